Source: an optimization exercise on an open RTL-to-GDS flow (aim: small area). Production flows keep margins and buffers that such runs may drop.
Where RTL was checked, it was by simulation tests only, not by an equivalence proof against the original.
Runs are listed by start time; runs that overlapped did not see each other's results, and the first one shown may already differ from the original design.
The series may have gaps, and a smaller design here may also do less where the tests do not look.
Only the layout flow was run in run 2; the RTL was not checked for function there.

==> flow/design.v <==
package periph_pkg;
	localparam int DATA_WIDTH = 32;
	localparam int STRB_WIDTH = DATA_WIDTH / 8;
	localparam int SLOT_BITS  = 4;
	localparam int N_SLOTS    = 1 << SLOT_BITS;
	localparam int SLOT_PIC      = 0;
	localparam int SLOT_WDOG     = 1;
	localparam int SLOT_TMRA     = 4;
	localparam int SLOT_MCLOCKS  = 8;
	localparam int SLOT_MOPSTALL = 9;
	localparam int SLOT_MPFSTALL = 10;
	localparam int SLOT_MICOUNT  = 11;
	localparam int N_INTS   = 15;
	localparam int INT_EXT  = 0;
	localparam int INT_TMRA = 1;
endpackage
module cpu_periphs #(
	parameter int C_AXI_ADDR_WIDTH = 6
) (
	input  logic                        S_AXI_ACLK,
	input  logic                        i_cpu_reset,
	input  logic                        S_AXI_AWVALID,
	output logic                        S_AXI_AWREADY,
	input  logic [C_AXI_ADDR_WIDTH-1:0] S_AXI_AWADDR,
	input  logic                        S_AXI_WVALID,
	output logic                        S_AXI_WREADY,
	input  logic [31:0]                 S_AXI_WDATA,
	input  logic [3:0]                  S_AXI_WSTRB,
	output logic                        S_AXI_BVALID,
	input  logic                        S_AXI_BREADY,
	output logic [1:0]                  S_AXI_BRESP,
	input  logic                        S_AXI_ARVALID,
	output logic                        S_AXI_ARREADY,
	input  logic [C_AXI_ADDR_WIDTH-1:0] S_AXI_ARADDR,
	output logic                        S_AXI_RVALID,
	input  logic                        S_AXI_RREADY,
	output logic [31:0]                 S_AXI_RDATA,
	output logic [1:0]                  S_AXI_RRESP,
	input  logic                        i_cpu_halted,
	input  logic                        i_cpu_opstall,
	input  logic                        i_cpu_pfstall,
	input  logic                        i_cpu_icount,
	input  logic                        i_ext_int,
	output logic                        o_interrupt,
	output logic                        o_watchdog_reset
);
	logic rst;
	assign rst = i_cpu_reset;
	logic awready, bvalid, rvalid;
	logic [31:0] rdata;
	always_ff @(posedge S_AXI_ACLK) begin
		awready <= !rst && !awready && S_AXI_AWVALID && S_AXI_WVALID
			&& (!bvalid || S_AXI_BREADY);
		bvalid  <= !rst && (awready || (bvalid && !S_AXI_BREADY));
		rvalid  <= !rst && (!rvalid ? S_AXI_ARVALID : !S_AXI_RREADY);
	end
	assign S_AXI_AWREADY = awready;
	assign S_AXI_WREADY  = awready;
	assign S_AXI_BVALID  = bvalid;
	assign S_AXI_BRESP   = 2'b00;
	assign S_AXI_ARREADY = !rvalid;
	assign S_AXI_RVALID  = rvalid;
	assign S_AXI_RDATA   = rdata;
	assign S_AXI_RRESP   = 2'b00;
	logic [3:0] aw_slot;
	assign aw_slot = S_AXI_AWADDR[5:2];
	logic wr_pic, wr_wdog, wr_tmra;
	logic [3:0] wr_cnt;
	assign wr_pic  = awready && (aw_slot == 4'd0);
	assign wr_wdog = awready && (aw_slot == 4'd1);
	assign wr_tmra = awready && (aw_slot == 4'd4);
	assign wr_cnt[0] = awready && (aw_slot == 4'd8);
	assign wr_cnt[1] = awready && (aw_slot == 4'd9);
	assign wr_cnt[2] = awready && (aw_slot == 4'd10);
	assign wr_cnt[3] = awready && (aw_slot == 4'd11);
	logic [31:0] wd;
	assign wd = S_AXI_WDATA & {32{!rst}};
	logic [1:0]  pending;
	logic [14:0] enable;
	logic        wdog_int, tmra_int;
	logic [1:0]  src;
	assign src = {tmra_int, i_ext_int};
	always_ff @(posedge S_AXI_ACLK) begin
		pending <= {2{!rst}} & ((pending & ~({2{wr_pic}} & S_AXI_WDATA[1:0])) | src);
		if (rst || wr_pic)
			enable <= {15{!rst}} & (S_AXI_WDATA[31] ? (enable | S_AXI_WDATA[30:16])
				: (enable & ~S_AXI_WDATA[30:16]));
	end
	assign o_interrupt = |(pending & enable[1:0]);
	logic cpu_ce;
	assign cpu_ce = !i_cpu_halted;
	logic [30:0] wcount;
	logic        w_one;
	assign w_one = (wcount == 31'd1);
	always_ff @(posedge S_AXI_ACLK) begin
		wdog_int <= !rst && !wr_wdog && cpu_ce && w_one;
		if (rst || wr_wdog)
			wcount <= wd[30:0];
		else if (cpu_ce && (wcount != 31'd0))
			wcount <= wcount - 31'd1;
	end
	assign o_watchdog_reset = wdog_int;
	logic [30:0] tcount, tinterval;
	logic        treload;
	logic        t_one;
	assign t_one = (tcount == 31'd1);
	always_ff @(posedge S_AXI_ACLK) begin
		tmra_int <= !rst && !wr_tmra && cpu_ce && t_one;
		if (rst || wr_tmra) begin
			tcount    <= wd[30:0];
			tinterval <= wd[30:0];
			treload   <= wd[31] && (wd[30:1] != 30'd0);
		end else if (cpu_ce && (tcount != 31'd0)) begin
			if (t_one && treload)
				tcount <= tinterval;
			else
				tcount <= tcount - 31'd1;
		end
	end
	logic [3:0]  ev;
	logic [31:0] cnt [4];
	assign ev = {i_cpu_icount, i_cpu_pfstall, i_cpu_opstall, !i_cpu_halted};
	for (genvar k = 0; k < 4; k++) begin : g_cnt
		logic [31:0] inc;
		assign inc = cnt[k] + {31'd0, ev[k]};
		for (genvar b = 0; b < 4; b++) begin : g_byte
			logic ld;
			assign ld = rst || (wr_cnt[k] && S_AXI_WSTRB[b]);
			always_ff @(posedge S_AXI_ACLK)
				cnt[k][8*b +: 8] <= ld ? wd[8*b +: 8] : inc[8*b +: 8];
		end
	end
	logic [3:0]  ar_slot;
	logic [31:0] rsel;
	assign ar_slot = S_AXI_ARADDR[5:2];
	always_comb begin
		case (ar_slot)
			4'd0:    rsel = {o_interrupt, enable, 14'd0, pending};
			4'd1:    rsel = {1'b0, wcount};
			4'd4:    rsel = {treload, tcount};
			4'd8:    rsel = cnt[0];
			4'd9:    rsel = cnt[1];
			4'd10:   rsel = cnt[2];
			4'd11:   rsel = cnt[3];
			default: rsel = 32'd0;
		endcase
	end
	always_ff @(posedge S_AXI_ACLK)
		if (!rvalid && S_AXI_ARVALID)
			rdata <= rsel;
endmodule
==> flow/run.sh <==
#!/bin/bash
# synth_recipe.tcl (not shown) runs the flow's synth.tcl, then flattens the netlist and writes it again
# the make line also repeats each setting of config.mk as NAME=value (left out here)
make -C /OpenROAD-flow-scripts/flow DESIGN_CONFIG=/design/flow/config.mk WORK_HOME=/design/flow/orfs CLKGATE_MAP_FILE= SYNTH_SCRIPT=/design/flow/synth_recipe.tcl finish
==> flow/config.mk <==
export PLATFORM = sky130hd
export DESIGN_NAME = cpu_periphs
export DESIGN_NICKNAME = cpu_periphs
export VERILOG_FILES = /design/flow/design.v
export SDC_FILE = /design/flow/constraint.sdc
export NUM_CORES = 4
export LEC_CHECK = 0
export CAP_MARGIN = 20
export CORE_MARGIN = 2
export CORE_UTILIZATION = 40
export SLEW_MARGIN = 20
==> flow/constraint.sdc <==
create_clock -name core_clock -period 6.0 [get_ports {S_AXI_ACLK}]
set_input_delay 1.2000 -clock core_clock [delete_from_list [all_inputs] [get_ports {S_AXI_ACLK}]]
set_output_delay 1.2000 -clock core_clock [all_outputs]
set_load 0.01 [all_outputs]
==> run summary, run 1 <==
final-report setup violation count 0; met1 layer wirelength in the final routing about 21000 um; area delta synth->final 16.19%; clk buf depth 3; Die Footprint 0.03979 mm2; per-instance average area after synthesis 9.435 um2; unrepaired setup endpoints after global routing no; headroom to the max-slew limit 28.68%; die boundary height between 150 and 200 um; wire length of the first global-routing pass 75250 um; vias in the first global route approximately 12000; run status no timing/DRC/antenna violations; required time at the worst-slack endpoint 6.13 ns; async set or reset register ratio after synthesis 0%; top routing layer used met4; final standard cell count with taps included and fillers excluded about 2200; number of search-and-repair iterations in the first detailed-routing pass 8; fraction of layout cells with a size suffix above 1 5.994%; endpoint of the worst hold-timing path bvalid; number of cells produced by synthesis 1620; flop2flop setup slack 2.61 ns; net count of the finished layout 1732; clock net sink count 276; global routing usage summed across all routing layers between 20% and 30%; synth cell count leaders 199 x sky130_fd_sc_hd__nor2_1, 141 x sky130_fd_sc_hd__edfxtp_1, 135 x sky130_fd_sc_hd__dfxtp_1, 131 x sky130_fd_sc_hd__a211oi_1, 107 x sky130_fd_sc_hd__nand2_1; Netlist Area Pre-Place 0.01528 mm2; area share of the leading cell type in the synthesized netlist between 20% and 30%; instance count after placement with tap cells included 2135; peak fanout along the critical path 55; Crit. End Element register; routed len/inst 22.52 um; clock skew after layout 0.01510 ns; signal arrival time at the worst endpoint 3.99 ns; origin of the worst min-delay path bvalid; clock tree from TritonCTS done; count of instances resized after the clock tree is built 0; total count of hold-check failures in the final report 0; clock slew seen by the registers of the worst setup and hold paths about 0.060 ns; Post-synth EDFFs roughly 140; initial antenna violation count 1; r2r endpoint tcount[27]; violation count after the first detailed-routing iteration 1456; cell with the most instances after synthesis sky130_fd_sc_hd__nor2_1; number of core rows 71; register bit total from synthesis 276; slew at the pin closest to its max-slew limit 1.070 ns; reg-to-reg startpoint tcount[7]; count of buffers inserted at the top-level ports 94; number of buffers added by the clock tree synthesis step 34; Post-CTS Setup Bufs 0; weighted congestion at the end of routability-driven global placement between 0.9 and 1; global route total overflow 0; maximum number of pins on one net before global-route repair 102; top achievable clock speed 259.2 MHz; Synthesis Warnings 2; ratio of final minimum period to clock period 64.31%; remaining design rule violation count 0; area of the core 0.03767 mm2; top-level port count ~100; number of vias per cell after detailed routing 6.086; wire length on met3 3554 um; crit path launch type primary input; Max Cap Viol 0; clock tree root driver cell sky130_fd_sc_hd__clkbuf_16; Horiz. Die Dim ~200 um; Starting Density between 40% and 50%; sequential fraction of the synthesis area 45.38%; classification of the worst setup path in -> reg; number of different library cells in the post-synthesis netlist 70; Skew-Pair Late Insertion Delay 0.52 ns; number of inserted diodes 0; total number of H-tree levels 2; Worst Reg2Reg Path Length in Cells 5; Post-synth top flop sky130_fd_sc_hd__edfxtp_1; cells taking the most area after synthesis sky130_fd_sc_hd__edfxtp_1 28%, sky130_fd_sc_hd__dfxtp_1 18%, sky130_fd_sc_hd__a211oi_1 6.4%, sky130_fd_sc_hd__xnor2_1 5.9%, sky130_fd_sc_hd__nor2_1 4.9%; Detailed Route WL approximately 50000 um; HPWL after detailed placement 34830 um; vias after detailed routing 13370; Worst Hold Class reg -> reg; Setup TNS 0 ns; length of routed met2 wiring 22300 um; final slew viol count 0; minimum clock period after layout 3.858 ns; number of hold-repair buffers added at the cts stage 0; count of cells along the worst hold path 2; number of nets with antenna violations after detailed routing 0; most area-hungry cell type in the Yosys netlist sky130_fd_sc_hd__edfxtp_1
==> worst max-delay path, cell delays in order <==
cell                              delay (ns)
sky130_fd_sc_hd__clkdlybuf4s50_1        0.43
sky130_fd_sc_hd__nor2b_1                0.18
sky130_fd_sc_hd__nor2b_1                0.51
sky130_fd_sc_hd__nand3b_1               0.16
sky130_fd_sc_hd__buf_4                  0.33
sky130_fd_sc_hd__nand2_1                0.38
sky130_fd_sc_hd__or2_2                  0.76
==> sequential cells by signal (all words and copies together) (netlist names) <==
| name | cells |
|---|---|
| cnt | 128 |
| rdata | 32 |
| tcount | 31 |
| tinterval | 31 |
| wcount | 31 |
| enable | 15 |
| pending | 2 |
| awready | 1 |
| bvalid | 1 |
| rvalid | 1 |
| tmra_int | 1 |
| treload | 1 |
| wdog_int | 1 |
==> routing by layer <==
layer  vias up  GRT usage, %
li1       6211             -
met1      6470         34.15
met2       573         39.11
met3       111         2.852
met4         0         12.13
met5         -             0
==> per-stage QoR <==
step / util, % / hold WS (ns) / area (um2) / worst slack, ns
after global routing: 47.15 / 0.5448 / 17760 / 1.928
after CTS: 47.15 / 0.5047 / 17760 / 2.206
after detailed placement: 44.07 / 0.4914 / 16600 / 1.689
after global placement: 44.01 / 0.4828 / 16580 / 1.764
after floorplan: - / 0.4130 / 15300 / 1.877
final: 47.15 / 0.4949 / 17760 / 2.142
==> layout by cell type (no fill, tap or decap), types with 34 or more instances in the layout <==
master / count
sky130_fd_sc_hd__nor2_1: 198
sky130_fd_sc_hd__a22oi_1: 45
sky130_fd_sc_hd__a222oi_1: 34
sky130_fd_sc_hd__nand2_1: 107
sky130_fd_sc_hd__nor4_1: 49
sky130_fd_sc_hd__nor3_1: 52
sky130_fd_sc_hd__xnor2_1: 103
sky130_fd_sc_hd__xor2_1: 53
sky130_fd_sc_hd__nand4_1: 41
sky130_fd_sc_hd__nand3_1: 97
sky130_fd_sc_hd__a211oi_1: 131
sky130_fd_sc_hd__clkbuf_16: 37
sky130_fd_sc_hd__edfxtp_1: 141
sky130_fd_sc_hd__dfxtp_1: 135
sky130_fd_sc_hd__clkdlybuf4s50_1: 93
==> worst max-delay path by stage <==
stage / from / end / slack (ns)
6_report: S_AXI_AWADDR[5] / wcount[18] / 2.14
4_1_cts: S_AXI_AWADDR[5] / wcount[17] / 2.21
3_3_place_gp: S_AXI_AWADDR[5] / wcount[0] / 1.76
3_5_place_dp: S_AXI_AWADDR[5] / wcount[0] / 1.69
5_1_grt: S_AXI_AWADDR[5] / wcount[18] / 1.93
2_1_floorplan: tcount[0] / tcount[0] / 1.88
==> cell type report <==
cell class	instances	area, um2
multi-input combinational	1204	7809
sequential	276	6937
fill	3613	19910
clock buffer	48	997.2
clock inverter	13	161.4
tap	511	639.4
timing repair buffer	115	1107
inverter	29	108.9
==> logic make-up (layout without fill, tap and decap cells) <==
kind of cell	Yosys count	count (layout)	share of synthesized area, %
and+or+nand+nor	691	691	23.04
AOI/OAI and AO/OA	311	311	15.72
DFF	276	276	45.38
xor gates and xnor gates	156	156	8.939
buffers and inverters	143	205	3.937
muxes	30	30	1.973
adders and majority gates	12	12	0.9823
other	1	4	0.02453
Power of run 1 is not shown: the default activity estimate is doubtful for this run.
==> run 2, diff against run 1 <==
--- a/flow/design.v
+++ b/flow/design.v
@@ -90,32 +90,30 @@
 	logic cpu_ce;
 	assign cpu_ce = !i_cpu_halted;
 	logic [30:0] wcount;
-	logic        w_one;
-	assign w_one = (wcount == 31'd1);
+	logic        w_up0, w_one, w_dec;
+	assign w_up0 = (wcount[30:1] == 30'd0);
+	assign w_one = w_up0 && wcount[0];
+	assign w_dec = cpu_ce && !(w_up0 && !wcount[0]);
 	always_ff @(posedge S_AXI_ACLK) begin
 		wdog_int <= !rst && !wr_wdog && cpu_ce && w_one;
-		if (rst || wr_wdog)
-			wcount <= wd[30:0];
-		else if (cpu_ce && (wcount != 31'd0))
-			wcount <= wcount - 31'd1;
+		wcount   <= (rst || wr_wdog) ? wd[30:0] : wcount - {30'd0, w_dec};
 	end
 	assign o_watchdog_reset = wdog_int;
 	logic [30:0] tcount, tinterval;
 	logic        treload;
-	logic        t_one;
-	assign t_one = (tcount == 31'd1);
+	logic        t_up0, t_one, t_dec, t_rl;
+	assign t_up0 = (tcount[30:1] == 30'd0);
+	assign t_one = t_up0 && tcount[0];
+	assign t_dec = cpu_ce && !(t_up0 && !tcount[0]);
+	assign t_rl  = cpu_ce && t_one && treload;
 	always_ff @(posedge S_AXI_ACLK) begin
 		tmra_int <= !rst && !wr_tmra && cpu_ce && t_one;
 		if (rst || wr_tmra) begin
-			tcount    <= wd[30:0];
 			tinterval <= wd[30:0];
 			treload   <= wd[31] && (wd[30:1] != 30'd0);
-		end else if (cpu_ce && (tcount != 31'd0)) begin
-			if (t_one && treload)
-				tcount <= tinterval;
-			else
-				tcount <= tcount - 31'd1;
 		end
+		tcount <= (rst || wr_tmra) ? wd[30:0]
+			: t_rl ? tinterval : tcount - {30'd0, t_dec};
 	end
 	logic [3:0]  ev;
 	logic [31:0] cnt [4];
@@ -146,6 +144,6 @@
 		endcase
 	end
 	always_ff @(posedge S_AXI_ACLK)
-		if (!rvalid && S_AXI_ARVALID)
+		if (!rvalid)
 			rdata <= rsel;
 endmodule
==> flow/flow/run.sh (new file) <==
#!/bin/bash
# Standard layout, unchanged; each tool's output is logged by standard.sh
bash standard.sh > standard.log 2>&1
==> flow/standard.sh (new file) <==
#!/bin/bash
# synth_recipe.tcl (not shown) runs the flow's synth.tcl, then flattens the netlist and writes it again
# the make line also repeats each setting of config.mk as NAME=value (left out here)
make -C /OpenROAD-flow-scripts/flow DESIGN_CONFIG=/design/flow/config.mk WORK_HOME=/design/flow/orfs CLKGATE_MAP_FILE= SYNTH_SCRIPT=/design/flow/synth_recipe.tcl "${@:-finish}"
removed: flow/run.sh
==> run summary, run 2 <==
run status no timing/DRC/antenna violations; most common cell after layout, fill and taps aside sky130_fd_sc_hd__nor2_1; number of nets with antenna violations after detailed routing 0 (unchanged); routed len/inst 22.05 um (-2.1%); origin of the worst min-delay path tinterval[23]; count of buffers inserted at the top-level ports 94 (unchanged); clock tree from TritonCTS done; critical path, cell by cell clkdlybuf4s50_1 -> nor2_1 -> ha_1 -> or3b_2 -> nor3_1 -> nand3_1 -> o21ai_0 -> a311oi_1; flop2flop setup slack 2.53 ns (-0.08 ns); weighted congestion at the end of routability-driven global placement 0.9055 (-0.59%); number of hold-repair buffers added at the cts stage 0 (unchanged); Post-CTS Setup Bufs 0 (unchanged); number of core rows 69 (-2.8%); per-instance average area after synthesis 8.913 um2 (-5.5%); remaining design rule violation count 0 (unchanged); unrepaired setup endpoints after global routing no; final slew viol count 0 (unchanged); final-report setup violation count 0 (unchanged); register containing the most flip-flops in the final layout cnt; top-level port count 103 (unchanged); Worst Hold Class reg -> reg; final standard cell count with taps included and fillers excluded 2163 (-1.5%); delay contributed by the slowest stage of the critical path 0.79 ns (+0.03 ns); Setup TNS 0 ns (unchanged); worst-path cell with the longest stage delay sky130_fd_sc_hd__nor3_1; initial antenna violation count 0 (-1); required time at the worst-slack endpoint 6.36 ns (+0.23 ns); global route total overflow 0 (unchanged); HPWL after detailed placement 34300 um (-1.5%); registers with the most flip-flops cnt x128, rdata x32; classification of the worst setup path in -> reg; violation count after the first detailed-routing iteration 1697 (+17%); cell with the most instances after synthesis sky130_fd_sc_hd__nor2_1; async set or reset register ratio after synthesis 0% (unchanged); Die Footprint 0.03807 mm2 (-4.3%); clock tree root driver cell sky130_fd_sc_hd__clkbuf_16; net count of the finished layout 1751 (+1.1%); highest-count cells in the layout ignoring fill and taps 218 x sky130_fd_sc_hd__nor2_1, 197 x sky130_fd_sc_hd__dfxtp_1, 123 x sky130_fd_sc_hd__a211oi_1, 108 x sky130_fd_sc_hd__nand2_1, 100 x sky130_fd_sc_hd__xnor2_1; vias in the first global route 11990 (-3.0%); Synthesis Warnings 2 (unchanged); number of search-and-repair iterations in the first detailed-routing pass 6 (-2); number of inserted diodes 0 (unchanged); Crit. End Element register; max FFs per register 128 (unchanged); global routing usage summed across all routing layers 24.42% (-0.48 points); area delta synth->final 15.69%; maximum number of pins on one net before global-route repair 79 (-23%); wire length of the first global-routing pass 72170 um (-4.1%); Max Cap Viol 0 (unchanged); area of the core 0.03574 mm2 (-5.1%); clk buf depth 3 (unchanged); PnR worst setup slack 2.342 ns (+0.2005 ns); Skew-Pair Late Insertion Delay 0.51 ns (about the same); Setup WS pre-CTS 1.853 ns (+0.1634 ns); clock net sink count 276 (unchanged); die boundary height 195.1 um (-2.2%); slew at the pin closest to its max-slew limit 1.085 ns (+0.01495 ns); total number of H-tree levels 2 (unchanged); top achievable clock speed 273.4 MHz (+5.5%); endpoint of the worst hold-timing path tcount[23]; Worst Reg2Reg Path Length in Cells 11 (+6); fin util 47.29% (+0.14 points); number of buffers added by the clock tree synthesis step 34 (unchanged); crit path launch type primary input; cells taking the most area after synthesis sky130_fd_sc_hd__dfxtp_1 27%, sky130_fd_sc_hd__edfxtp_1 16%, sky130_fd_sc_hd__a211oi_1 6.3%, sky130_fd_sc_hd__xnor2_1 6.0%, sky130_fd_sc_hd__nor2_1 5.7%; total count of hold-check failures in the final report 0 (unchanged); number of vias per cell after detailed routing 6.031 (-0.90%); count of instances resized after the clock tree is built 0 (unchanged); Horiz. Die Dim 195.1 um (-2.2%); register bit total from synthesis 276 (unchanged); count of cells along the worst hold path 2 (unchanged); reg-to-reg startpoint wcount[3]; number of cells produced by synthesis 1639 (+1.2%); instance count after placement with tap cells included 2102 (-1.5%); fill cell count 3482 (-3.6%); sequential fraction of the synthesis area 43.23% (-2.1 points); number of different library cells in the post-synthesis netlist 61 (-13%); signal arrival time at the worst endpoint 4.02 ns (+0.03 ns); minimum clock period after layout 3.658 ns (-0.2005 ns); Detailed Route WL 47690 um (-3.6%); peak fanout along the critical path 9 (-84%); Post-synth top flop sky130_fd_sc_hd__dfxtp_1; area share of the leading cell type in the synthesized netlist 27.00% (-0.71 points); vias after detailed routing 13050 (-2.4%); ratio of final minimum period to clock period 60.96% (-3.3 points); fraction of layout cells with a size suffix above 1 5.347% (-0.65 points); clock skew after layout 0.01754 ns (+0.002441 ns); startpoint of the most critical setup path i_cpu_halted; r2r endpoint wcount[29]; Starting Density 40.87% (+0.29 points); Netlist Area Pre-Place 0.01461 mm2 (-4.4%); synth cell count leaders 220 x sky130_fd_sc_hd__nor2_1, 197 x sky130_fd_sc_hd__dfxtp_1, 123 x sky130_fd_sc_hd__a211oi_1, 108 x sky130_fd_sc_hd__nand2_1, 100 x sky130_fd_sc_hd__xnor2_1; headroom to the max-slew limit 27.14% (-1.5 points); clock slew seen by the registers of the worst setup and hold paths 0.06 ns (about the same); Post-synth EDFFs 79 (-44%); most area-hungry cell type in the Yosys netlist sky130_fd_sc_hd__dfxtp_1
-- run 2: worst max-delay path by stage --
stage	endpoint	slack, ns	cells past startpoint
floorplan	tinterval[0]	2.82	4
global placement	wcount[29]	1.87	8
detailed placement	wcount[29]	1.85	8
CTS	wcount[29]	2.34	8
global route	wcount[29]	2.21	8
finish	wcount[29]	2.34	8
-- run 2: cells by family after synthesis --
family,share of synthesized area [%]
and+or+nand+nor,24.16
AOI/OAI and AO/OA,16.06
DFF,43.23
xor gates and xnor gates,9.712
buffers and inverters,4.376
muxes,1.233
adders and majority gates,1.199
other,0.02567
-- run 2: per-stage QoR --
step           instance area (um2)  hold WS (ns)
2_1_floorplan                14620        0.4130
3_3_place_gp                 15860        0.4670
3_5_place_dp                 15860        0.4818
4_1_cts                      16900        0.4949
5_1_grt                      16900        0.5320
6_report                     16900        0.4926
-- run 2: critical path: cells and delay by family --
family	cells	cell delay [ns]
AO/OA/AOI/OAI	2	0.33
adder cells (fa/ha/maj)	1	0.17
AND/OR/NAND/NOR	4	1.77
buffers and inverters	1	0.52
-- run 2: routing by layer --
metal / wire length, um / GRT usage (%) / up-vias
met5: 0 / 0 / -
met4: 1310 / 7.125 / 0
met3: 3704 / 4.991 / 81
met2: 21370 / 38.13 / 476
met1: 21310 / 34.12 / 6317
li1: - / - / 6172
-- run 2: layout make-up --
type	instances	area (um2)	share of cell area, %
Clock inverter	8	43.79	0.2591
Timing Repair Buffer	113	1085	6.418
Clock buffer	53	994.7	5.885
Sequential cell	276	6316	37.37
Tap cell	461	576.8	3.413
Inverter	46	172.7	1.022
Multi-Input combinational cell	1206	7712	45.63
Power of run 2 is not shown: the default activity estimate is doubtful for this run.
==> run 3, diff against run 2 <==
--- a/flow/design.v
+++ b/flow/design.v
@@ -80,11 +80,13 @@
 	logic        wdog_int, tmra_int;
 	logic [1:0]  src;
 	assign src = {tmra_int, i_ext_int};
+	logic en_set, en_clr;
+	assign en_set = wr_pic && S_AXI_WDATA[31];
+	assign en_clr = wr_pic && !S_AXI_WDATA[31];
 	always_ff @(posedge S_AXI_ACLK) begin
 		pending <= {2{!rst}} & ((pending & ~({2{wr_pic}} & S_AXI_WDATA[1:0])) | src);
-		if (rst || wr_pic)
-			enable <= {15{!rst}} & (S_AXI_WDATA[31] ? (enable | S_AXI_WDATA[30:16])
-				: (enable & ~S_AXI_WDATA[30:16]));
+		enable  <= {15{!rst}} & ((enable & ~({15{en_clr}} & S_AXI_WDATA[30:16]))
+			| ({15{en_set}} & S_AXI_WDATA[30:16]));
 	end
 	assign o_interrupt = |(pending & enable[1:0]);
 	logic cpu_ce;
@@ -113,7 +115,7 @@
 			treload   <= wd[31] && (wd[30:1] != 30'd0);
 		end
 		tcount <= (rst || wr_tmra) ? wd[30:0]
-			: t_rl ? tinterval : tcount - {30'd0, t_dec};
+			: ((tcount - {30'd0, t_dec}) | ({31{t_rl}} & tinterval));
 	end
 	logic [3:0]  ev;
 	logic [31:0] cnt [4];
@@ -128,22 +130,24 @@
 				cnt[k][8*b +: 8] <= ld ? wd[8*b +: 8] : inc[8*b +: 8];
 		end
 	end
-	logic [3:0]  ar_slot;
-	logic [31:0] rsel;
+	logic [3:0] ar_slot;
+	logic       s_pic, s_wd, s_ta;
+	logic [3:0] s_cnt;
 	assign ar_slot = S_AXI_ARADDR[5:2];
-	always_comb begin
-		case (ar_slot)
-			4'd0:    rsel = {o_interrupt, enable, 14'd0, pending};
-			4'd1:    rsel = {1'b0, wcount};
-			4'd4:    rsel = {treload, tcount};
-			4'd8:    rsel = cnt[0];
-			4'd9:    rsel = cnt[1];
-			4'd10:   rsel = cnt[2];
-			4'd11:   rsel = cnt[3];
-			default: rsel = 32'd0;
-		endcase
-	end
+	assign s_pic    = !rvalid && (ar_slot == 4'd0);
+	assign s_wd     = !rvalid && (ar_slot == 4'd1);
+	assign s_ta     = !rvalid && (ar_slot == 4'd4);
+	assign s_cnt[0] = !rvalid && (ar_slot == 4'd8);
+	assign s_cnt[1] = !rvalid && (ar_slot == 4'd9);
+	assign s_cnt[2] = !rvalid && (ar_slot == 4'd10);
+	assign s_cnt[3] = !rvalid && (ar_slot == 4'd11);
 	always_ff @(posedge S_AXI_ACLK)
-		if (!rvalid)
-			rdata <= rsel;
+		rdata <= ({32{rvalid}} & rdata)
+			| ({32{s_pic}} & {o_interrupt, enable, 14'd0, pending})
+			| ({32{s_wd}} & {1'b0, wcount})
+			| ({32{s_ta}} & {treload, tcount})
+			| ({32{s_cnt[0]}} & cnt[0])
+			| ({32{s_cnt[1]}} & cnt[1])
+			| ({32{s_cnt[2]}} & cnt[2])
+			| ({32{s_cnt[3]}} & cnt[3]);
 endmodule
==> flow/flow/run.sh (replaced) <==
#!/bin/bash
# Standard ORFS layout with two changes: synthesis maps logic with an
# area-oriented ABC script (flow/abc_area.script), and the port buffers
# are the smallest buffer cell. Registers and everything else as standard.
set -euo pipefail
rm -rf scripts_custom
cp -r "$FLOW_HOME/scripts" scripts_custom
cp flow/abc_area.script scripts_custom/abc_speed.script
bash standard.sh SCRIPTS_DIR="$PWD/scripts_custom" \
	"BUFFER_PORTS_ARGS=-buffer_cell sky130_fd_sc_hd__buf_1" finish > standard.log 2>&1
==> flow/flow/abc_area.script (new file) <==
&get -n
&st
&dc2
&dc2
&dc2
&st
&dc2
&dch -f
&nf -a -R 1000
&st
&dc2
&dch -f
&nf -a -R 1000
&st
&dc2
&dch -f
&nf -a -R 1000
&put
--- a/flow/config.mk
+++ b/flow/config.mk
@@ -8,4 +8,7 @@
 export CAP_MARGIN = 20
 export CORE_MARGIN = 2
 export CORE_UTILIZATION = 40
+export CTS_BUF_LIST = sky130_fd_sc_hd__clkbuf_8
+export CTS_CLUSTER_DIAMETER = 50
+export CTS_CLUSTER_SIZE = 20
 export SLEW_MARGIN = 20
==> run summary, run 3 <==
minimum clock period after layout 4.636 ns (+0.9778 ns); cells taking the most area after synthesis sky130_fd_sc_hd__dfxtp_1 40%, sky130_fd_sc_hd__edfxtp_1 7.8%, sky130_fd_sc_hd__o32ai_1 6.4%, sky130_fd_sc_hd__a21oi_1 5.3%, sky130_fd_sc_hd__a222oi_1 4.9%; unrepaired setup endpoints after global routing no; number of nets with antenna violations after detailed routing 0 (unchanged); most numerous cell on the critical path sky130_fd_sc_hd__and3_1; number of vias per cell after detailed routing 6.368 (+5.6%); number of cells produced by synthesis 1289 (-21%); register bit total from synthesis 276 (unchanged); final slew viol count 0 (unchanged); register containing the most flip-flops in the final layout cnt; clock slew seen by the registers of the worst setup and hold paths 0.09 ns (+0.03 ns); most common cell after layout, fill and taps aside sky130_fd_sc_hd__dfxtp_1; Post-synth EDFFs 32 (-59%); net count of the finished layout 1507 (-14%); count of buffers inserted at the top-level ports 94 (unchanged); crit path launch type primary input; required time at the worst-slack endpoint 6.46 ns (+0.10 ns); critical path, cell by cell buf_1 -> clkinv_1 -> ha_1 -> ha_1 -> and4_1 -> and3_1 -> and3_1 -> and3_1 -> and3_1 -> and3_1 -> and3_1 -> and3_1 -> and3_1 -> and3_1 -> and3_1 -> and3_1 -> a311o_1 -> o21ai_0; Skew-Pair Late Insertion Delay 0.58 ns (+0.07 ns); Synthesis Warnings 2 (unchanged); number of inserted diodes 0 (unchanged); total count of hold-check failures in the final report 0 (unchanged); highest-count cells in the layout ignoring fill and taps 243 x sky130_fd_sc_hd__dfxtp_1, 130 x sky130_fd_sc_hd__a21oi_1, 93 x sky130_fd_sc_hd__buf_1, 90 x sky130_fd_sc_hd__o32ai_1, 88 x sky130_fd_sc_hd__nand2_1; clock tree from TritonCTS done; Post-CTS Setup Bufs 0 (unchanged); fraction of layout cells with a size suffix above 1 5.826% (+0.48 points); clock tree root driver cell sky130_fd_sc_hd__clkbuf_8; Starting Density 40.41% (-0.46 points); number of core rows 64 (-7.2%); global route total overflow 0 (unchanged); Max Cap Viol 0 (unchanged); remaining design rule violation count 0 (unchanged); initial antenna violation count 0 (unchanged); number of different library cells in the post-synthesis netlist 47 (-23%); max FFs per register 128 (unchanged); peak fanout along the critical path 5 (-4); sequential fraction of the synthesis area 47.54% (+4.3 points); Worst Hold Class reg -> reg; signal arrival time at the worst endpoint 5.09 ns (+1.07 ns); die boundary height 179.3 um (-8.1%); per-instance average area after synthesis 9.540 um2 (+7.0%); fill cell count 2991 (-14%); ratio of final minimum period to clock period 77.26% (+16 points); Detailed Route WL 43500 um (-8.8%); count of cells along the worst hold path 2 (unchanged); classification of the worst setup path in -> reg; Worst Reg2Reg Path Length in Cells 17 (+6); clock skew after layout 0.05612 ns (+0.03858 ns); maximum number of pins on one net before global-route repair 44 (-44%); registers with the most flip-flops cnt x128, rdata x32; synth cell count leaders 244 x sky130_fd_sc_hd__dfxtp_1, 130 x sky130_fd_sc_hd__a21oi_1, 90 x sky130_fd_sc_hd__o32ai_1, 88 x sky130_fd_sc_hd__nand2_1, 84 x sky130_fd_sc_hd__o22ai_1; total number of H-tree levels 2 (unchanged); vias after detailed routing 11810 (-9.5%); number of logic stages on the critical path including buffering 18 (+10); number of search-and-repair iterations in the first detailed-routing pass 6 (unchanged); weighted congestion at the end of routability-driven global placement 0.8746 (-3.4%); area share of the leading cell type in the synthesized netlist 39.72% (+13 points); violation count after the first detailed-routing iteration 1470 (-13%); area delta synth->final 14.70%; Horiz. Die Dim 179.3 um (-8.1%); Setup TNS 0 ns (unchanged); global routing usage summed across all routing layers 26.65% (+2.2 points); clk buf depth 3 (unchanged); Die Footprint 0.03216 mm2 (-16%); slew at the pin closest to its max-slew limit 1.054 ns (-0.03119 ns); number of buffers and inverters on the critical path 2 (+1); cell with the most instances after synthesis sky130_fd_sc_hd__dfxtp_1; area of the core 0.03043 mm2 (-15%); async set or reset register ratio after synthesis 0% (unchanged); top-level port count 103 (unchanged); most area-hungry cell type in the Yosys netlist sky130_fd_sc_hd__dfxtp_1; Post-synth top flop sky130_fd_sc_hd__dfxtp_1; final-report setup violation count 0 (unchanged); HPWL after detailed placement 29750 um (-13%); clock net sink count 276 (unchanged); Netlist Area Pre-Place 0.01230 mm2 (-16%); count of instances resized after the clock tree is built 0 (unchanged); number of buffers added by the clock tree synthesis step 35 (+2.9%); run status no timing/DRC/antenna violations; vias in the first global route 10800 (-10%); Crit. End Element register; worst-path cell with the longest stage delay sky130_fd_sc_hd__a311o_1; number of hold-repair buffers added at the cts stage 0 (unchanged); wire length of the first global-routing pass 65200 um (-9.7%); headroom to the max-slew limit 29.76% (+2.6 points); delay contributed by the slowest stage of the critical path 0.34 ns (-0.45 ns); top achievable clock speed 215.7 MHz (-21%); routed len/inst 23.45 um (+6.4%); gate family responsible for the most delay along the worst path simple AND/OR/NAND/NOR gates
[run 3: worst paths after layout]
kind	to	slack, ns	startpoint
hold reg to reg	pending[1]	0.43	tmra_int
setup reg to reg	wcount[30]	1.37	wcount[5]
hold / removal	pending[1]	0.43	tmra_int
setup / recovery	cnt[0][30]	1.36	i_cpu_halted
[run 3: per-stage QoR]
stage	area (um2)	std cells	hold slack, ns	utilization (%)	setup WS, ns
after CTS	14100	1855	0.4390	46.35	1.427
after global placement	13280	1792	0.4337	43.64	0.9770
after floorplan	12310	1292	0.4130	-	1.527
after detailed placement	13280	1792	0.4308	43.64	0.8720
final	14100	1855	0.4330	46.35	1.364
after global routing	14100	1855	0.4803	46.35	1.028
[run 3: kinds of logic after synthesis]
group | share of synthesized area, %
DFF | 47.54
other | 0.03050
buffers and inverters | 1.740
xor gates and xnor gates | 4.060
AOI/OAI and AO/OA | 26.00
and+or+nand+nor | 19.21
adders and majority gates | 1.425
[run 3: final cells by class]
cell class	instances	area [um2]	share of cell area, %
clock inverter	25	302.8	2.147
timing repair buffer	109	466.7	3.309
clock buffer	38	523.0	3.708
inverter	47	176.4	1.251
tap	396	495.5	3.513
sequential	276	5847	41.45
multi-input combinational	964	6294	44.62
[run 3: layer usage]
metal	vias to the layer above	share of wire [%]	GRT usage, %
met2	581	44	40.90
met3	100	8.0	4.705
met5	-	0	0
met4	0	4.1	11.06
met1	5654	44	37.04
li1	5478	-	-
[run 3: worst reg2reg max path, stage by stage (launching register included)]
cell and delay (ns):
sky130_fd_sc_hd__dfxtp_1 0.45, sky130_fd_sc_hd__or4_1 0.21, sky130_fd_sc_hd__or2_0 0.42, sky130_fd_sc_hd__nor2_1 0.10, sky130_fd_sc_hd__nand2_1 0.15, sky130_fd_sc_hd__nor2_1 0.06
sky130_fd_sc_hd__nor2_1 0.14, sky130_fd_sc_hd__ha_1 0.24, sky130_fd_sc_hd__nand3_1 0.30, sky130_fd_sc_hd__or3_1 0.53, sky130_fd_sc_hd__nor3_1 0.33, sky130_fd_sc_hd__or4b_1 0.56
sky130_fd_sc_hd__nor4_1 0.29, sky130_fd_sc_hd__nand2_1 0.16, sky130_fd_sc_hd__nor3_1 0.26, sky130_fd_sc_hd__a21oi_1 0.11, sky130_fd_sc_hd__o21ai_0 0.08, sky130_fd_sc_hd__o21ai_0 0.09
Power of run 3 is not shown: the default activity estimate is doubtful for this run.
==> run 4, diff against run 3 <==
==> flow/flow/run.sh (replaced) <==
#!/bin/bash
# Standard ORFS layout with three changes: synthesis maps logic with an
# area-oriented ABC script (flow/abc_area.script); the port buffers are the
# smallest buffer cell; and clock tree synthesis uses small clusters of
# clkbuf_4 without dummy loads. Registers and everything else as standard.
set -euo pipefail
rm -rf scripts_custom
cp -r "$FLOW_HOME/scripts" scripts_custom
cp flow/abc_area.script scripts_custom/abc_speed.script
bash standard.sh SCRIPTS_DIR="$PWD/scripts_custom" \
	"BUFFER_PORTS_ARGS=-buffer_cell sky130_fd_sc_hd__buf_1" \
	"CTS_ARGS=-sink_clustering_enable -repair_clock_nets -dont_use_dummy_load -sink_clustering_size 10 -sink_clustering_max_diameter 40 -buf_list sky130_fd_sc_hd__clkbuf_4" \
	finish > standard.log 2>&1
--- a/flow/config.mk
+++ b/flow/config.mk
@@ -8,7 +8,4 @@
 export CAP_MARGIN = 20
 export CORE_MARGIN = 2
 export CORE_UTILIZATION = 40
-export CTS_BUF_LIST = sky130_fd_sc_hd__clkbuf_8
-export CTS_CLUSTER_DIAMETER = 50
-export CTS_CLUSTER_SIZE = 20
 export SLEW_MARGIN = 20
==> run summary, run 4 <==
registers with the most flip-flops cnt x128, rdata x32; most common cell after layout, fill and taps aside sky130_fd_sc_hd__dfxtp_1; area delta synth->final 10.82%; final-report setup violation count 0 (unchanged); required time at the worst-slack endpoint 6.48 ns (+0.02 ns); per-instance average area after synthesis 9.540 um2 (unchanged); weighted congestion at the end of routability-driven global placement 0.8746 (unchanged); clock slew seen by the registers of the worst setup and hold paths 0.09 ns (about the same); Worst Hold Class reg -> reg; unrepaired setup endpoints after global routing no; initial antenna violation count 1 (+1); most area-hungry cell type in the Yosys netlist sky130_fd_sc_hd__dfxtp_1; number of core rows 64 (unchanged); Horiz. Die Dim 179.3 um (unchanged); worst-path cell with the longest stage delay sky130_fd_sc_hd__or4b_1; minimum clock period after layout 4.681 ns (+0.04510 ns); HPWL after detailed placement 29750 um (unchanged); clock tree from TritonCTS done; register bit total from synthesis 276 (unchanged); max FFs per register 128 (unchanged); number of different library cells in the post-synthesis netlist 47 (unchanged); cell with the most instances after synthesis sky130_fd_sc_hd__dfxtp_1; wire length of the first global-routing pass 64810 um (-0.59%); maximum number of pins on one net before global-route repair 44 (unchanged); total count of hold-check failures in the final report 0 (unchanged); violation count after the first detailed-routing iteration 1433 (-2.5%); crit path launch type register; clock net sink count 276 (unchanged); number of vias per cell after detailed routing 6.392 (+0.37%); Max Cap Viol 0 (unchanged); Post-CTS Setup Bufs 0 (unchanged); Setup TNS 0 ns (unchanged); highest-count cells in the layout ignoring fill and taps 243 x sky130_fd_sc_hd__dfxtp_1, 130 x sky130_fd_sc_hd__a21oi_1, 93 x sky130_fd_sc_hd__buf_1, 90 x sky130_fd_sc_hd__o32ai_1, 88 x sky130_fd_sc_hd__nand2_1; peak fanout along the critical path 7 (+2); slew at the pin closest to its max-slew limit 1.029 ns (-0.02435 ns); global route total overflow 0 (unchanged); Starting Density 40.41% (unchanged); cells taking the most area after synthesis sky130_fd_sc_hd__dfxtp_1 40%, sky130_fd_sc_hd__edfxtp_1 7.8%, sky130_fd_sc_hd__o32ai_1 6.4%, sky130_fd_sc_hd__a21oi_1 5.3%, sky130_fd_sc_hd__a222oi_1 4.9%; run status no timing/DRC/antenna violations; count of instances resized after the clock tree is built 0 (unchanged); final slew viol count 0 (unchanged); headroom to the max-slew limit 31.39% (+1.6 points); number of nets with antenna violations after detailed routing 0 (unchanged); number of hold-repair buffers added at the cts stage 0 (unchanged); top-level port count 103 (unchanged); clock tree root driver cell sky130_fd_sc_hd__clkbuf_4; Netlist Area Pre-Place 0.01230 mm2 (unchanged); delay contributed by the slowest stage of the critical path 0.56 ns (+0.22 ns); sequential fraction of the synthesis area 47.54% (unchanged); count of buffers inserted at the top-level ports 94 (unchanged); top achievable clock speed 213.6 MHz (-0.96%); area of the core 0.03043 mm2 (unchanged); ratio of final minimum period to clock period 78.01% (+0.75 points); Skew-Pair Late Insertion Delay 0.71 ns (+0.13 ns); synth cell count leaders 244 x sky130_fd_sc_hd__dfxtp_1, 130 x sky130_fd_sc_hd__a21oi_1, 90 x sky130_fd_sc_hd__o32ai_1, 88 x sky130_fd_sc_hd__nand2_1, 84 x sky130_fd_sc_hd__o22ai_1; die boundary height 179.3 um (unchanged); total number of H-tree levels 2 (unchanged); net count of the finished layout 1518 (+0.73%); most numerous cell on the critical path sky130_fd_sc_hd__nor2_1; vias in the first global route 10760 (-0.31%); fraction of layout cells with a size suffix above 1 4.993% (-0.83 points); Detailed Route WL 43390 um (-0.26%); critical path, cell by cell or4_1 -> or2_0 -> nor2_1 -> nand2_1 -> nor2_1 -> nor2_1 -> ha_1 -> nand3_1 -> or3_1 -> nor3_1 -> or4b_1 -> nor4_1 -> nand2_1 -> nor3_1 -> a21oi_1 -> o21ai_0 -> o21ai_0; classification of the worst setup path reg -> reg; global routing usage summed across all routing layers 26.48% (-0.17 points); routed len/inst 23.59 um (+0.61%); vias after detailed routing 11760 (-0.49%); area share of the leading cell type in the synthesized netlist 39.72% (unchanged); remaining design rule violation count 0 (unchanged); Post-synth EDFFs 32 (unchanged); signal arrival time at the worst endpoint 5.16 ns (+0.07 ns); Crit. End Element register; Die Footprint 0.03216 mm2 (unchanged); Post-synth top flop sky130_fd_sc_hd__dfxtp_1; register containing the most flip-flops in the final layout cnt; clock skew after layout 0.1240 ns (+0.06789 ns); Synthesis Warnings 2 (unchanged); number of cells produced by synthesis 1289 (unchanged); async set or reset register ratio after synthesis 0% (unchanged); number of search-and-repair iterations in the first detailed-routing pass 9 (+3); number of buffers added by the clock tree synthesis step 46 (+31%); clk buf depth 3 (unchanged)
==> run 4: cell types whose count changed in the layout (fill, tap and decap cells not counted), sizes merged <==
cell / change
bufinv: -5
clkbuf: +8
clkinv: -5
diode: +1
clkinvlp: -3
inv: -12
==> run 4: worst max-delay path: cells and delay by family, from the launching register on <==
family                   cells  cell delay, ns
AO/OA/AOI/OAI                3            0.28
AND/OR/NAND/NOR             13            3.51
flip-flops                   1            0.45
adder cells (fa/ha/maj)      1            0.23
==> run 4: final timing paths <==
path / start / to / slack (ns) / depth (start not counted)
hold / removal: tmra_int / pending[1] / 0.45 / 2
setup reg to reg: wcount[5] / wcount[30] / 1.32 / 17
setup / recovery: wcount[5] / wcount[30] / 1.32 / 17
hold reg to reg: tmra_int / pending[1] / 0.45 / 2
==> run 4: logic make-up (layout without fill, tap and decap cells) <==
logic type	count (synthesis)	after routing	synth area share, %
and+or+nand+nor	425	425	19.21
DFF	276	276	47.54
xor gates and xnor gates	57	57	4.060
other	1	5	0.03050
adders and majority gates	14	14	1.425
AOI/OAI and AO/OA	464	464	26.00
buffers and inverters	52	202	1.740
==> run 4: through the flow <==
step	instances	util [%]	instance area [um2]	hold WS [ns]	setup WS, ns
6_report	1839	44.78	13630	0.4536	1.319
5_1_grt	1839	44.78	13630	0.4911	0.9695
4_1_cts	1838	44.77	13620	0.4540	1.416
3_5_place_dp	1792	43.64	13280	0.4308	0.8720
3_3_place_gp	1792	43.64	13280	0.4337	0.9770
2_1_floorplan	1292	-	12310	0.4130	1.527
==> run 4: final cells by class <==
cell class,instances,area (um2)
inverters,47,176.4
repair buffers,109,466.7
diodes,1,2.502
flip-flops and latches,276,5847
fillers,3028,16800
multi-input cells,964,6294
clock buffers,46,345.3
well taps,396,495.5
==> run 4: metal layers <==
layer | routed length (um) | part of all wire, % | global-route usage, %
met2 | 19260 | 44 | 41.01
met4 | 1627 | 3.7 | 10.55
met5 | 0 | 0 | 0
met1 | 18850 | 43 | 36.60
met3 | 3655 | 8.4 | 4.768
Power of run 4 is not shown: the default activity estimate is doubtful for this run.
==> run 5, diff against run 4 <==
--- a/flow/config.mk
+++ b/flow/config.mk
@@ -7,5 +7,5 @@
 export LEC_CHECK = 0
 export CAP_MARGIN = 20
 export CORE_MARGIN = 2
-export CORE_UTILIZATION = 40
+export CORE_UTILIZATION = 60
 export SLEW_MARGIN = 20
==> run summary, run 5 <==
run status no timing/DRC/antenna violations; vias in the first global route 11030 (+2.5%); slew at the pin closest to its max-slew limit 1.056 ns (+0.02706 ns); required time at the worst-slack endpoint 6.58 ns (+0.10 ns); total count of hold-check failures in the final report 0 (unchanged); clock tree from TritonCTS done; count of instances resized after the clock tree is built 0 (unchanged); number of cells produced by synthesis 1289 (unchanged); Horiz. Die Dim 147.2 um (-18%); per-instance average area after synthesis 9.540 um2 (unchanged); most area-hungry cell type in the Yosys netlist sky130_fd_sc_hd__dfxtp_1; synth cell count leaders 244 x sky130_fd_sc_hd__dfxtp_1, 130 x sky130_fd_sc_hd__a21oi_1, 90 x sky130_fd_sc_hd__o32ai_1, 88 x sky130_fd_sc_hd__nand2_1, 84 x sky130_fd_sc_hd__o22ai_1; maximum number of pins on one net before global-route repair 56 (+27%); async set or reset register ratio after synthesis 0% (unchanged); clk buf depth 3 (unchanged); wire length of the first global-routing pass 60840 um (-6.1%); final slew viol count 0 (unchanged); remaining design rule violation count 0 (unchanged); crit path launch type primary input; clock skew after layout 0.08373 ns (-0.04028 ns); delay contributed by the slowest stage of the critical path 0.34 ns (-0.22 ns); global routing usage summed across all routing layers 35.46% (+9.0 points); register bit total from synthesis 276 (unchanged); count of buffers inserted at the top-level ports 94 (unchanged); highest-count cells in the layout ignoring fill and taps 243 x sky130_fd_sc_hd__dfxtp_1, 130 x sky130_fd_sc_hd__a21oi_1, 93 x sky130_fd_sc_hd__buf_1, 90 x sky130_fd_sc_hd__o32ai_1, 88 x sky130_fd_sc_hd__nand2_1; Skew-Pair Late Insertion Delay 0.68 ns (-0.03 ns); net count of the finished layout 1520 (+0.13%); flop2flop setup slack 1.55 ns (+0.23 ns); register containing the most flip-flops in the final layout cnt; number of different library cells in the post-synthesis netlist 47 (unchanged); total number of H-tree levels 2 (unchanged); origin of the worst min-delay path tmra_int; registers with the most flip-flops cnt x128, rdata x32; sequential fraction of the synthesis area 47.54% (unchanged); final standard cell count with taps included and fillers excluded 1716 (-6.7%); number of buffers added by the clock tree synthesis step 43 (-6.5%); Netlist Area Pre-Place 0.01230 mm2 (unchanged); cell with the most instances after synthesis sky130_fd_sc_hd__dfxtp_1; initial antenna violation count 1 (unchanged); die boundary height 147.2 um (-18%); headroom to the max-slew limit 29.58% (-1.8 points); most numerous cell on the critical path sky130_fd_sc_hd__and3_1; Crit. End Element register; number of nets with antenna violations after detailed routing 0 (unchanged); instance count after placement with tap cells included 1671 (-6.8%); worst-path cell with the longest stage delay sky130_fd_sc_hd__a311o_1; PnR worst setup slack 1.428 ns (+0.1083 ns); count of cells along the worst hold path 2 (unchanged); number of hold-repair buffers added at the cts stage 0 (unchanged); top-level port count 103 (unchanged); Min Hold Slack 0.4461 ns (-0.007519 ns); Max Cap Viol 0 (unchanged); final-report setup violation count 0 (unchanged); Synthesis Warnings 2 (unchanged); max FFs per register 128 (unchanged); area of the core 0.02017 mm2 (-34%); Setup WS pre-CTS 0.8550 ns (-0.01699 ns); Post-synth EDFFs 32 (unchanged); peak fanout along the critical path 5 (-2); reg-to-reg startpoint wcount[23]; HPWL after detailed placement 26710 um (-10%); Worst Reg2Reg Path Length in Cells 18 (+1); area share of the leading cell type in the synthesized netlist 39.72% (unchanged); Worst Hold Class reg -> reg; most common cell after layout, fill and taps aside sky130_fd_sc_hd__dfxtp_1; Setup TNS 0 ns (unchanged); Post-CTS Setup Bufs 0 (unchanged); number of vias per cell after detailed routing 6.970 (+9.0%); weighted congestion at the end of routability-driven global placement 0.9153 (+4.7%); top achievable clock speed 218.7 MHz (+2.4%); clock slew seen by the registers of the worst setup and hold paths 0.10 ns (about the same); cells taking the most area after synthesis sky130_fd_sc_hd__dfxtp_1 40%, sky130_fd_sc_hd__edfxtp_1 7.8%, sky130_fd_sc_hd__o32ai_1 6.4%, sky130_fd_sc_hd__a21oi_1 5.3%, sky130_fd_sc_hd__a222oi_1 4.9%; Die Footprint 0.02166 mm2 (-33%); Starting Density 60.97% (+21 points); classification of the worst setup path in -> reg; violation count after the first detailed-routing iteration 1504 (+5.0%); vias after detailed routing 11960 (+1.8%); signal arrival time at the worst endpoint 5.16 ns (about the same); clock net sink count 276 (unchanged); critical path, cell by cell buf_1 -> clkinv_1 -> ha_1 -> ha_1 -> and4_1 -> and3_1 -> and3_1 -> and3_1 -> and3_1 -> and3_1 -> and3_1 -> and3_1 -> and3_1 -> and3_1 -> and3_1 -> and3_1 -> a311o_1 -> o21ai_0; endpoint of the worst hold-timing path pending[1]; minimum clock period after layout 4.572 ns (-0.1083 ns); gate family responsible for the most delay along the worst path simple AND/OR/NAND/NOR gates; Detailed Route WL 38930 um (-10%); ratio of final minimum period to clock period 76.21% (-1.8 points); number of core rows 52 (-19%); area delta synth->final 9.544%; global route total overflow 0 (unchanged); clock tree root driver cell sky130_fd_sc_hd__clkbuf_4; number of search-and-repair iterations in the first detailed-routing pass 6 (-3); routed len/inst 22.68 um (-3.9%); fraction of layout cells with a size suffix above 1 4.986% (-0.0069 points); Post-synth top flop sky130_fd_sc_hd__dfxtp_1; unrepaired setup endpoints after global routing no; r2r endpoint wcount[30]; number of buffers and inverters on the critical path 2 (+2)
-- run 5: changes by cell type in the layout (fill, tap and decap cells not counted) --
cell and change:
sky130_fd_sc_hd__buf_4 +5, sky130_fd_sc_hd__clkbuf_4 -3, sky130_fd_sc_hd__nor3_4 -1, sky130_fd_sc_hd__nor3b_1 +2, sky130_fd_sc_hd__nor3_2 +1, sky130_fd_sc_hd__nor3b_2 -2
sky130_fd_sc_hd__diode_2 +1
-- run 5: worst max-delay path by stage --
| stage | from | end | slack, ns | depth (start not counted) |
|---|---|---|---|---|
| detailed placement | i_cpu_halted | cnt[0][30] | 0.86 | 18 |
| floorplan | i_cpu_halted | cnt[0][30] | 1.53 | 17 |
| CTS | i_cpu_halted | cnt[0][30] | 1.54 | 18 |
| finish | i_cpu_halted | cnt[0][30] | 1.43 | 18 |
| global placement | i_cpu_halted | cnt[0][30] | 0.90 | 18 |
| global route | i_cpu_halted | cnt[0][30] | 1.21 | 19 |
-- run 5: cell families after synthesis --
group / synth area share, %
flip-flops: 47.54
AND/OR/NAND/NOR: 19.21
XOR/XNOR: 4.060
AO/OA/AOI/OAI: 26.00
buffers and inverters: 1.740
adder cells (fa/ha/maj): 1.425
other: 0.03050
-- run 5: layout make-up --
type | instances | area, um2
Antenna cell | 2 | 5.005
Clock buffer | 43 | 322.8
Fill cell | 1737 | 6699
Inverter | 47 | 176.4
Multi-Input combinational cell | 964 | 6277
Sequential cell | 276 | 5847
Tap cell | 270 | 337.8
Timing Repair Buffer | 114 | 504.2
-- run 5: per-layer routing --
layer	wire [um]	GRT usage [%]	vias to the layer above
li1	-	-	5493
met1	16700	51.89	5688
met2	16880	52.69	694
met3	4216	6.211	86
met4	1129	13.08	0
met5	0	0	-
-- run 5: stage by stage --
stage,instance area (um2),utilization [%]
2_1_floorplan,12310,-
3_3_place_gp,13140,65.16
3_5_place_dp,13140,65.16
4_1_cts,13470,66.76
5_1_grt,13470,66.79
6_report,13470,66.79
-- run 5: worst reg2reg max path, stage by stage (launching register included) --
cell and delay [ns]:
sky130_fd_sc_hd__dfxtp_1 0.43, sky130_fd_sc_hd__nor3_1 0.15, sky130_fd_sc_hd__nor3b_1 0.17, sky130_fd_sc_hd__nor4bb_1 0.20, sky130_fd_sc_hd__nand2_1 0.12, sky130_fd_sc_hd__nor2_1 0.05, sky130_fd_sc_hd__nor2_1 0.13, sky130_fd_sc_hd__ha_1 0.21
sky130_fd_sc_hd__nand3_1 0.30, sky130_fd_sc_hd__or3_1 0.53, sky130_fd_sc_hd__nor3_1 0.35, sky130_fd_sc_hd__or4b_1 0.58, sky130_fd_sc_hd__nor4_1 0.21, sky130_fd_sc_hd__buf_4 0.20, sky130_fd_sc_hd__nand2_1 0.13, sky130_fd_sc_hd__nor3_1 0.24
sky130_fd_sc_hd__a21oi_1 0.10, sky130_fd_sc_hd__o21ai_0 0.10, sky130_fd_sc_hd__o21ai_0 0.09
Power of run 5 is not shown: the default activity estimate is doubtful for this run.
==> run 6, diff against run 5 <==
==> flow/flow/abc_area.script (replaced) <==
&get -n
&st
&dc2
&dc2
&dc2
&st
&dc2
&dch -f
&nf -a -R 1000 -E 10
&st
&dc2
&dch -f
&nf -a -R 1000 -E 10
&st
&dc2
&dch -f
&nf -a -R 1000 -E 10
&put
==> run summary, run 6 <==
post-route cell area 0.01333 mm2 (-1.1%); clock skew after layout 0.04372 ns (-0.04001 ns); minimum clock period after layout 4.662 ns (+0.08970 ns); total count of hold-check failures in the final report 0 (unchanged); remaining design rule violation count 0 (unchanged); max FFs per register 128 (unchanged); per-instance average area after synthesis 9.477 um2 (-0.65%); Post-CTS Setup Bufs 0 (unchanged); PnR worst setup slack 1.338 ns (-0.08970 ns); weighted congestion at the end of routability-driven global placement 0.9309 (+1.7%); Skew-Pair Late Insertion Delay 0.67 ns (about the same); number of nets with antenna violations after detailed routing 0 (unchanged); number of different library cells in the post-synthesis netlist 46 (-2.1%); Max Cap Viol 0 (unchanged); final-report setup violation count 0 (unchanged); peak fanout along the critical path 6 (+1); global route total overflow 0 (unchanged); number of search-and-repair iterations in the first detailed-routing pass 8 (+2); registers with the most flip-flops cnt x128, rdata x32; startpoint of the most critical setup path wcount[18]; Worst Hold Class reg -> reg; cell with the most instances after synthesis sky130_fd_sc_hd__dfxtp_1; origin of the worst min-delay path tmra_int; Setup TNS 0 ns (unchanged); fraction of layout cells with a size suffix above 1 4.669% (-0.32 points); Post-synth EDFFs 32 (unchanged); total number of H-tree levels 2 (unchanged); top-level port count 103 (unchanged); async set or reset register ratio after synthesis 0% (unchanged); global routing usage summed across all routing layers 38.14% (+2.7 points); placed cell areas 0.01304 mm2 (-0.81%); number of cells produced by synthesis 1286 (-0.23%); top achievable clock speed 214.5 MHz (-1.9%); Synthesis Warnings 2 (unchanged); signal arrival time at the worst endpoint 5.25 ns (+0.09 ns); ratio of final minimum period to clock period 77.70% (+1.5 points); number of hold-repair buffers added at the cts stage 0 (unchanged); clock tree from TritonCTS done; count of instances resized after the clock tree is built 0 (unchanged); crit path launch type register; die boundary height 146.5 um (-0.43%); Starting Density 60.62% (-0.34 points); number of core rows 52 (unchanged); register bit total from synthesis 276 (unchanged); synth cell count leaders 244 x sky130_fd_sc_hd__dfxtp_1, 135 x sky130_fd_sc_hd__nand2_1, 118 x sky130_fd_sc_hd__a21oi_1, 87 x sky130_fd_sc_hd__o32ai_1, 84 x sky130_fd_sc_hd__o22ai_1; wire length of the first global-routing pass 63870 um (+5.0%); vias in the first global route 11080 (+0.47%); run status no timing/DRC/antenna violations; sequential fraction of the synthesis area 47.96% (+0.42 points); highest-count cells in the layout ignoring fill and taps 244 x sky130_fd_sc_hd__dfxtp_1, 134 x sky130_fd_sc_hd__nand2_1, 118 x sky130_fd_sc_hd__a21oi_1, 94 x sky130_fd_sc_hd__buf_1, 87 x sky130_fd_sc_hd__o32ai_1; register containing the most flip-flops in the final layout cnt; clock slew seen by the registers of the worst setup and hold paths 0.11 ns (about the same); HPWL after detailed placement 28510 um (+6.8%); clk buf depth 3 (unchanged); number of buffers added by the clock tree synthesis step 38 (-12%); Crit. End Element register; classification of the worst setup path reg -> reg; violation count after the first detailed-routing iteration 1712 (+14%); number of vias per cell after detailed routing 7.075 (+1.5%); cells taking the most area after synthesis sky130_fd_sc_hd__dfxtp_1 40%, sky130_fd_sc_hd__edfxtp_1 7.9%, sky130_fd_sc_hd__o32ai_1 6.3%, sky130_fd_sc_hd__a222oi_1 5.3%, sky130_fd_sc_hd__a21oi_1 4.8%; Detailed Route WL 41440 um (+6.5%); Post-synth top flop sky130_fd_sc_hd__dfxtp_1; Horiz. Die Dim 146.5 um (-0.43%); area share of the leading cell type in the synthesized netlist 40.08% (+0.35 points); Die Footprint 0.02147 mm2 (-0.86%); Netlist Area Pre-Place 0.01219 mm2 (-0.89%); unrepaired setup endpoints after global routing no; clock net sink count 276 (unchanged); required time at the worst-slack endpoint 6.59 ns (about the same); reg-to-reg startpoint wcount[18]; Setup WS pre-CTS 0.9783 ns (+0.1233 ns); count of buffers inserted at the top-level ports 94 (unchanged); routed len/inst 24.28 um (+7.0%); vias after detailed routing 12080 (+0.97%); headroom to the max-slew limit 21.03% (-8.6 points); area delta synth->final 9.342%; maximum number of pins on one net before global-route repair 41 (-27%); net count of the finished layout 1511 (-0.59%); most area-hungry cell type in the Yosys netlist sky130_fd_sc_hd__dfxtp_1; final slew viol count 0 (unchanged); area of the core 0.02010 mm2 (-0.32%); most common cell after layout, fill and taps aside sky130_fd_sc_hd__dfxtp_1; initial antenna violation count 2 (+1); slew at the pin closest to its max-slew limit 1.176 ns (+0.1193 ns); clock tree root driver cell sky130_fd_sc_hd__clkbuf_4
## run 6: per-layer routing
| metal | global-route usage [%] | up-vias | share of wire, % |
|---|---|---|---|
| li1 | - | 5478 | - |
| met5 | 0 | - | 0 |
| met4 | 14.42 | 0 | 3.4 |
| met3 | 10.94 | 115 | 14 |
| met1 | 54.78 | 5664 | 41 |
| met2 | 54.58 | 820 | 42 |
## run 6: critical path, stage by stage (launching register included)
cell and delay [ns]:
sky130_fd_sc_hd__dfxtp_1 0.36, sky130_fd_sc_hd__or4_1 0.65, sky130_fd_sc_hd__nor3b_1 0.25, sky130_fd_sc_hd__nor4bb_1 0.72, sky130_fd_sc_hd__nand4_1 0.35, sky130_fd_sc_hd__nor2_1 0.18
sky130_fd_sc_hd__nor2_1 0.08, sky130_fd_sc_hd__ha_1 0.22, sky130_fd_sc_hd__nand2_1 0.23, sky130_fd_sc_hd__or3_1 0.27, sky130_fd_sc_hd__or3_1 0.21, sky130_fd_sc_hd__nor2_1 0.11
sky130_fd_sc_hd__nand2_1 0.18, sky130_fd_sc_hd__nor4_1 0.07, sky130_fd_sc_hd__buf_4 0.17, sky130_fd_sc_hd__nand2_1 0.15, sky130_fd_sc_hd__nor3_1 0.08, sky130_fd_sc_hd__a21oi_1 0.13
sky130_fd_sc_hd__o21ai_0 0.10, sky130_fd_sc_hd__o21ai_0 0.07
## run 6: kinds of logic (layout without fill, tap and decap cells)
group / after synthesis / in the layout / share of synthesized area (%)
and+or+nand+nor: 386 / 386 / 16.39
xor gates and xnor gates: 60 / 60 / 4.312
AOI/OAI and AO/OA: 475 / 475 / 27.43
other: 1 / 6 / 0.03077
adders and majority gates: 14 / 14 / 1.437
buffers and inverters: 74 / 220 / 2.433
DFF: 276 / 276 / 47.96
## run 6: path summary, 6_finish.rpt
| kind | to | slack, ns | cells after the start |
|---|---|---|---|
| max reg2reg | wcount[30] | 1.34 | 19 |
| min reg2reg | pending[1] | 0.46 | 2 |
| max | wcount[30] | 1.34 | 19 |
| min | pending[1] | 0.46 | 2 |
## run 6: cell type report
type / instances / area, um2
diodes: 2 / 5.005
clock buffers: 38 / 285.3
fillers: 1722 / 6778
inverters: 69 / 259.0
multi-input cells: 939 / 6098
flip-flops and latches: 276 / 5846
well taps: 270 / 337.8
repair buffers: 113 / 495.5
## run 6: stage by stage
step                      cells  utilization [%]  hold slack [ns]
after floorplan            1289                -           0.4130
after global placement     1667            64.84           0.4308
after detailed placement   1667            64.84           0.4382
after CTS                  1705            66.26           0.4575
after global routing       1706            66.27           0.4925
final                      1707            66.29           0.4565
Power of run 6 is not shown: the default activity estimate is doubtful for this run.
==> run 7, diff against run 6 <==
==> flow/flow/abc_area.script (replaced) <==
&get -n
&st
&dc2
&dc2
&dc2
&st
&dc2
&dch -f
&nf -a -R 1000
&st
&dc2
&dch -f
&nf -a -R 1000
&st
&dc2
&dch -f
&nf -a -R 1000
&put
--- a/flow/config.mk
+++ b/flow/config.mk
@@ -7,5 +7,5 @@
 export LEC_CHECK = 0
 export CAP_MARGIN = 20
 export CORE_MARGIN = 2
-export CORE_UTILIZATION = 60
+export CORE_UTILIZATION = 70
 export SLEW_MARGIN = 20
==> run summary, run 7 <==
run status no timing/DRC/antenna violations; final slew viol count 0 (unchanged); number of vias per cell after detailed routing 7.289 (+3.0%); post-route cell area 0.01336 mm2 (+0.24%); register bit total from synthesis 276 (unchanged); violation count after the first detailed-routing iteration 1826 (+6.7%); number of different library cells in the post-synthesis netlist 47 (+2.2%); max FFs per register 128 (unchanged); cell with the most instances after synthesis sky130_fd_sc_hd__dfxtp_1; synth cell count leaders 244 x sky130_fd_sc_hd__dfxtp_1, 130 x sky130_fd_sc_hd__a21oi_1, 90 x sky130_fd_sc_hd__o32ai_1, 88 x sky130_fd_sc_hd__nand2_1, 84 x sky130_fd_sc_hd__o22ai_1; area taken by flip-flops and latches 0.005846 mm2 (unchanged); final-report setup violation count 0 (unchanged); Post-CTS Setup Bufs 0 (unchanged); fin util 77.50% (+11 points); cells taking the most area after synthesis sky130_fd_sc_hd__dfxtp_1 40%, sky130_fd_sc_hd__edfxtp_1 7.8%, sky130_fd_sc_hd__o32ai_1 6.4%, sky130_fd_sc_hd__a21oi_1 5.3%, sky130_fd_sc_hd__a222oi_1 4.9%; placed cell areas 0.01308 mm2 (+0.32%); registers with the most flip-flops cnt x128, rdata x32; clock net sink count 276 (unchanged); highest-count cells in the layout ignoring fill and taps 244 x sky130_fd_sc_hd__dfxtp_1, 130 x sky130_fd_sc_hd__a21oi_1, 93 x sky130_fd_sc_hd__buf_1, 90 x sky130_fd_sc_hd__o32ai_1, 88 x sky130_fd_sc_hd__nand2_1; total count of hold-check failures in the final report 0 (unchanged); number of core rows 48 (-7.7%); area of the core 0.01724 mm2 (-14%); most common cell after layout, fill and taps aside sky130_fd_sc_hd__dfxtp_1; net count of the finished layout 1513 (+0.13%); Post-synth top flop sky130_fd_sc_hd__dfxtp_1; wire length of the first global-routing pass 59070 um (-7.5%); number of buffers added by the clock tree synthesis step 37 (-2.6%); Die Footprint 0.01864 mm2 (-13%); fill cell count 1290 (-25%); Netlist Area Pre-Place 0.01230 mm2 (+0.89%); crit path launch type primary input; classification of the worst setup path in -> reg; routed len/inst 23.08 um (-4.9%); Crit. End Element register; weighted congestion at the end of routability-driven global placement 0.9491 (+2.0%); count of buffers inserted at the top-level ports 94 (unchanged); die boundary height 136.5 um (-6.8%); number of hold-repair buffers added at the cts stage 0 (unchanged); per-instance average area after synthesis 9.540 um2 (+0.66%); clock tree root driver cell sky130_fd_sc_hd__clkbuf_4; clock slew seen by the registers of the worst setup and hold paths 0.10 ns (about the same); clk buf depth 3 (unchanged); area share of the leading cell type in the synthesized netlist 39.72% (-0.35 points); clock skew after layout 0.06228 ns (+0.01857 ns); slew at the pin closest to its max-slew limit 1.174 ns (-0.001907 ns); minimum clock period after layout 4.591 ns (-0.07057 ns); register containing the most flip-flops in the final layout cnt; Skew-Pair Late Insertion Delay 0.67 ns (about the same); fraction of layout cells with a size suffix above 1 4.523% (-0.15 points); vias after detailed routing 12120 (+0.36%); top-level port count 103 (unchanged); number of search-and-repair iterations in the first detailed-routing pass 8 (unchanged); Worst Hold Class reg -> reg; global routing usage summed across all routing layers 40.59% (+2.4 points); ratio of final minimum period to clock period 76.52% (-1.2 points); Post-synth EDFFs 32 (unchanged); signal arrival time at the worst endpoint 5.17 ns (-0.08 ns); sequential fraction of the synthesis area 47.54% (-0.42 points); top achievable clock speed 217.8 MHz (+1.5%); Starting Density 71.34% (+11 points); required time at the worst-slack endpoint 6.58 ns (about the same); total number of H-tree levels 2 (unchanged); most area-hungry cell type in the Yosys netlist sky130_fd_sc_hd__dfxtp_1; multi-input logic area 0.006279 mm2 (+3.0%); number of nets with antenna violations after detailed routing 0 (unchanged); vias in the first global route 10980 (-0.88%); Setup TNS 0 ns (unchanged); initial antenna violation count 1 (-1); count of instances resized after the clock tree is built 0 (unchanged); unrepaired setup endpoints after global routing no; peak fanout along the critical path 5 (-1); number of cells produced by synthesis 1289 (+0.23%); headroom to the max-slew limit 21.16% (+0.13 points); Horiz. Die Dim 136.5 um (-6.8%); Detailed Route WL 38380 um (-7.4%); area delta synth->final 8.639%; Max Cap Viol 0 (unchanged); remaining design rule violation count 0 (unchanged); global route total overflow 0 (unchanged); maximum number of pins on one net before global-route repair 55 (+34%); async set or reset register ratio after synthesis 0% (unchanged); Synthesis Warnings 2 (unchanged); clock tree from TritonCTS done; HPWL after detailed placement 26230 um (-8.0%)
==> run 7: changes by cell type after synthesis, sizes merged, moves of 14 or more <==
cell	change
nand2b	+54
o2111ai	-14
clkinv	-22
nand2	-47
a31oi	-16
nand3	+21
==> run 7: layout make-up <==
cell class              instances  area share (%)
inverters                      47           1.321
well taps                     225           2.107
multi-input cells             964           47.00
repair buffers                113           3.718
diodes                          1         0.01873
clock buffers                  37           2.079
flip-flops and latches        276           43.76
==> run 7: path summary, 6_finish.rpt <==
path              slack [ns]    startpoint          to  cells past startpoint
setup reg to reg        1.61     wcount[5]  wcount[30]                     19
setup / recovery        1.41  i_cpu_halted  cnt[0][30]                     18
hold / removal          0.45      tmra_int  pending[1]                      2
hold reg to reg         0.45      tmra_int  pending[1]                      2
==> run 7: metal layers <==
metal / global-route usage (%) / vias up / share of wire (%)
li1: - / 5471 / -
met1: 58.75 / 5706 / 40
met2: 60.81 / 854 / 44
met3: 8.222 / 90 / 13
met4: 13.54 / 0 / 2.6
met5: 0 / - / 0
==> run 7: cells by family after synthesis <==
logic type,Yosys count,synth area share [%]
AO/OA/AOI/OAI,464,26.00
AND/OR/NAND/NOR,425,19.21
flip-flops,276,47.54
XOR/XNOR,57,4.060
buffers and inverters,52,1.740
adder cells (fa/ha/maj),14,1.425
other,1,0.03050
==> run 7: critical path: stages <==
cell and delay [ns]:
sky130_fd_sc_hd__buf_1 0.21, sky130_fd_sc_hd__clkinv_1 0.16, sky130_fd_sc_hd__ha_1 0.26, sky130_fd_sc_hd__ha_1 0.23, sky130_fd_sc_hd__and4_1 0.24, sky130_fd_sc_hd__and3_1 0.25, sky130_fd_sc_hd__and3_1 0.22, sky130_fd_sc_hd__and3_1 0.21
sky130_fd_sc_hd__and3_1 0.23, sky130_fd_sc_hd__and3_1 0.23, sky130_fd_sc_hd__and3_1 0.21, sky130_fd_sc_hd__and3_1 0.21, sky130_fd_sc_hd__and3_1 0.23, sky130_fd_sc_hd__and3_1 0.22, sky130_fd_sc_hd__and3_1 0.22, sky130_fd_sc_hd__and3_1 0.23
sky130_fd_sc_hd__a311o_1 0.34, sky130_fd_sc_hd__o21ai_0 0.06
==> run 7: stage by stage <==
step                hold WS, ns  cells  setup WS (ns)
finish                   0.4470   1663          1.409
CTS                      0.4448   1662          1.478
floorplan                0.4130   1292          1.527
detailed placement       0.4292   1625         0.8252
global route             0.5178   1663          1.232
global placement         0.4216   1625         0.9176
Power of run 7 is not shown: the default activity estimate is doubtful for this run.
==> run 8, diff against run 7 <==
==> flow/flow/abc_area.script (replaced) <==
&get -n
&st
&dc2
&dc2
&dc2
&st
&dc2
&dch -f
&nf -a -R 1000 -E 10
&st
&dc2
&dch -f
&nf -a -R 1000 -E 10
&st
&dc2
&dch -f
&nf -a -R 1000 -E 10
&put
==> run summary, run 8 <==
HPWL after detailed placement 27790 um (+6.0%); delay contributed by the slowest stage of the critical path 0.79 ns (+0.45 ns); fraction of the mapped netlist area in compound gates 27.43% (+1.4 points); Crit. End Element register; register containing the most flip-flops in the final layout cnt; final-report setup violation count 0 (unchanged); Detailed Route WL 40620 um (+5.8%); clock net sink count 276 (unchanged); maximum number of pins on one net before global-route repair 39 (-29%); Post-CTS Setup Bufs 0 (unchanged); crit path launch type register; multiplexer share of the synthesized area 0% (unchanged); clock skew after layout 0.06579 ns (+0.003502 ns); endpoint of the worst hold-timing path rdata[5]; headroom to the max-slew limit 15.19% (-6.0 points); initial antenna violation count 1 (unchanged); number of hold-repair buffers added at the cts stage 0 (unchanged); ratio of final minimum period to clock period 82.47% (+5.9 points); top achievable clock speed 202.1 MHz (-7.2%); sequential fraction of the synthesis area 47.96% (+0.42 points); per-instance average area after synthesis 9.477 um2 (-0.65%); total count of hold-check failures in the final report 0 (unchanged); most area-hungry cell type in the Yosys netlist sky130_fd_sc_hd__dfxtp_1; worst-path cell with the longest stage delay sky130_fd_sc_hd__nor4_1; clock tree root driver cell sky130_fd_sc_hd__clkbuf_4; area delta synth->final 8.921%; most common cell after layout, fill and taps aside sky130_fd_sc_hd__dfxtp_1; count of buffers inserted at the top-level ports 94 (unchanged); Setup WS pre-CTS 0.9560 ns (+0.1308 ns); required time at the worst-slack endpoint 6.54 ns (-0.04 ns); Post-synth EDFFs 32 (unchanged); number of core rows 48 (unchanged); signal arrival time at the worst endpoint 5.49 ns (+0.32 ns); number of nets with antenna violations after detailed routing 0 (unchanged); routed len/inst 24.44 um (+5.9%); xor/xnor share of the synthesized area 4.312% (+0.25 points); fraction of the mapped netlist area in simple logic gates 16.39% (-2.8 points); die boundary height 136.0 um (-0.43%); weighted congestion at the end of routability-driven global placement 0.9337 (-1.6%); number of cells produced by synthesis 1286 (-0.23%); Horiz. Die Dim 136.0 um (-0.43%); reg-to-reg startpoint wcount[16]; unrepaired setup endpoints after global routing no; number of search-and-repair iterations in the first detailed-routing pass 10 (+2); Starting Density 70.96% (-0.38 points); violation count after the first detailed-routing iteration 2061 (+13%); critical path, cell by cell or4_1 -> nor3b_1 -> nor4bb_1 -> nand4_1 -> nor2_1 -> nor2_1 -> ha_1 -> nand2_1 -> or3_1 -> or3_1 -> nor2_1 -> nand2_1 -> nor4_1 -> nand2_1 -> nor3_1 -> a21oi_1 -> o21ai_0 -> o21ai_0; Worst Hold Class reg -> reg; Synthesis Warnings 2 (unchanged); classification of the worst setup path reg -> reg; r2r endpoint wcount[30]; Setup TNS 0 ns (unchanged); dominant combinational cell family by area after synthesis compound AO/OA/AOI/OAI gates; cell with the most instances after synthesis sky130_fd_sc_hd__dfxtp_1; top-level port count 103 (unchanged); slew at the pin closest to its max-slew limit 1.261 ns (+0.08696 ns); Netlist Area Pre-Place 0.01219 mm2 (-0.89%); number of vias per cell after detailed routing 7.548 (+3.6%); flop2flop setup slack 1.05 ns (-0.56 ns); global routing usage summed across all routing layers 43.39% (+2.8 points); registers with the most flip-flops cnt x128, rdata x32; run status no timing/DRC/antenna violations; area of the core 0.01718 mm2 (-0.35%); clock slew seen by the registers of the worst setup and hold paths 0.11 ns (about the same); peak fanout along the critical path 6 (+1); origin of the worst min-delay path cnt[3][5]; total number of H-tree levels 2 (unchanged); net count of the finished layout 1512 (-0.066%); fraction of layout cells with a size suffix above 1 4.735% (+0.21 points); clock tree from TritonCTS done; Worst Reg2Reg Path Length in Cells 18 (-1); PnR worst setup slack 1.052 ns (-0.3566 ns); clk buf depth 3 (unchanged); vias after detailed routing 12540 (+3.5%); Max Cap Viol 0 (unchanged); Die Footprint 0.01848 mm2 (-0.86%); Post-synth top flop sky130_fd_sc_hd__dfxtp_1; area share of the leading cell type in the synthesized netlist 40.08% (+0.35 points); cells taking the most area after synthesis sky130_fd_sc_hd__dfxtp_1 40%, sky130_fd_sc_hd__edfxtp_1 7.9%, sky130_fd_sc_hd__o32ai_1 6.3%, sky130_fd_sc_hd__a222oi_1 5.3%, sky130_fd_sc_hd__a21oi_1 4.8%; remaining design rule violation count 0 (unchanged); synth cell count leaders 244 x sky130_fd_sc_hd__dfxtp_1, 135 x sky130_fd_sc_hd__nand2_1, 118 x sky130_fd_sc_hd__a21oi_1, 87 x sky130_fd_sc_hd__o32ai_1, 84 x sky130_fd_sc_hd__o22ai_1; global route total overflow 0 (unchanged); max FFs per register 128 (unchanged); number of buffers added by the clock tree synthesis step 38 (+2.7%); async set or reset register ratio after synthesis 0% (unchanged); number of different library cells in the post-synthesis netlist 46 (-2.1%); minimum clock period after layout 4.948 ns (+0.3566 ns); count of cells along the worst hold path 2 (unchanged); final slew viol count 0 (unchanged); highest-count cells in the layout ignoring fill and taps 244 x sky130_fd_sc_hd__dfxtp_1, 134 x sky130_fd_sc_hd__nand2_1, 118 x sky130_fd_sc_hd__a21oi_1, 94 x sky130_fd_sc_hd__buf_1, 87 x sky130_fd_sc_hd__o32ai_1; vias in the first global route 11510 (+4.8%); Skew-Pair Late Insertion Delay 0.68 ns (about the same); post-synthesis share of cell area spent on full adders, half adders and majority gates 1.437% (+0.013 points); wire length of the first global-routing pass 62330 um (+5.5%); count of instances resized after the clock tree is built 0 (unchanged); register bit total from synthesis 276 (unchanged)
-- run 8: changes by cell type after synthesis, moves of 12 or more --
cell and delta:
sky130_fd_sc_hd__o21ai_0 -12, sky130_fd_sc_hd__a21oi_1 -12, sky130_fd_sc_hd__nand3b_1 -12, sky130_fd_sc_hd__nand2b_1 -54, sky130_fd_sc_hd__a31oi_1 +16, sky130_fd_sc_hd__clkinv_1 +22
sky130_fd_sc_hd__nand2_1 +47, sky130_fd_sc_hd__nand3_1 -21, sky130_fd_sc_hd__o2111ai_1 +14
-- run 8: worst max path at each step --
stage | slack (ns) | depth (start not counted) | from | to
4_1_cts | 1.31 | 18 | wcount[16] | wcount[30]
3_3_place_gp | 1.08 | 18 | i_cpu_halted | cnt[0][30]
3_5_place_dp | 0.96 | 18 | i_cpu_halted | cnt[0][28]
6_report | 1.05 | 18 | wcount[16] | wcount[30]
5_1_grt | 0.77 | 18 | wcount[16] | wcount[30]
2_1_floorplan | 1.45 | 9 | tcount[19] | tcount[0]
-- run 8: cell type report --
type	count	area, um2
Tap cell	225	281.5
Inverter	69	259.0
Fill cell	1287	3901
Antenna cell	1	2.502
Timing Repair Buffer	114	503.0
Sequential cell	276	5846
Clock buffer	38	285.3
Multi-Input combinational cell	939	6098
-- run 8: per-layer routing --
metal | share of wire [%] | routed length, um | vias to the layer above | global-route usage (%)
met2 | 43 | 17330 | 996 | 64.00
met4 | 3.7 | 1488 | 0 | 16.49
met5 | 0 | 0 | - | 0
met1 | 39 | 15760 | 5922 | 61.38
met3 | 15 | 6037 | 145 | 11.11
li1 | - | - | 5481 | -
-- run 8: logic make-up after synthesis --
group                    after synthesis
adder cells (fa/ha/maj)               14
XOR/XNOR                              60
AND/OR/NAND/NOR                      386
flip-flops                           276
AO/OA/AOI/OAI                        475
buffers and inverters                 74
other                                  1
-- run 8: through the flow --
stage | instances | area (um2) | util [%] | hold WS, ns
finish | 1662 | 13280 | 77.29 | 0.4787
global route | 1662 | 13280 | 77.29 | 0.5144
CTS | 1661 | 13270 | 77.27 | 0.4879
detailed placement | 1623 | 12990 | 75.61 | 0.4781
global placement | 1623 | 12990 | 75.61 | 0.4354
floorplan | 1289 | 12200 | - | 0.4130
-- run 8: critical path: cells and delay by family, from the launching register on --
kind	cells	cell delay, ns
AND/OR/NAND/NOR	14	3.83
flip-flops	1	0.49
AO/OA/AOI/OAI	3	0.26
adder cells (fa/ha/maj)	1	0.21
Power of run 8 is not shown: the default activity estimate is doubtful for this run.

==> port drivers added, routing unchanged <==
How much do the figures lean on ideal ports? The routed layouts below were timed once more, with nothing changed but the port constraints. Step 1 sets driving cells, clkbuf_16 on the clock port and buf_2 on the other inputs (assumed; they add their load-dependent delay and slew). Step 2 adds t to the input delays and takes it off the output delays; t is the mean of the earliest and latest rising clock arrival at the registers after step 1. Input paths then give back, and output paths get back, about the clock's delay inside the block. Three values: ideal, step 1, step 2; two values: the first two.
run | t, ns | slack for setup (ns) | hold WS [ns] | latest minus earliest clock arrival (ns) | worst slew at a driven data input, ns
run 1 | 0.568 | 2.142 / 2.172 / 1.605 | 0.495 / 0.495 / 0.495 | 0.018 / 0.019 | 0.04
run 2 | 0.555 | 2.342 / 2.365 / 1.810 | 0.493 / 0.493 / 0.493 | 0.018 / 0.018 | 0.06
run 3 | 0.599 | 1.364 / 1.366 / 0.789 | 0.433 / 0.433 / 0.433 | 0.056 / 0.056 | 0.04
run 4 | 0.687 | 1.319 / 1.319 / 0.871 | 0.454 / 0.454 / 0.454 | 0.124 / 0.124 | 0.04
run 5 | 0.684 | 1.428 / 1.449 / 0.765 | 0.446 / 0.446 / 0.446 | 0.084 / 0.084 | 0.03
run 6 | 0.699 | 1.338 / 1.338 / 0.870 | 0.457 / 0.457 / 0.457 | 0.044 / 0.044 | 0.08
run 7 | 0.686 | 1.409 / 1.432 / 0.746 | 0.447 / 0.447 / 0.447 | 0.063 / 0.063 | 0.03
run 8 | 0.688 | 1.052 / 1.052 / 0.826 | 0.479 / 0.479 / 0.479 | 0.066 / 0.067 | 0.04
After both steps every run listed still meets setup and hold.
